This is an optimization exercise on Yosys and OpenROAD, whose aim is small area, not a production implementation. Function was checked by simulation only, so behaviour that the tests miss may differ from the original. The runs stand in the order in which they began. Some may have run side by side, so a run need not build on the results above it, and the first need not be the original design. Some runs may be left out. An edit can pass the tests and still lose a function that they never use. Power is estimated from default activity; no workload was simulated. The flow treats the clock pin as an ideal source, which a real chip does not have.

==> flow/run.sh <==
#!/bin/bash
# synth_recipe.tcl (not shown) runs the flow's synth.tcl, then flattens the netlist and writes it again
# the make line also repeats each setting of config.mk as NAME=value (left out here)
make -C /OpenROAD-flow-scripts/flow DESIGN_CONFIG=/design/flow/config.mk WORK_HOME=/design/flow/orfs CLKGATE_MAP_FILE= SYNTH_SCRIPT=/design/flow/synth_recipe.tcl finish
==> flow/config.mk <==
export PLATFORM = sky130hd
export DESIGN_NAME = decode_top
export DESIGN_NICKNAME = decode_top
export VERILOG_FILES = /design/flow/design.v
export SDC_FILE = /design/flow/constraint.sdc
export NUM_CORES = 4
export LEC_CHECK = 0
export CAP_MARGIN = 20
export CORE_MARGIN = 2
export CORE_UTILIZATION = 40
export SLEW_MARGIN = 20
==> flow/constraint.sdc <==
create_clock -name core_clock -period 5.0 [get_ports {clk_i}]
set_input_delay 1.0000 -clock core_clock [delete_from_list [all_inputs] [get_ports {clk_i}]]
set_output_delay 1.0000 -clock core_clock [all_outputs]
set_load 0.01 [all_outputs]
==> flow/design.v <==
`timescale 1ns/1ps
package rv_pkg;
    localparam int INST_WIDTH = 32;
    localparam int XLEN       = 32;
    localparam int GPR_ADDR_W = 5;
    localparam int OPCODE_W = 7;
    localparam int FUNCT3_W = 3;
    localparam int FUNCT7_W = 7;
    localparam int RD_LSB     = 7;
    localparam int FUNCT3_LSB = 12;
    localparam int RS1_LSB    = 15;
    localparam int RS2_LSB    = 20;
    localparam int FUNCT7_LSB = 25;
    localparam logic [OPCODE_W-1:0] OPC_OP_IMM = 7'b0010011;
    localparam logic [OPCODE_W-1:0] OPC_OP     = 7'b0110011;
    localparam logic [OPCODE_W-1:0] OPC_LOAD   = 7'b0000011;
    localparam logic [OPCODE_W-1:0] OPC_STORE  = 7'b0100011;
    localparam logic [OPCODE_W-1:0] OPC_LUI    = 7'b0110111;
    localparam logic [OPCODE_W-1:0] OPC_AUIPC  = 7'b0010111;
    typedef enum logic [5:0] {
        ADDI, SLTI, SLTIU, XORI, ORI, ANDI, SLLI, SRLI, SRAI,
        ADD, SUB, SLL, SLT, SLTU, XOR, SRL, SRA, OR, AND,
        LB, LH, LW, LBU, LHU,
        SB, SH, SW,
        LUI, AUIPC,
        ILLEGAL
    } instr_id_e;
    typedef struct packed {
        logic      rs1_re;
        logic      rs2_re;
        logic      rd_we;
        logic      mem_re;
        logic      mem_we;
        instr_id_e instr_id;
    } ctrl_t;
    typedef struct packed {
        logic [XLEN-1:0]       pc;
        logic [INST_WIDTH-1:0] instr;
    } if_id_t;
    typedef struct packed {
        logic [XLEN-1:0]       pc;
        logic [GPR_ADDR_W-1:0] rd_addr;
        logic [GPR_ADDR_W-1:0] rs1_addr;
        logic [GPR_ADDR_W-1:0] rs2_addr;
        logic [XLEN-1:0]       rs1_val;
        logic [XLEN-1:0]       rs2_val;
        logic [XLEN-1:0]       imm;
        ctrl_t                 ctrl;
    } id_ex_t;
endpackage
`timescale 1ns/1ps
module pipe_reg #(
    parameter int W = 32
) (
    input  logic         clk_i,
    input  logic         reset_i,
    input  logic         stall_i,
    input  logic         valid_i,
    input  logic [W-1:0] data_i,
    output logic         valid_o,
    output logic [W-1:0] data_o
);
    always_ff @(posedge clk_i) begin
        if (reset_i) begin
            valid_o <= 1'b0;
        end else if (!stall_i) begin
            valid_o <= valid_i;
        end
    end
    always_ff @(posedge clk_i) begin
        if (!stall_i) begin
            data_o <= data_i;
        end
    end
endmodule
`timescale 1ns/1ps
module ctrl_unit (
    input  logic [rv_pkg::OPCODE_W-1:0] opcode_i,
    input  logic [rv_pkg::FUNCT3_W-1:0] funct3_i,
    input  logic [rv_pkg::FUNCT7_W-1:0] funct7_i,
    output rv_pkg::ctrl_t               ctrl_o
);
    rv_pkg::instr_id_e id;
    logic              alt;
    assign alt = funct7_i[5];
    always_comb begin
        id = rv_pkg::ILLEGAL;
        case (opcode_i)
            rv_pkg::OPC_OP_IMM: begin
                case (funct3_i)
                    3'b000: id = rv_pkg::ADDI;
                    3'b001: id = rv_pkg::SLLI;
                    3'b010: id = rv_pkg::SLTI;
                    3'b011: id = rv_pkg::SLTIU;
                    3'b100: id = rv_pkg::XORI;
                    3'b101: id = alt ? rv_pkg::SRAI : rv_pkg::SRLI;
                    3'b110: id = rv_pkg::ORI;
                    default: id = rv_pkg::ANDI;
                endcase
            end
            rv_pkg::OPC_OP: begin
                case (funct3_i)
                    3'b000: id = alt ? rv_pkg::SUB : rv_pkg::ADD;
                    3'b001: id = rv_pkg::SLL;
                    3'b010: id = rv_pkg::SLT;
                    3'b011: id = rv_pkg::SLTU;
                    3'b100: id = rv_pkg::XOR;
                    3'b101: id = alt ? rv_pkg::SRA : rv_pkg::SRL;
                    3'b110: id = rv_pkg::OR;
                    default: id = rv_pkg::AND;
                endcase
            end
            rv_pkg::OPC_LOAD: begin
                case (funct3_i)
                    3'b000: id = rv_pkg::LB;
                    3'b001: id = rv_pkg::LH;
                    3'b010: id = rv_pkg::LW;
                    3'b100: id = rv_pkg::LBU;
                    3'b101: id = rv_pkg::LHU;
                    default: id = rv_pkg::ILLEGAL;
                endcase
            end
            rv_pkg::OPC_STORE: begin
                case (funct3_i)
                    3'b000: id = rv_pkg::SB;
                    3'b001: id = rv_pkg::SH;
                    3'b010: id = rv_pkg::SW;
                    default: id = rv_pkg::ILLEGAL;
                endcase
            end
            rv_pkg::OPC_LUI:   id = rv_pkg::LUI;
            rv_pkg::OPC_AUIPC: id = rv_pkg::AUIPC;
            default:           id = rv_pkg::ILLEGAL;
        endcase
    end
    always_comb begin
        ctrl_o          = '0;
        ctrl_o.instr_id = id;
        if (id != rv_pkg::ILLEGAL) begin
            case (opcode_i)
                rv_pkg::OPC_OP: begin
                    ctrl_o.rs1_re = 1'b1;
                    ctrl_o.rs2_re = 1'b1;
                    ctrl_o.rd_we  = 1'b1;
                end
                rv_pkg::OPC_OP_IMM: begin
                    ctrl_o.rs1_re = 1'b1;
                    ctrl_o.rd_we  = 1'b1;
                end
                rv_pkg::OPC_LOAD: begin
                    ctrl_o.rs1_re = 1'b1;
                    ctrl_o.rd_we  = 1'b1;
                    ctrl_o.mem_re = 1'b1;
                end
                rv_pkg::OPC_STORE: begin
                    ctrl_o.rs1_re = 1'b1;
                    ctrl_o.rs2_re = 1'b1;
                    ctrl_o.mem_we = 1'b1;
                end
                default: begin
                    ctrl_o.rd_we = 1'b1;
                end
            endcase
        end
    end
endmodule
`timescale 1ns/1ps
module regfile (
    input  logic                          clk_i,
    input  logic                          reset_i,
    input  logic [rv_pkg::GPR_ADDR_W-1:0] rs1_addr_i,
    input  logic [rv_pkg::GPR_ADDR_W-1:0] rs2_addr_i,
    output logic [rv_pkg::XLEN-1:0]       rs1_val_o,
    output logic [rv_pkg::XLEN-1:0]       rs2_val_o,
    input  logic                          we_i,
    input  logic [rv_pkg::GPR_ADDR_W-1:0] waddr_i,
    input  logic [rv_pkg::XLEN-1:0]       wdata_i
);
    logic [rv_pkg::XLEN-1:0] regs [1:31];
    always_ff @(posedge clk_i) begin
        if (reset_i) begin
            for (int i = 1; i < 32; i++) begin
                regs[i] <= '0;
            end
        end else if (we_i && waddr_i != '0) begin
            regs[waddr_i] <= wdata_i;
        end
    end
    function automatic logic [rv_pkg::XLEN-1:0] read_gpr(
        input logic [rv_pkg::GPR_ADDR_W-1:0] addr
    );
        if (addr == '0) begin
            read_gpr = '0;
        end else if (we_i && addr == waddr_i) begin
            read_gpr = wdata_i;
        end else begin
            read_gpr = regs[addr];
        end
    endfunction
    always_comb begin
        rs1_val_o = read_gpr(rs1_addr_i);
        rs2_val_o = read_gpr(rs2_addr_i);
    end
endmodule
`timescale 1ns/1ps
module id_stage (
    input  rv_pkg::if_id_t                if_id_i,
    output logic [rv_pkg::OPCODE_W-1:0]   opcode_o,
    output logic [rv_pkg::FUNCT3_W-1:0]   funct3_o,
    output logic [rv_pkg::FUNCT7_W-1:0]   funct7_o,
    input  rv_pkg::ctrl_t                 ctrl_i,
    output logic [rv_pkg::GPR_ADDR_W-1:0] rs1_addr_o,
    output logic [rv_pkg::GPR_ADDR_W-1:0] rs2_addr_o,
    input  logic [rv_pkg::XLEN-1:0]       rs1_val_i,
    input  logic [rv_pkg::XLEN-1:0]       rs2_val_i,
    output rv_pkg::id_ex_t                id_ex_o
);
    logic [rv_pkg::INST_WIDTH-1:0] instr;
    logic [rv_pkg::XLEN-1:0]       imm;
    assign instr      = if_id_i.instr;
    assign opcode_o   = instr[rv_pkg::OPCODE_W-1:0];
    assign funct3_o   = instr[rv_pkg::FUNCT3_LSB +: rv_pkg::FUNCT3_W];
    assign funct7_o   = instr[rv_pkg::FUNCT7_LSB +: rv_pkg::FUNCT7_W];
    assign rs1_addr_o = instr[rv_pkg::RS1_LSB +: rv_pkg::GPR_ADDR_W];
    assign rs2_addr_o = instr[rv_pkg::RS2_LSB +: rv_pkg::GPR_ADDR_W];
    always_comb begin
        case (opcode_o)
            rv_pkg::OPC_OP_IMM, rv_pkg::OPC_LOAD: begin
                imm = {{20{instr[31]}}, instr[31:20]};
            end
            rv_pkg::OPC_STORE: begin
                imm = {{20{instr[31]}}, instr[31:25], instr[11:7]};
            end
            rv_pkg::OPC_LUI, rv_pkg::OPC_AUIPC: begin
                imm = {instr[31:12], 12'b0};
            end
            default: begin
                imm = '0;
            end
        endcase
    end
    always_comb begin
        id_ex_o.pc       = if_id_i.pc;
        id_ex_o.rd_addr  = instr[rv_pkg::RD_LSB +: rv_pkg::GPR_ADDR_W];
        id_ex_o.rs1_addr = rs1_addr_o;
        id_ex_o.rs2_addr = rs2_addr_o;
        id_ex_o.rs1_val  = ctrl_i.rs1_re ? rs1_val_i : '0;
        id_ex_o.rs2_val  = ctrl_i.rs2_re ? rs2_val_i : '0;
        id_ex_o.imm      = imm;
        id_ex_o.ctrl     = ctrl_i;
    end
endmodule
`timescale 1ns/1ps
module decode_top (
    input  logic                          clk_i,
    input  logic                          reset_i,
    input  logic                          if_valid_i,
    input  logic [rv_pkg::XLEN-1:0]       if_pc_i,
    input  logic [rv_pkg::INST_WIDTH-1:0] if_instr_i,
    input  logic                          stall_i,
    input  logic                          wb_we_i,
    input  logic [rv_pkg::GPR_ADDR_W-1:0] wb_addr_i,
    input  logic [rv_pkg::XLEN-1:0]       wb_data_i,
    output logic                          id_ex_valid_o,
    output logic [rv_pkg::XLEN-1:0]       id_ex_pc_o,
    output logic [rv_pkg::GPR_ADDR_W-1:0] id_ex_rd_addr_o,
    output logic [rv_pkg::GPR_ADDR_W-1:0] id_ex_rs1_addr_o,
    output logic [rv_pkg::GPR_ADDR_W-1:0] id_ex_rs2_addr_o,
    output logic [rv_pkg::XLEN-1:0]       id_ex_rs1_val_o,
    output logic [rv_pkg::XLEN-1:0]       id_ex_rs2_val_o,
    output logic [rv_pkg::XLEN-1:0]       id_ex_imm_o,
    output logic                          id_ex_rs1_re_o,
    output logic                          id_ex_rs2_re_o,
    output logic                          id_ex_rd_we_o,
    output logic                          id_ex_mem_re_o,
    output logic                          id_ex_mem_we_o,
    output logic [5:0]                    id_ex_instr_id_o
);
    localparam int IF_ID_W = rv_pkg::XLEN + rv_pkg::INST_WIDTH;
    localparam int ID_EX_W = 4 * rv_pkg::XLEN + 3 * rv_pkg::GPR_ADDR_W + 11;
    rv_pkg::if_id_t                if_id_in;
    rv_pkg::if_id_t                if_id_q;
    logic                          if_id_valid;
    logic [rv_pkg::OPCODE_W-1:0]   opcode;
    logic [rv_pkg::FUNCT3_W-1:0]   funct3;
    logic [rv_pkg::FUNCT7_W-1:0]   funct7;
    rv_pkg::ctrl_t                 ctrl;
    logic [rv_pkg::GPR_ADDR_W-1:0] rs1_addr;
    logic [rv_pkg::GPR_ADDR_W-1:0] rs2_addr;
    logic [rv_pkg::XLEN-1:0]       rs1_val;
    logic [rv_pkg::XLEN-1:0]       rs2_val;
    rv_pkg::id_ex_t                id_ex_d;
    rv_pkg::id_ex_t                id_ex_q;
    assign if_id_in = {if_pc_i, if_instr_i};
    pipe_reg #(
        .W(IF_ID_W)
    ) if_id_reg (
        .clk_i  (clk_i),
        .reset_i(reset_i),
        .stall_i(stall_i),
        .valid_i(if_valid_i),
        .data_i (if_id_in),
        .valid_o(if_id_valid),
        .data_o (if_id_q)
    );
    id_stage u_id_stage (
        .if_id_i   (if_id_q),
        .opcode_o  (opcode),
        .funct3_o  (funct3),
        .funct7_o  (funct7),
        .ctrl_i    (ctrl),
        .rs1_addr_o(rs1_addr),
        .rs2_addr_o(rs2_addr),
        .rs1_val_i (rs1_val),
        .rs2_val_i (rs2_val),
        .id_ex_o   (id_ex_d)
    );
    ctrl_unit u_ctrl_unit (
        .opcode_i(opcode),
        .funct3_i(funct3),
        .funct7_i(funct7),
        .ctrl_o  (ctrl)
    );
    regfile u_regfile (
        .clk_i     (clk_i),
        .reset_i   (reset_i),
        .rs1_addr_i(rs1_addr),
        .rs2_addr_i(rs2_addr),
        .rs1_val_o (rs1_val),
        .rs2_val_o (rs2_val),
        .we_i      (wb_we_i),
        .waddr_i   (wb_addr_i),
        .wdata_i   (wb_data_i)
    );
    pipe_reg #(
        .W(ID_EX_W)
    ) id_ex_reg (
        .clk_i  (clk_i),
        .reset_i(reset_i),
        .stall_i(stall_i),
        .valid_i(if_id_valid),
        .data_i (id_ex_d),
        .valid_o(id_ex_valid_o),
        .data_o (id_ex_q)
    );
    assign id_ex_pc_o       = id_ex_q.pc;
    assign id_ex_rd_addr_o  = id_ex_q.rd_addr;
    assign id_ex_rs1_addr_o = id_ex_q.rs1_addr;
    assign id_ex_rs2_addr_o = id_ex_q.rs2_addr;
    assign id_ex_rs1_val_o  = id_ex_q.rs1_val;
    assign id_ex_rs2_val_o  = id_ex_q.rs2_val;
    assign id_ex_imm_o      = id_ex_q.imm;
    assign id_ex_rs1_re_o   = id_ex_q.ctrl.rs1_re;
    assign id_ex_rs2_re_o   = id_ex_q.ctrl.rs2_re;
    assign id_ex_rd_we_o    = id_ex_q.ctrl.rd_we;
    assign id_ex_mem_re_o   = id_ex_q.ctrl.mem_re;
    assign id_ex_mem_we_o   = id_ex_q.ctrl.mem_we;
    assign id_ex_instr_id_o = id_ex_q.ctrl.instr_id;
endmodule
==> results of run 1 <==
==> cells by family (layout without fill, tap and decap cells) <==
family          count (synthesis)  count (layout)  synth area share
buf+inv                       433             676            0.0288
compound gates                445             445            0.0507
mux                           525             525             0.188
simple gates                 1337            1337             0.127
flops                        1253            1253             0.604
other cells                     1              33         0.0000604
xor+xnor                       11              11           0.00155
==> metrics by stage <==
step	instances	instance area (sq um)	hold WS, ns	power [mW]	utilization
2_1_floorplan	4037	62200	0.400	14.8	-
3_3_place_gp	6084	67700	0.400	16.3	0.439
3_5_place_dp	6084	67700	0.405	16.4	0.439
4_1_cts	6323	72000	0.418	26.4	0.467
5_1_grt	6324	72100	0.420	27.0	0.467
6_report	6324	72100	0.418	26.4	0.467
==> layer usage <==
metal  track usage  up-vias
met5             0        -
met4         0.108        6
met3        0.0753      407
met2         0.410     2725
met1         0.377    20524
li1              -    15886
==> cell usage in the layout, fill, tap and decap left out, drive strengths merged, types with 3 or more instances in the layout <==
cell / count
nand3: 7
nand3b: 7
nand2: 77
a221o: 3
edfxtp: 1241
conb: 33
nor4: 61
mux4: 512
mux2: 11
o21ai: 11
clkinv: 47
nor3: 3
a21oi: 75
a2111oi: 5
inv: 9
xnor2: 3
clkbuf: 174
and2: 1005
and3: 4
bufinv: 12
dfxtp: 12
buf: 182
or3: 3
nor2: 116
or2: 32
a21o: 19
a22oi: 258
nor2b: 11
a211oi: 62
xor2: 8
clkdlybuf4s50: 250
==> registers in the layout, summed over array words and instances (netlist names), named ones only <==
name and flops:
id_ex_reg.data_o 153, id_ex_reg.valid_o 1, if_id_reg.data_o 64, if_id_reg.valid_o 1, u_regfile.regs 1024
==> worst max-delay path: stages, from the launching register on <==
cell and delay [ns]:
dfxtp_4 0.46, buf_4 0.32, nor2_4 0.90, buf_4 0.53
a22oi_1 0.12, nand2_1 0.21, a211oi_1 0.15, nor4_1 0.74
==> area by class of cell <==
class / instances / area (sq um)
clock buffers: 174 / 3680
flip-flops and latches: 1253 / 37500
well taps: 2044 / 2560
multi-input cells: 2351 / 23300
fillers: 13351 / 82200
inverters: 5 / 22.5
clock inverters: 65 / 659
repair buffers: 432 / 4290
==> worst max-delay path by stage <==
stage                 startpoint              endpoint  slack, ns
finish                      flop  id_ex_reg.data_o[62]       1.20
global route                flop  id_ex_reg.data_o[74]       1.29
CTS                         flop  id_ex_reg.data_o[62]       1.44
detailed placement  wb_addr_i[4]  id_ex_reg.data_o[62]       0.64
global placement    wb_addr_i[3]  id_ex_reg.data_o[62]       0.72
floorplan                stall_i   id_ex_reg.data_o[0]       0.12
==> report_power, final <==
part	switching, mW	internal, mW
clock	4.30	5.82
sequential	0.442	12.1
combinational	2.10	1.57
total	6.84	19.5
==> out/qor.yml, run 1 <==
status: "complete, no violations"
cts_sinks: 1253
rows: 144
synth-seq-area-share: 0.604
place_ws_ns: 0.641
cts_buffer_depth: 3
antenna_found_initial: 12
fin_tns_setup_ns: 0
cts_max_level: 4
numCtsBuffers: 138
ys_ff_latch: 1253
whs_path_depth: 0
power.density_nw_per_um2: 366
routed-wl-met2_microns: 97400
synth_top_area_cell: "edfxtp_1"
grt_pass1_wl_microns: 303000
setup_ws_ns: 1.20
slew_headroom: 0.167
required_ns: 5.46
setup_violations: 0
synth_common_cells: "1,241 x edfxtp_1, 1,004 x and2_1, 512 x mux4_2"
port_buffers: 259
viasPerCell: 6.25
num_antenna_cells: 0
holdCritStartpoint: "if_id_reg.data_o[47]"
yosysMostFrequentCell: "edfxtp_1"
postSynthCellCount: 4005
vias: 39548
grt_max_degree: 103
synthTopCellsByArea: "edfxtp_1 60%, mux4_2 19%, and2_1 10%"
io-pin-count: 261
drt-total-wl_microns: 218000
nets: 4287
ir_worst_vdd_uv: 372
rsz0062_at_grt: "no"
cts_tree: "built"
reg2reg_slack_ns: 1.20
grt.overflow.total: 0
leakagePower_nw: 24.3
core_sq_um: 154000
r2r_cells: 7
dieArea_sq_um: 158000
hpwlAfterDp_microns: 128000
drv_slew: 0
die_x_microns: 398
finClkSkew_ns: 0.0276
dr.pass1.iters: 5
synth_ff_type: "edfxtp_1"
cts_hold_buffers: 0
avgSynthCellArea_sq_um: 15.5
timing.rr.end: "id_ex_reg.data_o[62]"
syn_to_final_growth_pct: 16.0
clk_pin_slew_ns: 0.06
tightestPinTransition_ns: 1.25
root_buffer: "clkbuf_16"
worstPathArrival_ns: 4.26
hold_path_end: "id_ex_reg.data_o[137]"
cts.repair.resized: 0
track_usage: 0.273
clk_latency_ns: 0.80
hp-class: "reg -> reg"
initial_core_util: 0.403
syn_area_sq_um: 62100
route.detailed.drc: 0
critPathMaxFanout: 20
worstSetupPathType: "reg -> reg"
ys_warn_count: 5
post_cts_buffers: 0
cp-start-kind: "flop"
antenna_left: 0
top_layer: "met5"
die_h_microns: 398
met3_length_microns: 26000
hold_viol: 0
ys_types: 52
dr.first_iter.drc_count: 5805
async_flop_share: 0
drive_above_1_share: 0.231
wl_met1_microns: 85300
max_clock_freq_mhz: 263
gp_congestion: 0.938
synth_edf_count: 1241
grt_pass1_vias: 38935
post-route-period-util: 0.761
period_needed_ns: 3.80
drv_cap: 0
wl_per_cell_microns: 34.4
netlist.area_leader.share: 0.600
endpoint_kind: "flop"
==> inputs of run 2 (changes only) <==
==> flow/design.v (replaced) <==
`timescale 1ns/1ps
package rv_pkg;
    localparam int INST_WIDTH = 32;
    localparam int XLEN       = 32;
    localparam int GPR_ADDR_W = 5;
    localparam int OPCODE_W = 7;
    localparam int FUNCT3_W = 3;
    localparam int FUNCT7_W = 7;
    localparam int RD_LSB     = 7;
    localparam int FUNCT3_LSB = 12;
    localparam int RS1_LSB    = 15;
    localparam int RS2_LSB    = 20;
    localparam int FUNCT7_LSB = 25;
    localparam logic [OPCODE_W-1:0] OPC_OP_IMM = 7'b0010011;
    localparam logic [OPCODE_W-1:0] OPC_OP     = 7'b0110011;
    localparam logic [OPCODE_W-1:0] OPC_LOAD   = 7'b0000011;
    localparam logic [OPCODE_W-1:0] OPC_STORE  = 7'b0100011;
    localparam logic [OPCODE_W-1:0] OPC_LUI    = 7'b0110111;
    localparam logic [OPCODE_W-1:0] OPC_AUIPC  = 7'b0010111;
    localparam int CLS_W = 3;
    localparam logic [CLS_W-1:0] CLS_OTHER  = 3'b000;
    localparam logic [CLS_W-1:0] CLS_LUI    = 3'b001;
    localparam logic [CLS_W-1:0] CLS_AUIPC  = 3'b010;
    localparam logic [CLS_W-1:0] CLS_OP_IMM = 3'b100;
    localparam logic [CLS_W-1:0] CLS_LOAD   = 3'b101;
    localparam logic [CLS_W-1:0] CLS_OP     = 3'b110;
    localparam logic [CLS_W-1:0] CLS_STORE  = 3'b111;
    localparam logic [5:0] ID_ILLEGAL = 6'd29;
endpackage
`timescale 1ns/1ps
module g_a222oi (
    input  logic a1, a2, b1, b2, c1, c2,
    output logic y
);
    assign y = ~((a1 & a2) | (b1 & b2) | (c1 & c2));
endmodule
module g_a22oi (
    input  logic a1, a2, b1, b2,
    output logic y
);
    assign y = ~((a1 & a2) | (b1 & b2));
endmodule
module g_nand4 (
    input  logic a, b, c, d,
    output logic y
);
    assign y = ~(a & b & c & d);
endmodule
module g_nand3 (
    input  logic a, b, c,
    output logic y
);
    assign y = ~(a & b & c);
endmodule
module g_or3 (
    input  logic a, b, c,
    output logic y
);
    assign y = a | b | c;
endmodule
`timescale 1ns/1ps
module ctrl_unit (
    input  logic [rv_pkg::CLS_W-1:0] cls_i,
    input  logic [2:0]               funct3_i,
    input  logic [31:7]              instr_i,
    output logic [5:0]               instr_id_o,
    output logic                     rs1_re_o,
    output logic                     rs2_re_o,
    output logic                     rd_we_o,
    output logic                     mem_re_o,
    output logic                     mem_we_o,
    output logic [31:0]              imm_o
);
    logic alt;
    assign alt = instr_i[30];
    always_comb begin
        instr_id_o = rv_pkg::ID_ILLEGAL;
        case (cls_i)
            rv_pkg::CLS_OP_IMM: begin
                case (funct3_i)
                    3'b000: instr_id_o = 6'd0;
                    3'b001: instr_id_o = 6'd6;
                    3'b010: instr_id_o = 6'd1;
                    3'b011: instr_id_o = 6'd2;
                    3'b100: instr_id_o = 6'd3;
                    3'b101: instr_id_o = alt ? 6'd8 : 6'd7;
                    3'b110: instr_id_o = 6'd4;
                    default: instr_id_o = 6'd5;
                endcase
            end
            rv_pkg::CLS_OP: begin
                case (funct3_i)
                    3'b000: instr_id_o = alt ? 6'd10 : 6'd9;
                    3'b001: instr_id_o = 6'd11;
                    3'b010: instr_id_o = 6'd12;
                    3'b011: instr_id_o = 6'd13;
                    3'b100: instr_id_o = 6'd14;
                    3'b101: instr_id_o = alt ? 6'd16 : 6'd15;
                    3'b110: instr_id_o = 6'd17;
                    default: instr_id_o = 6'd18;
                endcase
            end
            rv_pkg::CLS_LOAD: begin
                case (funct3_i)
                    3'b000: instr_id_o = 6'd19;
                    3'b001: instr_id_o = 6'd20;
                    3'b010: instr_id_o = 6'd21;
                    3'b100: instr_id_o = 6'd22;
                    3'b101: instr_id_o = 6'd23;
                    default: instr_id_o = rv_pkg::ID_ILLEGAL;
                endcase
            end
            rv_pkg::CLS_STORE: begin
                case (funct3_i)
                    3'b000: instr_id_o = 6'd24;
                    3'b001: instr_id_o = 6'd25;
                    3'b010: instr_id_o = 6'd26;
                    default: instr_id_o = rv_pkg::ID_ILLEGAL;
                endcase
            end
            rv_pkg::CLS_LUI:   instr_id_o = 6'd27;
            rv_pkg::CLS_AUIPC: instr_id_o = 6'd28;
            default:           instr_id_o = rv_pkg::ID_ILLEGAL;
        endcase
    end
    logic legal;
    assign legal = (cls_i != rv_pkg::CLS_OTHER) &&
                   !(cls_i == rv_pkg::CLS_LOAD  && (funct3_i == 3'b011 || funct3_i[2:1] == 2'b11)) &&
                   !(cls_i == rv_pkg::CLS_STORE && (funct3_i[2] || funct3_i[1:0] == 2'b11));
    assign rs1_re_o = legal && cls_i[2];
    assign rs2_re_o = legal && cls_i[2] && cls_i[1];
    assign rd_we_o  = legal && !(cls_i == rv_pkg::CLS_STORE);
    assign mem_re_o = legal && (cls_i == rv_pkg::CLS_LOAD);
    assign mem_we_o = legal && (cls_i == rv_pkg::CLS_STORE);
    logic i_type, s_type, u_type;
    assign i_type = (cls_i == rv_pkg::CLS_OP_IMM) || (cls_i == rv_pkg::CLS_LOAD);
    assign s_type = (cls_i == rv_pkg::CLS_STORE);
    assign u_type = (cls_i == rv_pkg::CLS_LUI) || (cls_i == rv_pkg::CLS_AUIPC);
    always_comb begin
        if (i_type) begin
            imm_o = {{20{instr_i[31]}}, instr_i[31:20]};
        end else if (s_type) begin
            imm_o = {{20{instr_i[31]}}, instr_i[31:25], instr_i[11:7]};
        end else if (u_type) begin
            imm_o = {instr_i[31:12], 12'b0};
        end else begin
            imm_o = '0;
        end
    end
endmodule
`timescale 1ns/1ps
module rf_rd_bit (
    input  logic [31:0] d_i,
    input  logic [31:0] s_i,
    output logic        y_o
);
    logic [10:0] t;
    logic [2:0]  p;
    for (genvar k = 0; k < 10; k++) begin : g_aoi
        g_a222oi u_aoi (
            .a1(d_i[3*k]),   .a2(s_i[3*k]),
            .b1(d_i[3*k+1]), .b2(s_i[3*k+1]),
            .c1(d_i[3*k+2]), .c2(s_i[3*k+2]),
            .y (t[k])
        );
    end
    g_a22oi u_aoi_last (
        .a1(d_i[30]), .a2(s_i[30]),
        .b1(d_i[31]), .b2(s_i[31]),
        .y (t[10])
    );
    g_nand4 u_n0 (.a(t[0]), .b(t[1]), .c(t[2]),  .d(t[3]), .y(p[0]));
    g_nand4 u_n1 (.a(t[4]), .b(t[5]), .c(t[6]),  .d(t[7]), .y(p[1]));
    g_nand3 u_n2 (.a(t[8]), .b(t[9]), .c(t[10]),           .y(p[2]));
    g_or3   u_o  (.a(p[0]), .b(p[1]), .c(p[2]),            .y(y_o));
endmodule
module rf_rd_dec (
    input  logic [rv_pkg::GPR_ADDR_W-1:0] addr_i,
    input  logic                          re_i,
    input  logic                          we_i,
    input  logic [rv_pkg::GPR_ADDR_W-1:0] waddr_i,
    output logic [31:0]                   sel_o
);
    logic fwd;
    assign fwd = re_i && we_i && waddr_i != '0 && waddr_i == addr_i;
    always_comb begin
        sel_o    = '0;
        sel_o[0] = fwd;
        for (int i = 1; i < 32; i++) begin
            sel_o[i] = re_i && !fwd && addr_i == i;
        end
    end
endmodule
module rf_wr_dec (
    input  logic                          reset_i,
    input  logic                          we_i,
    input  logic [rv_pkg::GPR_ADDR_W-1:0] waddr_i,
    input  logic [rv_pkg::XLEN-1:0]       wdata_i,
    output logic [31:1]                   wen_o,
    output logic [rv_pkg::XLEN-1:0]       wd_o
);
    assign wd_o = wdata_i & {rv_pkg::XLEN{~reset_i}};
    for (genvar i = 1; i < 32; i++) begin : g_wen
        assign wen_o[i] = reset_i | (we_i && waddr_i == i);
    end
endmodule
module regfile (
    input  logic [31*rv_pkg::XLEN-1:0]    regs_i,
    input  logic [rv_pkg::GPR_ADDR_W-1:0] rs1_addr_i,
    input  logic                          rs1_re_i,
    input  logic [rv_pkg::GPR_ADDR_W-1:0] rs2_addr_i,
    input  logic                          rs2_re_i,
    input  logic                          we_i,
    input  logic [rv_pkg::GPR_ADDR_W-1:0] waddr_i,
    input  logic [rv_pkg::XLEN-1:0]       wdata_i,
    output logic [rv_pkg::XLEN-1:0]       rs1_val_o,
    output logic [rv_pkg::XLEN-1:0]       rs2_val_o
);
    logic [31:0] sel1, sel2;
    rf_rd_dec u_dec1 (
        .addr_i(rs1_addr_i), .re_i(rs1_re_i), .we_i(we_i), .waddr_i(waddr_i), .sel_o(sel1)
    );
    rf_rd_dec u_dec2 (
        .addr_i(rs2_addr_i), .re_i(rs2_re_i), .we_i(we_i), .waddr_i(waddr_i), .sel_o(sel2)
    );
    for (genvar b = 0; b < rv_pkg::XLEN; b++) begin : g_bit
        logic [31:0] d;
        assign d[0] = wdata_i[b];
        for (genvar i = 1; i < 32; i++) begin : g_d
            assign d[i] = regs_i[(i-1)*rv_pkg::XLEN + b];
        end
        rf_rd_bit u_rd1 (.d_i(d), .s_i(sel1), .y_o(rs1_val_o[b]));
        rf_rd_bit u_rd2 (.d_i(d), .s_i(sel2), .y_o(rs2_val_o[b]));
    end
endmodule
`timescale 1ns/1ps
module id_stage (
    input  logic [rv_pkg::OPCODE_W-1:0] opcode_i,
    output logic [rv_pkg::CLS_W-1:0]    cls_o,
    input  logic [rv_pkg::CLS_W-1:0]    cls_i,
    input  logic [2:0]                  funct3_i,
    output logic                        rs1_re_o,
    output logic                        rs2_re_o
);
    always_comb begin
        case (opcode_i)
            rv_pkg::OPC_OP_IMM: cls_o = rv_pkg::CLS_OP_IMM;
            rv_pkg::OPC_OP:     cls_o = rv_pkg::CLS_OP;
            rv_pkg::OPC_LOAD:   cls_o = rv_pkg::CLS_LOAD;
            rv_pkg::OPC_STORE:  cls_o = rv_pkg::CLS_STORE;
            rv_pkg::OPC_LUI:    cls_o = rv_pkg::CLS_LUI;
            rv_pkg::OPC_AUIPC:  cls_o = rv_pkg::CLS_AUIPC;
            default:            cls_o = rv_pkg::CLS_OTHER;
        endcase
    end
    logic legal;
    assign legal = !(cls_i == rv_pkg::CLS_LOAD  && (funct3_i == 3'b011 || funct3_i[2:1] == 2'b11)) &&
                   !(cls_i == rv_pkg::CLS_STORE && (funct3_i[2] || funct3_i[1:0] == 2'b11));
    assign rs1_re_o = legal && cls_i[2];
    assign rs2_re_o = legal && cls_i[2] && cls_i[1];
endmodule
`timescale 1ns/1ps
module decode_top (
    input  logic                          clk_i,
    input  logic                          reset_i,
    input  logic                          if_valid_i,
    input  logic [rv_pkg::XLEN-1:0]       if_pc_i,
    input  logic [rv_pkg::INST_WIDTH-1:0] if_instr_i,
    input  logic                          stall_i,
    input  logic                          wb_we_i,
    input  logic [rv_pkg::GPR_ADDR_W-1:0] wb_addr_i,
    input  logic [rv_pkg::XLEN-1:0]       wb_data_i,
    output logic                          id_ex_valid_o,
    output logic [rv_pkg::XLEN-1:0]       id_ex_pc_o,
    output logic [rv_pkg::GPR_ADDR_W-1:0] id_ex_rd_addr_o,
    output logic [rv_pkg::GPR_ADDR_W-1:0] id_ex_rs1_addr_o,
    output logic [rv_pkg::GPR_ADDR_W-1:0] id_ex_rs2_addr_o,
    output logic [rv_pkg::XLEN-1:0]       id_ex_rs1_val_o,
    output logic [rv_pkg::XLEN-1:0]       id_ex_rs2_val_o,
    output logic [rv_pkg::XLEN-1:0]       id_ex_imm_o,
    output logic                          id_ex_rs1_re_o,
    output logic                          id_ex_rs2_re_o,
    output logic                          id_ex_rd_we_o,
    output logic                          id_ex_mem_re_o,
    output logic                          id_ex_mem_we_o,
    output logic [5:0]                    id_ex_instr_id_o
);
    logic [rv_pkg::CLS_W-1:0] f_cls;
    logic                     if_v;
    logic [rv_pkg::XLEN-1:0]  if_pc;
    logic [rv_pkg::CLS_W-1:0] if_cls;
    logic [31:7]              if_instr;
    logic [rv_pkg::XLEN-1:0]  ex_pc;
    logic [rv_pkg::CLS_W-1:0] ex_cls;
    logic [31:7]              ex_instr;
    logic [rv_pkg::XLEN-1:0]  ex_rs1_val;
    logic [rv_pkg::XLEN-1:0]  ex_rs2_val;
    logic                     rs1_re, rs2_re;
    logic [rv_pkg::XLEN-1:0]  rs1_val, rs2_val;
    logic [rv_pkg::XLEN-1:0]  regs [1:31];
    logic [31*rv_pkg::XLEN-1:0] regs_flat;
    logic [31:1]              wen;
    logic [rv_pkg::XLEN-1:0]  wd;
    id_stage u_id_stage (
        .opcode_i (if_instr_i[6:0]),
        .cls_o    (f_cls),
        .cls_i    (if_cls),
        .funct3_i (if_instr[14:12]),
        .rs1_re_o (rs1_re),
        .rs2_re_o (rs2_re)
    );
    always_ff @(posedge clk_i) begin
        if (reset_i) begin
            if_v <= 1'b0;
        end else if (!stall_i) begin
            if_v <= if_valid_i;
        end
    end
    always_ff @(posedge clk_i) begin
        if (!stall_i) begin
            if_pc    <= if_pc_i;
            if_cls   <= f_cls;
            if_instr <= if_instr_i[31:7];
        end
    end
    rf_wr_dec u_wr_dec (
        .reset_i(reset_i),
        .we_i   (wb_we_i),
        .waddr_i(wb_addr_i),
        .wdata_i(wb_data_i),
        .wen_o  (wen),
        .wd_o   (wd)
    );
    for (genvar i = 1; i < 32; i++) begin : g_reg
        always_ff @(posedge clk_i) begin
            if (wen[i]) begin
                regs[i] <= wd;
            end
        end
        assign regs_flat[(i-1)*rv_pkg::XLEN +: rv_pkg::XLEN] = regs[i];
    end
    regfile u_regfile (
        .regs_i    (regs_flat),
        .rs1_addr_i(if_instr[19:15]),
        .rs1_re_i  (rs1_re),
        .rs2_addr_i(if_instr[24:20]),
        .rs2_re_i  (rs2_re),
        .we_i      (wb_we_i),
        .waddr_i   (wb_addr_i),
        .wdata_i   (wb_data_i),
        .rs1_val_o (rs1_val),
        .rs2_val_o (rs2_val)
    );
    always_ff @(posedge clk_i) begin
        if (reset_i) begin
            id_ex_valid_o <= 1'b0;
        end else if (!stall_i) begin
            id_ex_valid_o <= if_v;
        end
    end
    always_ff @(posedge clk_i) begin
        if (!stall_i) begin
            ex_pc      <= if_pc;
            ex_cls     <= if_cls;
            ex_instr   <= if_instr;
            ex_rs1_val <= rs1_val;
            ex_rs2_val <= rs2_val;
        end
    end
    assign id_ex_pc_o       = ex_pc;
    assign id_ex_rd_addr_o  = ex_instr[11:7];
    assign id_ex_rs1_addr_o = ex_instr[19:15];
    assign id_ex_rs2_addr_o = ex_instr[24:20];
    assign id_ex_rs1_val_o  = ex_rs1_val;
    assign id_ex_rs2_val_o  = ex_rs2_val;
    ctrl_unit u_ctrl_unit (
        .cls_i     (ex_cls),
        .funct3_i  (ex_instr[14:12]),
        .instr_i   (ex_instr),
        .instr_id_o(id_ex_instr_id_o),
        .rs1_re_o  (id_ex_rs1_re_o),
        .rs2_re_o  (id_ex_rs2_re_o),
        .rd_we_o   (id_ex_rd_we_o),
        .mem_re_o  (id_ex_mem_re_o),
        .mem_we_o  (id_ex_mem_we_o),
        .imm_o     (id_ex_imm_o)
    );
endmodule
--- a/flow/config.mk
+++ b/flow/config.mk
@@ -9,3 +9,5 @@
 export CORE_MARGIN = 2
 export CORE_UTILIZATION = 40
 export SLEW_MARGIN = 20
+export SYNTH_HIERARCHICAL = 1
+export SYNTH_MINIMUM_KEEP_SIZE = 0
==> out/qor.yml, run 2 <==
design_area_sq_um: 56700  # -21%
placed_area_sq_um: 52800  # -22%
worstPathArrival_ns: 3.39  # -0.87 ns
antenna_left: 0  # unchanged
hpwlAfterDp_microns: 102000  # -20%
grt.overflow.total: 0  # unchanged
gp_congestion: 0.940  # +0.15%
numCtsBuffers: 117  # -15%
synthTopCellsByArea: "edfxtp_1 76%, a222oi_1 14%, nand4_1 1.8%"
critPathMaxFanout: 20  # unchanged
syn_to_final_growth_pct: 21.5
placedCellCount: 4395  # -28%
clk_pin_slew_ns: 0.06  # about the same
io-pin-count: 261  # unchanged
dr.pass1.iters: 15  # +10
holdWs_ns: 0.411  # -0.00739 ns
fillers: 9515  # -29%
grt_pass1_wl_microns: 248000  # -18%
p_int_mw: 17.3  # -11%
largest_register: "regs"
startpoint: "ex_cls[0]"
worstSetupPathType: "reg -> out"
yosysMostFrequentCell: "edfxtp_1"
slew_headroom: 0.197  # +0.0302
synth_top_area_cell: "edfxtp_1"
wl_per_cell_microns: 38.9  # +13%
pwr-share-seq: 0.547  # +0.070
synth_edf_count: 1176  # -5.2%
final_cell_mix: "1,176 x edfxtp_1, 640 x a222oi_1, 258 x clkdlybuf4s50_1"
clkPwrFrac: 0.386  # +0.002
drive_above_1_share: 0.162  # -0.0688
cts_tree: "built"
core_sq_um: 116000  # -25%
avgSynthCellArea_sq_um: 18.4  # +19%
power_switching_share: 0.234  # -0.0251
netlist.area_leader.share: 0.756  # +0.156
rsz0062_at_grt: "no"
fin_total_pwr_mw: 22.6  # -14%
holdCritStartpoint: "if_instr[29]"
track_usage: 0.288  # +0.0150
synth_ff_type: "edfxtp_1"
die_h_microns: 346  # -13%
cts.repair.resized: 0  # unchanged
syn_area_sq_um: 46700  # -25%
ys_ff_latch: 1178  # -6.0%
leakagePower_nw: 18.6  # -24%
cp-start-kind: "flop"
drv_cap: 0  # unchanged
finClkSkew_ns: 0.0424  # +0.0149 ns
vias: 34568  # -13%
port_buffers: 259  # unchanged
status: "complete, no violations"
postSynthCellCount: 2534  # -37%
tightestPinTransition_ns: 1.20  # -0.0424 ns
max_clock_freq_mhz: 228  # -13%
post_cts_buffers: 0  # unchanged
setup_violations: 0  # unchanged
dr.first_iter.drc_count: 9617  # +66%
antenna_found_initial: 8  # -4
dieArea_sq_um: 119000  # -25%
largest_reg_flops: 992  # -3.1%
clk_latency_ns: 0.72  # -0.08 ns
async_flop_share: 0  # unchanged
p_comb_frac: 0.067  # -0.072
hp-class: "reg -> reg"
route.detailed.drc: 0  # unchanged
drv_slew: 0  # unchanged
endpoint_kind: "primary output"
ys_warn_count: 11  # +6
final_common_cell: "edfxtp_1"
ys_types: 60  # +15%
nets: 3098  # -28%
drt-total-wl_microns: 180000  # -17%
final_cells: 4614  # -27%
grt_pass1_vias: 33245  # -15%
cts_buffer_depth: 3  # unchanged
p_sw_mw: 5.30  # -22%
cts_max_level: 3  # -1
viasPerCell: 7.49  # +20%
ir_worst_vdd_uv: 293  # -21%
period_needed_ns: 4.39  # +0.590 ns
post-route-period-util: 0.878  # +0.118
required_ns: 4.00  # -1.46 ns
rr_startpoint: "if_instr[12]"
cts_hold_buffers: 0  # unchanged
synth_common_cells: "1,176 x edfxtp_1, 640 x a222oi_1, 132 x nand4_1"
power.density_nw_per_um2: 399  # +9.1%
synth-seq-area-share: 0.757  # +0.153
die_x_microns: 346  # -13%
hold_viol: 0  # unchanged
grt_max_degree: 103  # unchanged
cts_sinks: 1178  # -6.0%
root_buffer: "clkbuf_16"
rows: 125  # -13%
initial_core_util: 0.402  # -0.000471
## run 2: power groups by stage
stage / clock (mW) / sequential, mW / combinational (mW)
floorplan: 0 / 12.4 / 0.588
global placement: 0 / 12.5 / 1.44
finish: 8.74 / 12.4 / 1.52
global route: 9.20 / 12.4 / 1.56
detailed placement: 0 / 12.6 / 1.47
CTS: 8.81 / 12.4 / 1.48
## run 2: per-module statistics from Yosys (local to each module, per instance), a selection
module      area [sq um]  times used  flops+latches
decode_top         35500           1           1178
ctrl_unit            790           1              0
rf_wr_dec            627           1              0
rf_rd_dec            475           2              0
id_stage            93.8           1              0
g_a22oi             12.5          64              0
g_a222oi            10.0         640              0
g_nand4             6.26         128              0
g_or3               6.26          64              0
g_nand3             5.00          64              0
## run 2: critical path: stages (launching register included)
cell,delay [ns]
edfxtp_1,0.83
inv_4,0.13
a21oi_4,0.27
and2_1,0.72
a21o_1,0.15
clkdlybuf4s50_1,0.57
## run 2: path summary, 6_finish.rpt
check,endpoint,slack (ns),depth (start not counted)
hold reg to reg,ex_instr[29],0.41,0
hold / removal,ex_instr[29],0.41,0
setup / recovery,id_ex_imm_o[17],0.61,5
setup reg to reg,ex_rs2_val[10],0.86,11
## run 2: cells by family after synthesis
group	share of synthesized area
other	0.0000803
muxes	0.000429
xor gates and xnor gates	0.00188
DFF	0.757
AOI/OAI and AO/OA	0.169
and+or+nand+nor	0.0621
adders and majority gates	0.000241
buffers and inverters	0.00911
## run 2: area by class of cell
class	instances	area (sq um)	area share
Antenna cell	8	20.0	0.000353
Clock buffer	146	3060	0.0539
Clock inverter	63	686	0.0121
Inverter	8	38.8	0.000684
Multi-Input combinational cell	1291	11600	0.205
Sequential cell	1178	35400	0.623
Tap cell	1524	1910	0.0336
Timing Repair Buffer	396	4020	0.0709
## run 2: per-stage QoR
| stage | setup TNS (ns) | utilization | setup slack [ns] |
|---|---|---|---|
| finish | 0 | 0.489 | 0.608 |
| global route | 0 | 0.489 | 0.403 |
| CTS | 0 | 0.487 | 0.535 |
| detailed placement | -0.411 | 0.455 | -0.144 |
| global placement | -0.0815 | 0.455 | -0.0815 |
| floorplan | 0 | - | 0.158 |
## run 2: layer usage
metal | part of all wire | up-vias | global-route usage
met4 | 0.072 | 4 | 0.171
li1 | - | 13142 | -
met2 | 0.44 | 3663 | 0.446
met1 | 0.34 | 17091 | 0.367
met5 | 0.00014 | - | 0
met3 | 0.15 | 668 | 0.0738
==> inputs of run 3 (changes only) <==
--- a/flow/design.v
+++ b/flow/design.v
@@ -34,11 +34,11 @@
 );
     assign y = ~((a1 & a2) | (b1 & b2) | (c1 & c2));
 endmodule
-module g_a22oi (
+module g_a22o (
     input  logic a1, a2, b1, b2,
     output logic y
 );
-    assign y = ~((a1 & a2) | (b1 & b2));
+    assign y = (a1 & a2) | (b1 & b2);
 endmodule
 module g_nand4 (
     input  logic a, b, c, d,
@@ -58,6 +58,19 @@
 );
     assign y = a | b | c;
 endmodule
+module hold_mux #(
+    parameter int W = 32
+) (
+    input  logic         ld_i,
+    input  logic         hold_i,
+    input  logic [W-1:0] d_i,
+    input  logic [W-1:0] q_i,
+    output logic [W-1:0] y_o
+);
+    for (genvar b = 0; b < W; b++) begin : g_b
+        g_a22o u_ao (.a1(d_i[b]), .a2(ld_i), .b1(q_i[b]), .b2(hold_i), .y(y_o[b]));
+    end
+endmodule
 `timescale 1ns/1ps
 module ctrl_unit (
     input  logic [rv_pkg::CLS_W-1:0] cls_i,
@@ -150,13 +163,13 @@
 endmodule
 `timescale 1ns/1ps
 module rf_rd_bit (
-    input  logic [31:0] d_i,
-    input  logic [31:0] s_i,
+    input  logic [32:0] d_i,
+    input  logic [32:0] s_i,
     output logic        y_o
 );
     logic [10:0] t;
     logic [2:0]  p;
-    for (genvar k = 0; k < 10; k++) begin : g_aoi
+    for (genvar k = 0; k < 11; k++) begin : g_aoi
         g_a222oi u_aoi (
             .a1(d_i[3*k]),   .a2(s_i[3*k]),
             .b1(d_i[3*k+1]), .b2(s_i[3*k+1]),
@@ -164,44 +177,42 @@
             .y (t[k])
         );
     end
-    g_a22oi u_aoi_last (
-        .a1(d_i[30]), .a2(s_i[30]),
-        .b1(d_i[31]), .b2(s_i[31]),
-        .y (t[10])
-    );
     g_nand4 u_n0 (.a(t[0]), .b(t[1]), .c(t[2]),  .d(t[3]), .y(p[0]));
     g_nand4 u_n1 (.a(t[4]), .b(t[5]), .c(t[6]),  .d(t[7]), .y(p[1]));
     g_nand3 u_n2 (.a(t[8]), .b(t[9]), .c(t[10]),           .y(p[2]));
     g_or3   u_o  (.a(p[0]), .b(p[1]), .c(p[2]),            .y(y_o));
 endmodule
-module rf_rd_dec (
-    input  logic [rv_pkg::GPR_ADDR_W-1:0] addr_i,
-    input  logic                          re_i,
+module rf_wr_dec (
     input  logic                          we_i,
     input  logic [rv_pkg::GPR_ADDR_W-1:0] waddr_i,
-    output logic [31:0]                   sel_o
+    output logic [31:1]                   wdec_o
 );
-    logic fwd;
-    assign fwd = re_i && we_i && waddr_i != '0 && waddr_i == addr_i;
-    always_comb begin
-        sel_o    = '0;
-        sel_o[0] = fwd;
-        for (int i = 1; i < 32; i++) begin
-            sel_o[i] = re_i && !fwd && addr_i == i;
-        end
+    for (genvar i = 1; i < 32; i++) begin : g_w
+        assign wdec_o[i] = we_i && waddr_i == i;
     end
 endmodule
-module rf_wr_dec (
-    input  logic                          reset_i,
+module rf_wr_en (
+    input  logic        reset_i,
+    input  logic [31:1] wdec_i,
+    output logic [31:1] ld_o,
+    output logic [31:1] hold_o
+);
+    assign ld_o   = wdec_i & {31{~reset_i}};
+    assign hold_o = ~(wdec_i | {31{reset_i}});
+endmodule
+module rf_rd_dec (
+    input  logic [rv_pkg::GPR_ADDR_W-1:0] addr_i,
+    input  logic                          re_i,
     input  logic                          we_i,
     input  logic [rv_pkg::GPR_ADDR_W-1:0] waddr_i,
-    input  logic [rv_pkg::XLEN-1:0]       wdata_i,
-    output logic [31:1]                   wen_o,
-    output logic [rv_pkg::XLEN-1:0]       wd_o
+    input  logic [31:1]                   wdec_i,
+    input  logic                          stall_i,
+    output logic [32:0]                   sel_o
 );
-    assign wd_o = wdata_i & {rv_pkg::XLEN{~reset_i}};
-    for (genvar i = 1; i < 32; i++) begin : g_wen
-        assign wen_o[i] = reset_i | (we_i && waddr_i == i);
+    assign sel_o[0]  = !stall_i && re_i && we_i && waddr_i != '0 && waddr_i == addr_i;
+    assign sel_o[32] = stall_i;
+    for (genvar i = 1; i < 32; i++) begin : g_s
+        assign sel_o[i] = !stall_i && re_i && addr_i == i && !wdec_i[i];
     end
 endmodule
 module regfile (
@@ -212,16 +223,22 @@
     input  logic                          rs2_re_i,
     input  logic                          we_i,
     input  logic [rv_pkg::GPR_ADDR_W-1:0] waddr_i,
+    input  logic [31:1]                   wdec_i,
     input  logic [rv_pkg::XLEN-1:0]       wdata_i,
-    output logic [rv_pkg::XLEN-1:0]       rs1_val_o,
-    output logic [rv_pkg::XLEN-1:0]       rs2_val_o
+    input  logic                          stall_i,
+    input  logic [rv_pkg::XLEN-1:0]       rs1_q_i,
+    input  logic [rv_pkg::XLEN-1:0]       rs2_q_i,
+    output logic [rv_pkg::XLEN-1:0]       rs1_d_o,
+    output logic [rv_pkg::XLEN-1:0]       rs2_d_o
 );
-    logic [31:0] sel1, sel2;
+    logic [32:0] sel1, sel2;
     rf_rd_dec u_dec1 (
-        .addr_i(rs1_addr_i), .re_i(rs1_re_i), .we_i(we_i), .waddr_i(waddr_i), .sel_o(sel1)
+        .addr_i(rs1_addr_i), .re_i(rs1_re_i), .we_i(we_i), .waddr_i(waddr_i),
+        .wdec_i(wdec_i), .stall_i(stall_i), .sel_o(sel1)
     );
     rf_rd_dec u_dec2 (
-        .addr_i(rs2_addr_i), .re_i(rs2_re_i), .we_i(we_i), .waddr_i(waddr_i), .sel_o(sel2)
+        .addr_i(rs2_addr_i), .re_i(rs2_re_i), .we_i(we_i), .waddr_i(waddr_i),
+        .wdec_i(wdec_i), .stall_i(stall_i), .sel_o(sel2)
     );
     for (genvar b = 0; b < rv_pkg::XLEN; b++) begin : g_bit
         logic [31:0] d;
@@ -229,8 +246,8 @@
         for (genvar i = 1; i < 32; i++) begin : g_d
             assign d[i] = regs_i[(i-1)*rv_pkg::XLEN + b];
         end
-        rf_rd_bit u_rd1 (.d_i(d), .s_i(sel1), .y_o(rs1_val_o[b]));
-        rf_rd_bit u_rd2 (.d_i(d), .s_i(sel2), .y_o(rs2_val_o[b]));
+        rf_rd_bit u_rd1 (.d_i({rs1_q_i[b], d}), .s_i(sel1), .y_o(rs1_d_o[b]));
+        rf_rd_bit u_rd2 (.d_i({rs2_q_i[b], d}), .s_i(sel2), .y_o(rs2_d_o[b]));
     end
 endmodule
 `timescale 1ns/1ps
@@ -285,22 +302,25 @@
     output logic                          id_ex_mem_we_o,
     output logic [5:0]                    id_ex_instr_id_o
 );
+    localparam int PW = rv_pkg::XLEN + rv_pkg::CLS_W + 25;
     logic [rv_pkg::CLS_W-1:0] f_cls;
+    logic                     adv;
     logic                     if_v;
+    logic [PW-1:0]            if_q, if_d;
     logic [rv_pkg::XLEN-1:0]  if_pc;
     logic [rv_pkg::CLS_W-1:0] if_cls;
     logic [31:7]              if_instr;
-    logic [rv_pkg::XLEN-1:0]  ex_pc;
+    logic [PW-1:0]            ex_q, ex_d;
     logic [rv_pkg::CLS_W-1:0] ex_cls;
     logic [31:7]              ex_instr;
-    logic [rv_pkg::XLEN-1:0]  ex_rs1_val;
-    logic [rv_pkg::XLEN-1:0]  ex_rs2_val;
+    logic [rv_pkg::XLEN-1:0]  ex_rs1_val, ex_rs2_val;
+    logic [rv_pkg::XLEN-1:0]  rs1_d, rs2_d;
     logic                     rs1_re, rs2_re;
-    logic [rv_pkg::XLEN-1:0]  rs1_val, rs2_val;
-    logic [rv_pkg::XLEN-1:0]  regs [1:31];
+    logic [rv_pkg::XLEN-1:0]    regs [1:31];
+    logic [rv_pkg::XLEN-1:0]    regs_d [1:31];
     logic [31*rv_pkg::XLEN-1:0] regs_flat;
-    logic [31:1]              wen;
-    logic [rv_pkg::XLEN-1:0]  wd;
+    logic [31:1]                wdec, ld, hold;
+    assign adv = ~stall_i;
     id_stage u_id_stage (
         .opcode_i (if_instr_i[6:0]),
         .cls_o    (f_cls),
@@ -316,26 +336,38 @@
             if_v <= if_valid_i;
         end
     end
+    hold_mux #(.W(PW)) u_if_hold (
+        .ld_i  (adv),
+        .hold_i(stall_i),
+        .d_i   ({if_pc_i, f_cls, if_instr_i[31:7]}),
+        .q_i   (if_q),
+        .y_o   (if_d)
+    );
     always_ff @(posedge clk_i) begin
-        if (!stall_i) begin
-            if_pc    <= if_pc_i;
-            if_cls   <= f_cls;
-            if_instr <= if_instr_i[31:7];
-        end
+        if_q <= if_d;
     end
+    assign {if_pc, if_cls, if_instr} = if_q;
     rf_wr_dec u_wr_dec (
-        .reset_i(reset_i),
         .we_i   (wb_we_i),
         .waddr_i(wb_addr_i),
-        .wdata_i(wb_data_i),
-        .wen_o  (wen),
-        .wd_o   (wd)
+        .wdec_o (wdec)
+    );
+    rf_wr_en u_wr_en (
+        .reset_i(reset_i),
+        .wdec_i (wdec),
+        .ld_o   (ld),
+        .hold_o (hold)
     );
     for (genvar i = 1; i < 32; i++) begin : g_reg
+        hold_mux #(.W(rv_pkg::XLEN)) u_hold (
+            .ld_i  (ld[i]),
+            .hold_i(hold[i]),
+            .d_i   (wb_data_i),
+            .q_i   (regs[i]),
+            .y_o   (regs_d[i])
+        );
         always_ff @(posedge clk_i) begin
-            if (wen[i]) begin
-                regs[i] <= wd;
-            end
+            regs[i] <= regs_d[i];
         end
         assign regs_flat[(i-1)*rv_pkg::XLEN +: rv_pkg::XLEN] = regs[i];
     end
@@ -347,9 +379,13 @@
         .rs2_re_i  (rs2_re),
         .we_i      (wb_we_i),
         .waddr_i   (wb_addr_i),
+        .wdec_i    (wdec),
         .wdata_i   (wb_data_i),
-        .rs1_val_o (rs1_val),
-        .rs2_val_o (rs2_val)
+        .stall_i   (stall_i),
+        .rs1_q_i   (ex_rs1_val),
+        .rs2_q_i   (ex_rs2_val),
+        .rs1_d_o   (rs1_d),
+        .rs2_d_o   (rs2_d)
     );
     always_ff @(posedge clk_i) begin
         if (reset_i) begin
@@ -358,16 +394,19 @@
             id_ex_valid_o <= if_v;
         end
     end
+    hold_mux #(.W(PW)) u_ex_hold (
+        .ld_i  (adv),
+        .hold_i(stall_i),
+        .d_i   (if_q),
+        .q_i   (ex_q),
+        .y_o   (ex_d)
+    );
     always_ff @(posedge clk_i) begin
-        if (!stall_i) begin
-            ex_pc      <= if_pc;
-            ex_cls     <= if_cls;
-            ex_instr   <= if_instr;
-            ex_rs1_val <= rs1_val;
-            ex_rs2_val <= rs2_val;
-        end
+        ex_q       <= ex_d;
+        ex_rs1_val <= rs1_d;
+        ex_rs2_val <= rs2_d;
     end
-    assign id_ex_pc_o       = ex_pc;
+    assign {id_ex_pc_o, ex_cls, ex_instr} = ex_q;
     assign id_ex_rd_addr_o  = ex_instr[11:7];
     assign id_ex_rs1_addr_o = ex_instr[19:15];
     assign id_ex_rs2_addr_o = ex_instr[24:20];
==> flow/flow/run.sh (new file) <==
#!/bin/bash
# The standard layout (standard.sh: the ORFS flow and synthesis, unchanged)
# with two changes made through ORFS's own variables:
#  - the port buffers are sky130_fd_sc_hd__buf_1 instead of the cell
#    buffer_ports picks by itself (still one buffer on every input and output);
#  - clock tree synthesis inserts no dummy loads, with larger sink clusters.
# Each ORFS step writes its full log under orfs/logs/; make's own output goes
# to flow_make.log in this folder.
set -euo pipefail
cd "$(dirname "$0")/.."
export BUFFER_PORTS_ARGS="-buffer_cell sky130_fd_sc_hd__buf_1"
export CTS_ARGS="-sink_clustering_enable -repair_clock_nets -sink_clustering_size 30 -sink_clustering_max_diameter 100 -buf_list {sky130_fd_sc_hd__clkbuf_8 sky130_fd_sc_hd__clkbuf_16} -dont_use_dummy_load"
bash standard.sh > flow_make.log 2>&1
==> flow/standard.sh (new file) <==
#!/bin/bash
# synth_recipe.tcl (not shown) runs the flow's synth.tcl, then flattens the netlist and writes it again
# the make line also repeats each setting of config.mk as NAME=value (left out here)
make -C /OpenROAD-flow-scripts/flow DESIGN_CONFIG=/design/flow/config.mk WORK_HOME=/design/flow/orfs CLKGATE_MAP_FILE= SYNTH_SCRIPT=/design/flow/synth_recipe.tcl "${@:-finish}"
--- a/flow/config.mk
+++ b/flow/config.mk
@@ -7,7 +7,8 @@
 export LEC_CHECK = 0
 export CAP_MARGIN = 20
 export CORE_MARGIN = 2
-export CORE_UTILIZATION = 40
+export CORE_UTILIZATION = 50
+export PLACE_DENSITY = 0.65
 export SLEW_MARGIN = 20
 export SYNTH_HIERARCHICAL = 1
 export SYNTH_MINIMUM_KEEP_SIZE = 0
removed: flow/run.sh
==> out/qor.yml, run 3 <==
final_cell_mix: "1,178 x dfxtp_1, 1,112 x a22o_1, 704 x a222oi_1"
endpoint_kind: "flop"
status: "complete, no violations"
synth_ff_type: "dfxtp_1"
fin_tns_setup_ns: 0  # unchanged
met1_usage: 0.561  # +0.194
route.detailed.drc: 0  # unchanged
syn_to_final_growth_pct: 12.6
cts_hold_buffers: 0  # unchanged
final_common_cell: "dfxtp_1"
cts_tree: "built"
final_cells: 5245  # +14%
drive_above_1_share: 0.0984  # -0.0639
busiest_layer: "met2"
rows: 109  # -13%
dr.first_iter.drc_count: 11137  # +16%
cts_sinks: 1178  # unchanged
die_x_microns: 302  # -13%
numCtsBuffers: 46  # -61%
cp_slowest_cell: "nand4_1"
io-pin-count: 261  # unchanged
slew_headroom: 0.176  # -0.0211
critPathMaxStageDelay_ns: 0.70  # -0.13 ns
drt-total-wl_microns: 204000  # +14%
cts.repair.resized: 0  # unchanged
rsz0062_at_grt: "no"
place_ws_ns: 0.605  # +0.749 ns
grt_pass1_vias: 39814  # +20%
critPathTopFamily: "simple AND/OR/NAND/NOR gates"
die_h_microns: 302  # -13%
dieArea_sq_um: 91500  # -23%
track_usage: 0.426  # +0.138
antenna_left: 0  # unchanged
met3_usage: 0.148  # +0.0739
port_buffers: 259  # unchanged
largest_reg_flops: 992  # unchanged
synth_common_cells: "1,178 x dfxtp_1, 1,112 x a22o_1, 704 x a222oi_1"
ys_ff_latch: 1178  # unchanged
ys_warn_count: 12  # +1
synth_top_area_cell: "dfxtp_1"
netlist.area_leader.share: 0.530  # -0.227
grt_pass1_wl_microns: 288000  # +16%
syn_area_sq_um: 44500  # -4.6%
hold_viol: 0  # unchanged
clk_latency_ns: 0.68  # -0.04 ns
postSynthCellCount: 3649  # +44%
fin_util: 0.567  # +0.0786
register_area_sq_um: 23600  # -33%
leakagePower_nw: 17.9  # -3.7%
reg_top3: "regs x992, ex_q x60, if_q x60"
cp.buffers_inverters: 2  # unchanged
gp_congestion: 0.945  # +0.51%
use_met2: 0.594  # +0.148
finClkSkew_ns: 0.0796  # +0.0372 ns
hpwlAfterDp_microns: 121000  # +18%
viasPerCell: 8.31  # +11%
wl_per_cell_microns: 39.0  # +0.11%
crit_chain: "buf_1 > or4b_4 > nor2_1 > nor4_2 > buf_4 > a222oi_1 > nand4_1 > or3_1"
vias: 43573  # +26%
antenna_found_initial: 20  # +12
synthTopCellsByArea: "dfxtp_1 53%, a22o_1 22%, a222oi_1 16%"
required_ns: 5.55  # +1.55 ns
design_area_sq_um: 50100  # -12%
post-route-period-util: 0.798  # -0.0807
worstSetupPathType: "in -> reg"
drv_slew: 0  # unchanged
period_needed_ns: 3.99  # -0.404 ns
avgSynthCellArea_sq_um: 12.2  # -34%
core_sq_um: 88400  # -24%
synth_edf_count: 0  # -100%
yosysMostFrequentCell: "dfxtp_1"
grt.overflow.total: 0  # unchanged
clk_pin_slew_ns: 0.11  # +0.05 ns
nets: 4175  # +35%
grt_max_degree: 71  # -31%
post_cts_buffers: 0  # unchanged
fillers: 7540  # -21%
setup_ws_ns: 1.01  # +0.404 ns
largest_register: "regs"
placed_area_sq_um: 48700  # -7.8%
initial_core_util: 0.504  # +0.102
max_clock_freq_mhz: 251  # +10%
async_flop_share: 0  # unchanged
placedCellCount: 5177  # +18%
power.density_nw_per_um2: 305  # -24%
root_buffer: "clkbuf_16"
holdWs_ns: 0.470  # +0.0596 ns
drv_cap: 0  # unchanged
ys_types: 60  # unchanged
setup_violations: 0  # unchanged
multi_input_area_sq_um: 21300  # +83%
worstPathArrival_ns: 4.54  # +1.15 ns
ir_worst_vdd_uv: 386  # +32%
tightestPinTransition_ns: 1.23  # +0.0287 ns
dr.pass1.iters: 15  # unchanged
cts_max_level: 2  # -1
cts_buffer_depth: 3  # unchanged
critPathMaxFanout: 32  # +60%
hp-class: "reg -> reg"
fin_total_pwr_mw: 15.3  # -32%
cp-start-kind: "input port"
synth-seq-area-share: 0.530  # -0.228
[run 3: changes by cell type in the layout (fill, tap and decap cells not counted), sizes merged, moves of 66 or more]
cell           before   now
a22o                0  1112
edfxtp           1176     0
clkbuf            146    80
clkdlybuf4s50     258     0
dfxtp               2  1178
buf               138   389
[run 3: logic make-up after synthesis]
logic type,synth area share
adders and majority gates,0.000253
AOI/OAI and AO/OA,0.387
other,0.0000842
muxes,0.000450
and+or+nand+nor,0.0709
xor gates and xnor gates,0.00197
DFF,0.530
buffers and inverters,0.00927
[run 3: cell type report]
type                            count  share of cell area
Antenna cell                       13            0.000649
Clock buffer                       46              0.0230
Inverter                            5            0.000499
Multi-Input combinational cell   2415               0.425
Sequential cell                  1178               0.470
Tap cell                         1165              0.0291
Timing Repair Buffer              423              0.0513
[run 3: power breakdown]
group	switching, mW	internal (mW)	total (mW)
Sequential	0.159	9.54	9.70
Combinational	0.719	0.277	0.996
Clock	2.95	1.67	4.61
Total	3.83	11.5	15.3
[run 3: worst paths after layout]
kind / start / end / slack [ns] / cells past startpoint
worst max-delay path: wb_addr_i[3] / ex_rs1_val[3] / 1.01 / 8
worst min-delay path: if_q[20] / ex_q[20] / 0.47 / 1
worst max register to register: if_q[8] / ex_rs1_val[5] / 1.25 / 7
worst min register to register: if_q[20] / ex_q[20] / 0.47 / 1
[run 3: Yosys stat by module (local to each module, per instance), excerpt]
module,flops+latches,cells,times used
decode_top,1178,1198,1
g_a22o,0,1,1112
id_stage,0,15,1
ctrl_unit,0,121,1
rf_wr_dec,0,46,1
rf_wr_en,0,69,1
g_nand4,0,1,128
g_a222oi,0,1,704
g_nand3,0,1,64
g_or3,0,1,64
[run 3: layer usage]
| layer | wire length [microns] | vias to the layer above |
|---|---|---|
| li1 | - | 17496 |
| met2 | 82100 | 4153 |
| met4 | 14900 | 14 |
| met3 | 32600 | 794 |
| met1 | 74500 | 21116 |
| met5 | 232 | - |
[run 3: worst register-to-register path: stages (launching register included)]
cell and delay (ns):
dfxtp_1 0.62, nand2b_1 0.61, nand2b_1 0.35, nor3_2 0.08
buf_4 0.31, a222oi_1 0.77, nand4_1 0.48, or3_1 0.47
==> inputs of run 4 (changes only) <==
--- a/flow/design.v
+++ b/flow/design.v
@@ -71,6 +71,18 @@
         g_a22o u_ao (.a1(d_i[b]), .a2(ld_i), .b1(q_i[b]), .b2(hold_i), .y(y_o[b]));
     end
 endmodule
+module g_a21o (
+    input  logic a1, a2, b1,
+    output logic y
+);
+    assign y = (a1 & a2) | b1;
+endmodule
+module g_and2 (
+    input  logic a, b,
+    output logic y
+);
+    assign y = a & b;
+endmodule
 `timescale 1ns/1ps
 module ctrl_unit (
     input  logic [rv_pkg::CLS_W-1:0] cls_i,
@@ -145,21 +157,45 @@
     assign rd_we_o  = legal && !(cls_i == rv_pkg::CLS_STORE);
     assign mem_re_o = legal && (cls_i == rv_pkg::CLS_LOAD);
     assign mem_we_o = legal && (cls_i == rv_pkg::CLS_STORE);
-    logic i_type, s_type, u_type;
-    assign i_type = (cls_i == rv_pkg::CLS_OP_IMM) || (cls_i == rv_pkg::CLS_LOAD);
-    assign s_type = (cls_i == rv_pkg::CLS_STORE);
-    assign u_type = (cls_i == rv_pkg::CLS_LUI) || (cls_i == rv_pkg::CLS_AUIPC);
-    always_comb begin
-        if (i_type) begin
-            imm_o = {{20{instr_i[31]}}, instr_i[31:20]};
-        end else if (s_type) begin
-            imm_o = {{20{instr_i[31]}}, instr_i[31:25], instr_i[11:7]};
-        end else if (u_type) begin
-            imm_o = {instr_i[31:12], 12'b0};
-        end else begin
-            imm_o = '0;
-        end
+    logic is_i, is_s, is_u, is_is, is_any, sgn;
+    imm_dec u_imm_dec (
+        .cls_i   (cls_i),
+        .b31_i   (instr_i[31]),
+        .is_i_o  (is_i),
+        .is_s_o  (is_s),
+        .is_u_o  (is_u),
+        .is_is_o (is_is),
+        .is_any_o(is_any),
+        .sgn_o   (sgn)
+    );
+    for (genvar k = 0; k < 5; k++) begin : g_lo
+        g_a22o u_ao (.a1(is_i), .a2(instr_i[20+k]), .b1(is_s), .b2(instr_i[7+k]), .y(imm_o[k]));
     end
+    for (genvar k = 5; k < 11; k++) begin : g_mid
+        g_and2 u_a (.a(is_is), .b(instr_i[20+k]), .y(imm_o[k]));
+    end
+    assign imm_o[11] = sgn;
+    for (genvar k = 12; k < 31; k++) begin : g_hi
+        g_a21o u_ao (.a1(is_u), .a2(instr_i[k]), .b1(sgn), .y(imm_o[k]));
+    end
+    g_and2 u_top (.a(is_any), .b(instr_i[31]), .y(imm_o[31]));
+endmodule
+module imm_dec (
+    input  logic [rv_pkg::CLS_W-1:0] cls_i,
+    input  logic                     b31_i,
+    output logic                     is_i_o,
+    output logic                     is_s_o,
+    output logic                     is_u_o,
+    output logic                     is_is_o,
+    output logic                     is_any_o,
+    output logic                     sgn_o
+);
+    assign is_i_o   = (cls_i == rv_pkg::CLS_OP_IMM) || (cls_i == rv_pkg::CLS_LOAD);
+    assign is_s_o   = (cls_i == rv_pkg::CLS_STORE);
+    assign is_u_o   = (cls_i == rv_pkg::CLS_LUI) || (cls_i == rv_pkg::CLS_AUIPC);
+    assign is_is_o  = is_i_o || is_s_o;
+    assign is_any_o = is_is_o || is_u_o;
+    assign sgn_o    = is_is_o && b31_i;
 endmodule
 `timescale 1ns/1ps
 module rf_rd_bit (
--- a/flow/config.mk
+++ b/flow/config.mk
@@ -5,10 +5,10 @@
 export SDC_FILE = /design/flow/constraint.sdc
 export NUM_CORES = 4
 export LEC_CHECK = 0
-export CAP_MARGIN = 20
+export CAP_MARGIN = 10
 export CORE_MARGIN = 2
 export CORE_UTILIZATION = 50
 export PLACE_DENSITY = 0.65
-export SLEW_MARGIN = 20
+export SLEW_MARGIN = 10
 export SYNTH_HIERARCHICAL = 1
 export SYNTH_MINIMUM_KEEP_SIZE = 0
==> out/qor.yml, run 4 <==
design_area_sq_um: 49600  # -1.1%
initial_core_util: 0.504  # about the same
track_usage: 0.422  # -0.00402
post-route-period-util: 0.811  # +0.0128
ys_types: 58  # -3.3%
place_ws_ns: 0.623  # +0.0179 ns
synth_common_cells: "1,178 x dfxtp_1, 1,117 x a22o_1, 704 x a222oi_1"
clk_latency_ns: 0.67  # about the same
cp-start-kind: "input port"
worstPathArrival_ns: 4.59  # +0.05 ns
final_common_cell: "dfxtp_1"
ir_worst_vdd_uv: 333  # -14%
vias: 43239  # -0.77%
gp_congestion: 0.952  # +0.77%
port_buffers: 259  # unchanged
syn_to_final_growth_pct: 11.5
setup_violations: 0  # unchanged
dr.pass1.iters: 14  # -1
p_sw_mw: 3.81  # -0.58%
grt.overflow.total: 0  # unchanged
synth_top_area_cell: "dfxtp_1"
rsz0062_at_grt: "no"
fillers: 7602  # +0.82%
grt_pass1_vias: 39840  # +0.065%
netlist.area_leader.share: 0.530  # +0.000760
p_comb_frac: 0.063  # -0.002
fin_tns_setup_ns: 0  # unchanged
drv_slew: 0  # unchanged
die_h_microns: 302  # about the same
cts_hold_buffers: 0  # unchanged
leakagePower_nw: 17.7  # -1.1%
largest_register: "regs"
power.density_nw_per_um2: 308  # +0.79%
root_buffer: "clkbuf_16"
syn_area_sq_um: 44500  # -0.14%
nets: 4145  # -0.72%
finClkSkew_ns: 0.0793  # -0.000263 ns
io-pin-count: 261  # unchanged
route.detailed.drc: 0  # unchanged
crit_chain: "buf_1 > nand4bb_1 > nor2_1 > nor3_2 > buf_4 > a222oi_1 > nand4_1 > or3_1"
viasPerCell: 8.30  # about the same
clkPwrFrac: 0.302  # about the same
wl_per_cell_microns: 38.9  # -0.21%
cp_slowest_cell: "a222oi_1"
cts_max_level: 2  # unchanged
clk_pin_slew_ns: 0.12  # about the same
post_cts_buffers: 0  # unchanged
placed_area_sq_um: 48400  # -0.62%
hp-class: "reg -> reg"
cts_sinks: 1178  # unchanged
period_needed_ns: 4.05  # +0.0638 ns
endpoint_kind: "flop"
antenna_found_initial: 22  # +10%
worstSetupPathType: "in -> reg"
pwr-share-seq: 0.635  # +0.002
fin_util: 0.562  # -0.00540
synth_ff_type: "dfxtp_1"
synth-seq-area-share: 0.530  # +0.000760
p_int_mw: 11.5  # -0.24%
dr.first_iter.drc_count: 10400  # -6.6%
drv_cap: 0  # unchanged
tightestPinTransition_ns: 1.40  # +0.167 ns
power_switching_share: 0.249  # -0.000625
cts_tree: "built"
hold_viol: 0  # unchanged
die_x_microns: 302  # about the same
numCtsBuffers: 46  # unchanged
antenna_left: 0  # unchanged
avgSynthCellArea_sq_um: 12.2  # about the same
dieArea_sq_um: 91300  # -0.14%
grt_pass1_wl_microns: 284000  # -1.2%
slew_headroom: 0.0642  # -0.112
fin_total_pwr_mw: 15.3  # -0.33%
required_ns: 5.54  # about the same
grt_max_degree: 90  # +27%
reg_top3: "regs x992, ex_q x60, if_q x60"
drt-total-wl_microns: 202000  # -0.92%
setup_ws_ns: 0.947  # -0.0638 ns
ys_ff_latch: 1178  # unchanged
final_cell_mix: "1,178 x dfxtp_1, 1,117 x a22o_1, 704 x a222oi_1"
rows: 109  # unchanged
synth_edf_count: 0  # unchanged
max_clock_freq_mhz: 247  # -1.6%
cts.repair.resized: 0  # unchanged
postSynthCellCount: 3643  # -0.16%
critPathMaxStageDelay_ns: 0.63  # -0.07 ns
largest_reg_flops: 992  # unchanged
core_sq_um: 88200  # -0.15%
async_flop_share: 0  # unchanged
ys_warn_count: 12  # unchanged
hpwlAfterDp_microns: 118000  # -2.4%
synthTopCellsByArea: "dfxtp_1 53%, a22o_1 22%, a222oi_1 16%"
cts_buffer_depth: 3  # unchanged
yosysMostFrequentCell: "dfxtp_1"
critPathMaxFanout: 32  # unchanged
drive_above_1_share: 0.0897  # -0.00868
status: "complete, no violations"
run 4: cell count changes in the layout (fill, tap and decap cells not counted), sizes merged, moves of 4 or more:
cell / before / now
nand3: 79 / 72
a21oi: 18 / 11
and3: 0 / 4
diode: 13 / 6
buf: 389 / 359
a22o: 1112 / 1117
run 4: through the flow:
stage / hold slack, ns / cells
after floorplan: 0.443 / 3643
after global placement: 0.456 / 5156
after detailed placement: 0.455 / 5156
after CTS: 0.466 / 5202
after global routing: 0.475 / 5202
final: 0.461 / 5208
run 4: path summary, 6_finish.rpt:
| path | from | end | cells after the start | slack, ns |
|---|---|---|---|---|
| hold reg to reg | if_q[34] | ex_q[34] | 1 | 0.46 |
| hold / removal | if_q[34] | ex_q[34] | 1 | 0.46 |
| setup / recovery | wb_addr_i[2] | ex_rs1_val[12] | 8 | 0.95 |
| setup reg to reg | if_q[5] | ex_rs2_val[2] | 9 | 1.38 |
run 4: cell type report:
type,instances,area (sq um),share of cell area
sequential,1178,23600,0.476
multi-input combinational,2416,21300,0.430
inverter,4,17.5,0.000353
tap,1165,1460,0.0294
antenna,6,15.0,0.000303
clock buffer,46,1150,0.0232
timing repair buffer,393,2050,0.0414
run 4: modules after synthesis (local to each module, per instance), excerpt:
module / area [sq um] / cells / copies in the design
imm_dec: 67.6 / 10 / 1
g_and2: 6.26 / 1 / 7
g_nand3: 5.00 / 1 / 64
decode_top: 23700 / 1198 / 1
rf_wr_dec: 230 / 46 / 1
g_a22o: 8.76 / 1 / 1117
g_nand4: 6.26 / 1 / 128
rf_wr_en: 462 / 69 / 1
run 4: power groups by stage:
stage	Sequential [mW]	Clock, mW	Combinational, mW
6_report	9.69	4.61	0.959
5_1_grt	9.71	4.90	0.982
4_1_cts	9.69	4.59	0.919
3_5_place_dp	9.90	0	0.919
3_3_place_gp	9.90	0	0.910
2_1_floorplan	9.85	0	0.414
run 4: routing by layer:
| layer | share of wire | global-route usage | vias up | wire, microns |
|---|---|---|---|---|
| li1 | - | - | 17424 | - |
| met1 | 0.37 | 0.552 | 20934 | 74200 |
| met2 | 0.40 | 0.583 | 4071 | 80800 |
| met3 | 0.16 | 0.156 | 796 | 32200 |
| met4 | 0.074 | 0.270 | 14 | 15100 |
| met5 | 0.00042 | 0 | - | 85 |
run 4: cell families (layout without fill, tap and decap cells):
kind of cell,Yosys count,after routing,share of synthesized area
muxes,2,2,0.000450
DFF,1178,1178,0.530
adders and majority gates,1,1,0.000225
other,1,7,0.0000843
AOI/OAI and AO/OA,1876,1876,0.387
and+or+nand+nor,526,526,0.0720
xor gates and xnor gates,10,10,0.00197
buffers and inverters,49,443,0.00771
run 4: critical path, delay by kind of cell:
kind                   cells  cell delay (ns)
and+or+nand+nor            5             2.02
buffers and inverters      2             0.89
AOI/OAI and AO/OA          1             0.63
==> inputs of run 5 (changes only) <==
--- a/flow/flow/run.sh
+++ b/flow/flow/run.sh
@@ -9,5 +9,5 @@
 set -euo pipefail
 cd "$(dirname "$0")/.."
 export BUFFER_PORTS_ARGS="-buffer_cell sky130_fd_sc_hd__buf_1"
-export CTS_ARGS="-sink_clustering_enable -repair_clock_nets -sink_clustering_size 30 -sink_clustering_max_diameter 100 -buf_list {sky130_fd_sc_hd__clkbuf_8 sky130_fd_sc_hd__clkbuf_16} -dont_use_dummy_load"
+export CTS_ARGS="-sink_clustering_enable -repair_clock_nets -sink_clustering_size 24 -sink_clustering_max_diameter 80 -buf_list {sky130_fd_sc_hd__clkbuf_8 sky130_fd_sc_hd__clkbuf_16} -dont_use_dummy_load"
 bash standard.sh > flow_make.log 2>&1
==> out/qor.yml, run 5 <==
status: "complete, no violations"
ys_types: 58  # unchanged
post_cts_buffers: 0  # unchanged
wl_met1_microns: 74300  # about the same
route.detailed.drc: 0  # unchanged
vias: 43344  # +0.24%
antenna_left: 0  # unchanged
holdCritStartpoint: "if_q[34]"
drive_above_1_share: 0.0924  # +0.00270
critPathMaxFanout: 32  # unchanged
ys_warn_count: 12  # unchanged
gp_congestion: 0.952  # unchanged
largest_register: "regs"
required_ns: 5.56  # +0.02 ns
initial_core_util: 0.504  # unchanged
fillers: 7602  # unchanged
hpwlAfterDp_microns: 118000  # unchanged
final_common_cell: "dfxtp_1"
register_area_sq_um: 23600  # unchanged
cts_sinks: 1178  # unchanged
reg_top3: "regs x992, ex_q x60, if_q x60"
async_flop_share: 0  # unchanged
drt-total-wl_microns: 203000  # +0.27%
period_needed_ns: 4.02  # -0.0295 ns
cts_max_level: 2  # unchanged
wl_per_cell_microns: 38.9  # about the same
ir_worst_vdd_uv: 322  # -3.1%
syn_area_sq_um: 44500  # unchanged
met3_length_microns: 32300  # about the same
leakagePower_nw: 17.9  # +0.84%
cp.buffers_inverters: 2  # unchanged
die_x_microns: 302  # unchanged
place_ws_ns: 0.623  # unchanged
drv_slew: 0  # unchanged
yosysMostFrequentCell: "dfxtp_1"
critPathTopFamily: "simple AND/OR/NAND/NOR gates"
core_sq_um: 88200  # unchanged
synth-seq-area-share: 0.530  # unchanged
r2r_cells: 9  # unchanged
multi_input_area_sq_um: 21300  # unchanged
finClkSkew_ns: 0.0768  # -0.00250 ns
drv_cap: 0  # unchanged
cts_buffer_depth: 3  # unchanged
worstSetupPathType: "in -> reg"
final_cell_mix: "1,178 x dfxtp_1, 1,117 x a22o_1, 704 x a222oi_1"
synth_top_area_cell: "dfxtp_1"
setup_ws_ns: 0.977  # +0.0295 ns
cp-start-kind: "input port"
whs_path_depth: 1  # unchanged
startpoint: "wb_addr_i[2]"
numCtsBuffers: 58  # +26%
fin_tns_setup_ns: 0  # unchanged
hold_viol: 0  # unchanged
max_clock_freq_mhz: 249  # +0.73%
antenna_found_initial: 23  # +4.5%
hold_path_end: "ex_q[34]"
synth_common_cells: "1,178 x dfxtp_1, 1,117 x a22o_1, 704 x a222oi_1"
grt_max_degree: 90  # unchanged
avgSynthCellArea_sq_um: 12.2  # unchanged
postSynthCellCount: 3643  # unchanged
crit_chain: "buf_1 > nand4bb_1 > nor2_1 > nor3_2 > buf_4 > a222oi_1 > nand4_1 > or3_1"
synthTopCellsByArea: "dfxtp_1 53%, a22o_1 22%, a222oi_1 16%"
tightestPinTransition_ns: 1.35  # -0.0529 ns
grt.overflow.total: 0  # unchanged
routed-wl-met2_microns: 80800  # about the same
viasPerCell: 8.30  # about the same
nets: 4157  # +0.29%
synth_edf_count: 0  # unchanged
power.density_nw_per_um2: 316  # +2.7%
endpoint_kind: "flop"
timing.rr.end: "ex_rs2_val[2]"
syn_to_final_growth_pct: 12.2
dr.first_iter.drc_count: 10364  # -0.35%
dieArea_sq_um: 91300  # unchanged
top_layer: "met5"
port_buffers: 259  # unchanged
slew_headroom: 0.0995  # +0.0354
clk_pin_slew_ns: 0.09  # -0.03 ns
track_usage: 0.423  # +0.00136
clk_latency_ns: 0.70  # +0.03 ns
ys_ff_latch: 1178  # unchanged
root_buffer: "clkbuf_16"
setup_violations: 0  # unchanged
dr.pass1.iters: 17  # +3
grt_pass1_wl_microns: 285000  # +0.37%
critPathMaxStageDelay_ns: 0.65  # +0.02 ns
post-route-period-util: 0.805  # -0.00591
die_h_microns: 302  # unchanged
rr_startpoint: "if_q[5]"
crit_cells: 8  # unchanged
cts.repair.resized: 0  # unchanged
worstPathArrival_ns: 4.58  # about the same
netlist.area_leader.share: 0.530  # unchanged
io-pin-count: 261  # unchanged
rows: 109  # unchanged
cts_hold_buffers: 0  # unchanged
holdWs_ns: 0.447  # -0.0138 ns
rsz0062_at_grt: "no"
synth_ff_type: "dfxtp_1"
cp_slowest_cell: "nand4_1"
cts_tree: "built"
hp-class: "reg -> reg"
largest_reg_flops: 992  # unchanged
grt_pass1_vias: 39913  # +0.18%
reg2reg_slack_ns: 1.46  # +0.08 ns
==> run 5: metal layers <==
layer	vias to the layer above	GRT usage
met5	-	0
li1	17460	-
met3	801	0.152
met4	8	0.279
met1	20990	0.554
met2	4085	0.584
==> run 5: stage by stage <==
stage | util | instances | power, mW | instance area [sq um]
2_1_floorplan | - | 3643 | 10.3 | 44500
3_3_place_gp | 0.549 | 5156 | 10.8 | 48400
3_5_place_dp | 0.549 | 5156 | 10.8 | 48400
4_1_cts | 0.565 | 5214 | 15.7 | 49900
5_1_grt | 0.565 | 5215 | 16.1 | 49900
6_report | 0.565 | 5221 | 15.8 | 49900
==> run 5: cells by family (layout without fill, tap and decap cells) <==
| family | after synthesis | in the layout | share of synthesized area |
|---|---|---|---|
| XOR/XNOR | 10 | 10 | 0.00197 |
| flip-flops | 1178 | 1178 | 0.530 |
| other | 1 | 8 | 0.0000843 |
| AO/OA/AOI/OAI | 1876 | 1876 | 0.387 |
| adder cells (fa/ha/maj) | 1 | 1 | 0.000225 |
| AND/OR/NAND/NOR | 526 | 526 | 0.0720 |
| buffers and inverters | 49 | 455 | 0.00771 |
| multiplexers | 2 | 2 | 0.000450 |
==> run 5: power by group <==
part	internal, mW	switching, mW	total, mW
clock	2.06	3.06	5.13
sequential	9.53	0.152	9.69
combinational	0.247	0.710	0.958
==> run 5: worst max-delay path by stage <==
stage,to
finish,ex_rs1_val[22]
global route,ex_rs1_val[12]
CTS,id_ex_imm_o[27]
detailed placement,ex_rs1_val[4]
global placement,ex_rs1_val[4]
floorplan,ex_rs1_val[0]
==> run 5: cell type report <==
class | instances | area share
antenna | 7 | 0.000351
multi-input combinational | 2416 | 0.427
tap | 1165 | 0.0292
timing repair buffer | 393 | 0.0411
inverter | 4 | 0.000351
clock buffer | 58 | 0.0291
sequential | 1178 | 0.473
==> run 5: worst register-to-register path: stages, from the launching register on <==
cell,delay [ns]
dfxtp_1,0.36
a21o_1,0.18
a21oi_1,0.37
nor3b_4,0.32
nand3_1,0.30
nor3_2,0.81
buf_4,0.44
a222oi_1,0.18
nand4_1,0.40
or3_1,0.17
==> run 5: modules after synthesis (local to each module, per instance), excerpt <==
module / cells inside / cell area [sq um]
imm_dec: 10 / 67.6
rf_wr_en: 69 / 462
g_or3: 1 / 6.26
g_a21o: 1 / 7.51
g_nand3: 1 / 5.00
decode_top: 1198 / 23700
g_nand4: 1 / 6.26
id_stage: 15 / 93.8
g_and2: 1 / 6.26
ctrl_unit: 74 / 428
rf_rd_dec: 64 / 460
g_a222oi: 1 / 10.0
g_a22o: 1 / 8.76
rf_wr_dec: 46 / 230

-- re-timing with driven ports --
Ports are ideal in the flow. The routed layouts listed here were re-timed in OpenROAD. Step 1 assumes that a clkbuf_16 drives the clock port and a buf_2 every other input. Step 2 moves the port delays by t, midway between the first and last clock arrival at a register: inputs arrive t later, outputs are due t later. That takes back most of the time a late clock gives input paths. a / b / c = no drivers / after step 1 / after step 2; a / b = the first two.
run	t, ns	setup WS [ns]	worst hold slack (ns)	worst setup path at the end
run 1	0.856	1.197 / 1.197 / 0.461	0.418 / 0.418 / 0.418	input to register
run 2	0.774	0.608 / 0.534 / -0.119	0.411 / 0.411 / 0.411	input to register
run 3	0.716	1.011 / 0.998 / 0.282	0.470 / 0.470 / 0.470	input to register
run 4	0.695	0.947 / 0.990 / 0.296	0.461 / 0.461 / 0.461	input to register
run 5	0.718	0.977 / 1.020 / 0.302	0.447 / 0.447 / 0.447	input to register
Met with ideal ports but missed after step 2: setup timing in run 2. The setup slack of run 1, which loses most, moves by 0.000 ns with the drivers and by -0.736 ns with both steps.
